This design comes from an exercise in tuning for small area on the open sky130 flow, not from production work.
RTL that was checked went through simulation tests only; none was proved equivalent to the original.
The runs stand in the order in which they began. Some may have run side by side, so a run need not build on the results above it, and the first need not be the original design.
Some runs may be left out. An edit can pass the tests and still lose a function that they never use.
Only the layout flow was run in runs 2, 3 and 8; the RTL was not checked for function there.
Power figures rest on the tool's default switching activity, not on a simulated workload.

<file path="config.mk">
export PLATFORM = sky130hd
export DESIGN_NAME = isolated_plus_pattern_counter
export DESIGN_NICKNAME = isolated_plus_pattern_counter
export VERILOG_FILES = /design/flow/design.v
export SDC_FILE = /design/flow/constraint.sdc
export NUM_CORES = 4
export LEC_CHECK = 0
export CAP_MARGIN = 20
export CORE_MARGIN = 2
export CORE_UTILIZATION = 40
export SLEW_MARGIN = 20
</file>
<file path="constraint.sdc">
create_clock -name core_clock -period 8.0 [get_ports {clk}]
set_input_delay 1.6000 -clock core_clock [delete_from_list [all_inputs] [get_ports {clk}]]
set_output_delay 1.6000 -clock core_clock [all_outputs]
set_load 0.01 [all_outputs]
</file>
<file path="design.v">
package ippc_pkg;
  localparam logic [2:0] ST_Q = 3'b000;
  localparam logic [2:0] ST_N = 3'b001;
  localparam logic [2:0] ST_A = 3'b011;
  localparam logic [2:0] ST_B = 3'b101;
  localparam logic [2:0] ST_P = 3'b111;
  function automatic logic [5:0] grp_enc(input logic [11:0] s);
    grp_enc = 6'd0;
    case (s)
      12'h000: grp_enc = 6'd0;
      12'h200: grp_enc = 6'd1;
      12'h600: grp_enc = 6'd2;
      12'ha00: grp_enc = 6'd3;
      12'h040: grp_enc = 6'd4;
      12'h240: grp_enc = 6'd5;
      12'he40: grp_enc = 6'd6;
      12'h0c0: grp_enc = 6'd7;
      12'h140: grp_enc = 6'd8;
      12'h008: grp_enc = 6'd9;
      12'h208: grp_enc = 6'd10;
      12'h608: grp_enc = 6'd11;
      12'ha08: grp_enc = 6'd12;
      12'h048: grp_enc = 6'd13;
      12'h248: grp_enc = 6'd14;
      12'h3c8: grp_enc = 6'd15;
      12'h018: grp_enc = 6'd16;
      12'h218: grp_enc = 6'd17;
      12'h618: grp_enc = 6'd18;
      12'ha18: grp_enc = 6'd19;
      12'h028: grp_enc = 6'd20;
      12'h228: grp_enc = 6'd21;
      12'h628: grp_enc = 6'd22;
      12'ha28: grp_enc = 6'd23;
      12'h001: grp_enc = 6'd24;
      12'h201: grp_enc = 6'd25;
      12'h601: grp_enc = 6'd26;
      12'ha01: grp_enc = 6'd27;
      12'h041: grp_enc = 6'd28;
      12'h241: grp_enc = 6'd29;
      12'he41: grp_enc = 6'd30;
      12'h0c1: grp_enc = 6'd31;
      12'h141: grp_enc = 6'd32;
      12'h009: grp_enc = 6'd33;
      12'h209: grp_enc = 6'd34;
      12'h609: grp_enc = 6'd35;
      12'ha09: grp_enc = 6'd36;
      12'h049: grp_enc = 6'd37;
      12'h249: grp_enc = 6'd38;
      12'h079: grp_enc = 6'd39;
      12'h003: grp_enc = 6'd40;
      12'h203: grp_enc = 6'd41;
      12'h603: grp_enc = 6'd42;
      12'ha03: grp_enc = 6'd43;
      12'h043: grp_enc = 6'd44;
      12'h243: grp_enc = 6'd45;
      12'he43: grp_enc = 6'd46;
      12'h0c3: grp_enc = 6'd47;
      12'h143: grp_enc = 6'd48;
      12'h005: grp_enc = 6'd49;
      12'h205: grp_enc = 6'd50;
      12'h605: grp_enc = 6'd51;
      12'ha05: grp_enc = 6'd52;
      12'h045: grp_enc = 6'd53;
      12'h245: grp_enc = 6'd54;
      12'he45: grp_enc = 6'd55;
      12'h0c5: grp_enc = 6'd56;
      12'h145: grp_enc = 6'd57;
      12'h00f: grp_enc = 6'd58;
      12'h20f: grp_enc = 6'd59;
      12'h60f: grp_enc = 6'd60;
      12'ha0f: grp_enc = 6'd61;
      default: grp_enc = 6'd0;
    endcase
  endfunction
  function automatic logic [11:0] grp_dec(input logic [5:0] c);
    grp_dec = 12'h000;
    case (c)
      6'd0: grp_dec = 12'h000;
      6'd1: grp_dec = 12'h200;
      6'd2: grp_dec = 12'h600;
      6'd3: grp_dec = 12'ha00;
      6'd4: grp_dec = 12'h040;
      6'd5: grp_dec = 12'h240;
      6'd6: grp_dec = 12'he40;
      6'd7: grp_dec = 12'h0c0;
      6'd8: grp_dec = 12'h140;
      6'd9: grp_dec = 12'h008;
      6'd10: grp_dec = 12'h208;
      6'd11: grp_dec = 12'h608;
      6'd12: grp_dec = 12'ha08;
      6'd13: grp_dec = 12'h048;
      6'd14: grp_dec = 12'h248;
      6'd15: grp_dec = 12'h3c8;
      6'd16: grp_dec = 12'h018;
      6'd17: grp_dec = 12'h218;
      6'd18: grp_dec = 12'h618;
      6'd19: grp_dec = 12'ha18;
      6'd20: grp_dec = 12'h028;
      6'd21: grp_dec = 12'h228;
      6'd22: grp_dec = 12'h628;
      6'd23: grp_dec = 12'ha28;
      6'd24: grp_dec = 12'h001;
      6'd25: grp_dec = 12'h201;
      6'd26: grp_dec = 12'h601;
      6'd27: grp_dec = 12'ha01;
      6'd28: grp_dec = 12'h041;
      6'd29: grp_dec = 12'h241;
      6'd30: grp_dec = 12'he41;
      6'd31: grp_dec = 12'h0c1;
      6'd32: grp_dec = 12'h141;
      6'd33: grp_dec = 12'h009;
      6'd34: grp_dec = 12'h209;
      6'd35: grp_dec = 12'h609;
      6'd36: grp_dec = 12'ha09;
      6'd37: grp_dec = 12'h049;
      6'd38: grp_dec = 12'h249;
      6'd39: grp_dec = 12'h079;
      6'd40: grp_dec = 12'h003;
      6'd41: grp_dec = 12'h203;
      6'd42: grp_dec = 12'h603;
      6'd43: grp_dec = 12'ha03;
      6'd44: grp_dec = 12'h043;
      6'd45: grp_dec = 12'h243;
      6'd46: grp_dec = 12'he43;
      6'd47: grp_dec = 12'h0c3;
      6'd48: grp_dec = 12'h143;
      6'd49: grp_dec = 12'h005;
      6'd50: grp_dec = 12'h205;
      6'd51: grp_dec = 12'h605;
      6'd52: grp_dec = 12'ha05;
      6'd53: grp_dec = 12'h045;
      6'd54: grp_dec = 12'h245;
      6'd55: grp_dec = 12'he45;
      6'd56: grp_dec = 12'h0c5;
      6'd57: grp_dec = 12'h145;
      6'd58: grp_dec = 12'h00f;
      6'd59: grp_dec = 12'h20f;
      6'd60: grp_dec = 12'h60f;
      6'd61: grp_dec = 12'ha0f;
      default: grp_dec = 12'h000;
    endcase
  endfunction
endpackage
module isolated_plus_pattern_counter (
  input  logic        clk,
  input  logic        rst,
  input  logic        psel,
  input  logic        penable,
  input  logic        pwrite,
  input  logic [2:0]  paddr,
  input  logic [31:0] pwdata,
  output logic [31:0] prdata,
  output logic        pready,
  input  logic        in_valid,
  output logic        in_ready,
  input  logic        cell_is_one,
  output logic        out_valid,
  input  logic        out_ready,
  output logic [19:0] plus_count
);
  logic [10:0] grid_rows;
  logic [10:0] grid_cols;
  logic        cfg_write;
  assign pready    = 1'b1;
  assign cfg_write = psel && penable && pwrite;
  always_ff @(posedge clk) begin
    if (rst) begin
      grid_rows <= 11'd1024;
      grid_cols <= 11'd1024;
    end else if (cfg_write) begin
      if (paddr[2]) grid_cols <= pwdata[10:0];
      else          grid_rows <= pwdata[10:0];
    end
  end
  assign prdata = {21'd0, paddr[2] ? grid_cols : grid_rows};
  logic [9:0] col_last;
  logic [9:0] row_last;
  always_comb begin
    if (grid_cols[10])            col_last = 10'h3ff;
    else if (grid_cols[9:0] == 0) col_last = 10'd0;
    else                          col_last = grid_cols[9:0] - 10'd1;
    if (grid_rows[10])            row_last = 10'h3ff;
    else if (grid_rows[9:0] == 0) row_last = 10'd0;
    else                          row_last = grid_rows[9:0] - 10'd1;
  end
  logic [9:0] col;
  logic [9:0] row;
  logic       pend;
  logic       accept;
  logic       at_last_col;
  logic       at_last_row;
  logic       at_first_row;
  logic       frame_end;
  logic [1:0] k;         
  logic       col_ge1;
  logic       col_ge2;
  assign in_ready     = !pend;
  assign accept       = in_valid && !pend;
  assign at_last_col  = col == col_last;
  assign at_last_row  = row == row_last;
  assign at_first_row = row == 10'd0;
  assign frame_end    = at_last_col && at_last_row;
  assign k            = col_last[1:0] - col[1:0];
  assign col_ge1      = col != 10'd0;
  assign col_ge2      = col[9:1] != 9'd0;
  always_ff @(posedge clk) begin
    if (rst || cfg_write) begin
      col <= '0;
      row <= '0;
    end else if (accept) begin
      if (at_last_col) begin
        col <= '0;
        row <= at_last_row ? 10'd0 : row + 10'd1;
      end else begin
        col <= col + 10'd1;
      end
    end
  end
  logic w1, w2, w3, w4;
  always_ff @(posedge clk) begin
    if (rst || cfg_write) begin
      {w4, w3, w2, w1} <= '0;
    end else if (accept) begin
      if (at_last_col) {w4, w3, w2, w1} <= '0;
      else             {w4, w3, w2, w1} <= {w3, w2, w1, cell_is_one};
    end
  end
  localparam int NSEG = 8;
  logic [5:0]  st_head;
  logic [5:0]  seg_in [NSEG+1];
  logic [5:0]  st_out;
  logic        st_shift;
  logic [5:0]  st_new;
  always_ff @(posedge clk) begin
    if (st_shift) st_head <= st_new;
  end
  assign seg_in[NSEG] = st_head;
  for (genvar i = NSEG - 1; i >= 0; i--) begin : g_seg
    localparam int LEN = 1 << i;
    logic [6*LEN-1:0] sr;
    always_ff @(posedge clk) begin
      if (st_shift) begin
        if (LEN == 1) sr <= seg_in[i+1];
        else          sr <= {sr[6*LEN-7:0], seg_in[i+1]};
      end
    end
    assign seg_in[i] = col_last[2+i] ? sr[6*LEN-1 -: 6] : seg_in[i+1];
  end
  assign st_out = seg_in[0];
  logic [11:0] old_grp;
  assign old_grp = at_first_row ? 12'h000 : ippc_pkg::grp_dec(st_out);
  function automatic logic [3:0] step(input logic [2:0] s, input logic a, input logic b,
                                      input logic c, input logic d, input logic e,
                                      input logic last_row);
    logic t, h, hit;
    logic [2:0] ns;
    t = !b && c && !d;
    h = !a && b && c && d && !e;
    hit = 1'b0;
    if (!c) begin
      ns  = ippc_pkg::ST_Q;
      hit = s == ippc_pkg::ST_B;
    end else if (s == ippc_pkg::ST_P && t) begin
      ns  = ippc_pkg::ST_B;
      hit = last_row;
    end else if (s == ippc_pkg::ST_A && h) begin
      ns  = ippc_pkg::ST_P;
    end else if (s == ippc_pkg::ST_Q && t) begin
      ns  = ippc_pkg::ST_A;
    end else begin
      ns  = ippc_pkg::ST_N;
    end
    step = {hit, ns};
  endfunction
  logic [1:0] pos;         
  logic [2:0] old_main;
  logic [3:0] upd_main;    
  logic [3:0] upd_x1;      
  logic [2:0] new_x0;      
  logic       hit_main;
  logic       hit_x1;
  assign pos      = {k[1], !k[0]};
  assign old_main = old_grp[3*pos +: 3];
  assign upd_main = step(old_main, w4, w3, w2, w1, cell_is_one, at_last_row);
  assign upd_x1   = step(old_grp[8:6], w3, w2, w1, cell_is_one, 1'b0, at_last_row);
  assign new_x0   = cell_is_one ? ippc_pkg::ST_N : ippc_pkg::ST_Q;
  assign hit_main = upd_main[3] && col_ge2;
  assign hit_x1   = upd_x1[3] && col_ge1 && at_last_col;
  logic [2:0] hold0, hold1, hold2;
  assign st_shift = accept && (at_last_col || (col_ge2 && k == 2'd2));
  assign st_new   = ippc_pkg::grp_enc({at_last_col ? new_x0      : upd_main[2:0],
                                       at_last_col ? upd_x1[2:0] : hold2,
                                       at_last_col ? upd_main[2:0] : hold1,
                                       hold0});
  always_ff @(posedge clk) begin
    if (rst || cfg_write) begin
      hold0 <= ippc_pkg::ST_Q;
      hold1 <= ippc_pkg::ST_Q;
      hold2 <= ippc_pkg::ST_Q;
    end else if (accept) begin
      if (st_shift) begin
        hold0 <= ippc_pkg::ST_Q;
        hold1 <= ippc_pkg::ST_Q;
        hold2 <= ippc_pkg::ST_Q;
      end else begin
        if (pos == 2'd0) hold0 <= upd_main[2:0];
        if (pos == 2'd1) hold1 <= upd_main[2:0];
        if (pos == 2'd2) hold2 <= upd_main[2:0];
      end
    end
  end
  logic [19:0] count;
  logic [20:0] sum;
  logic [19:0] count_next;
  logic        res_free;
  assign sum        = {1'b0, count} + 21'(hit_main) + 21'(hit_x1);
  assign count_next = sum[20] ? 20'hfffff : sum[19:0];
  assign res_free   = !out_valid || out_ready;
  always_ff @(posedge clk) begin
    if (rst) begin
      count     <= '0;
      pend      <= 1'b0;
      out_valid <= 1'b0;
    end else begin
      if (accept && frame_end) begin
        if (res_free) begin
          count     <= '0;
          out_valid <= 1'b1;
        end else begin
          count     <= count_next;
          pend      <= 1'b1;
        end
      end else if (pend && res_free) begin
        count     <= '0;
        pend      <= 1'b0;
        out_valid <= 1'b1;
      end else begin
        if (cfg_write) count <= '0;
        else if (accept) count <= count_next;
        if (out_ready) out_valid <= 1'b0;
      end
    end
  end
  always_ff @(posedge clk) begin
    if (accept && frame_end && res_free) plus_count <= count_next;
    else if (pend && res_free)           plus_count <= count;
  end
endmodule
</file>
<file path="run.sh">
#!/bin/bash
# synth_recipe.tcl (not shown) runs the flow's synth.tcl, then flattens the netlist and writes it again
# the make line also repeats each setting of config.mk as NAME=value (left out here)
make -C /OpenROAD-flow-scripts/flow DESIGN_CONFIG=/design/flow/config.mk WORK_HOME=/design/flow/orfs CLKGATE_MAP_FILE= SYNTH_SCRIPT=/design/flow/synth_recipe.tcl finish
</file>
==> results of run 1 <==
==> placed cells by master, fill, tap and decap left out, types with 12 or more instances in the layout <==
cell / netlist / layout
nor4_1: 12 / 12
xnor2_1: 21 / 20
nor2_1: 111 / 109
bufinv_16: 0 / 14
o21ai_0: 67 / 66
conb_1: 2 / 22
a21oi_1: 104 / 103
nand3_1: 47 / 46
buf_4: 24 / 56
xor2_1: 15 / 14
clkdlybuf4s50_1: 0 / 52
clkbuf_1: 51 / 26
mux2i_1: 13 / 13
clkinv_1: 0 / 31
nand2_1: 130 / 130
buf_12: 0 / 14
and2_1: 23 / 23
a31oi_1: 36 / 36
and3_1: 24 / 24
dfxtp_1: 77 / 76
nor2b_1: 14 / 14
clkbuf_16: 0 / 154
edfxtp_1: 1556 / 1556
nand4_1: 25 / 25
clkinv_2: 0 / 21
inv_1: 26 / 25
nor3_1: 38 / 37
or2_2: 12 / 12
ha_1: 17 / 16
mux2_2: 28 / 28
==> logic make-up after synthesis <==
| kind of cell | Yosys count |
|---|---|
| mux | 41 |
| compound gates | 350 |
| fa+ha+maj | 18 |
| buf+inv | 118 |
| xor+xnor | 36 |
| other cells | 2 |
| simple gates | 501 |
| flops | 1633 |
==> timing repair <==
item / in CTS / in global routing
resized for setup: 0 / 5
setup buffers: 0 / 0
endpoints found under the setup margin: 0 / 35
==> layer usage <==
metal / routed length [um] / up-vias / track usage [%]
li1: - / 10990 / -
met2: 32640 / 442 / 14.55
met5: 0 / - / 0
met4: 1991 / 0 / 4.736
met3: 4661 / 141 / 2.892
met1: 40390 / 11790 / 17.48
==> stage by stage <==
step	total power, mW	hold slack [ns]
finish	16.55	0.3975
global route	17.14	0.3984
CTS	16.81	0.3964
detailed placement	9.706	0.4045
global placement	9.702	0.4003
floorplan	9.729	0.4003
==> worst max-delay path: cells and delay by family, from the launching register on <==
kind,cells,cell delay (ns)
buffers and inverters,7,1.21
AOI/OAI and AO/OA,10,2.27
and+or+nand+nor,12,2.56
DFF,1,0.37
adders and majority gates,3,0.87
==> worst paths after layout <==
path,start,end,depth (start not counted)
max,grid_cols[0],plus_count[7],32
min reg2reg,g_seg[7].sr[696],g_seg[7].sr[702],0
max reg2reg,grid_cols[0],plus_count[7],32
min,g_seg[7].sr[696],g_seg[7].sr[702],0
==> sequential cells by signal, indices dropped and copies added (netlist names) <==
signal and flops:
plus_count 20, row 10, pend 1, grid_rows 11, grid_cols 11, w1 1
hold2 3, col 10, w4 1, hold1 3, g_seg.sr 1530, w3 1
out_valid 1, count 20, hold0 3, st_head 6, w2 1
==> layout make-up <==
class,count,share of cell area (%)
antenna,2,0.007970
clock buffer,180,6.293
clock inverter,91,1.526
inverter,28,0.1674
multi-input combinational,968,9.644
sequential,1633,76.87
tap,1781,3.549
timing repair buffer,122,1.945
==> power breakdown <==
group | switching [mW] | leakage [nW] | internal (mW)
combinational | 0.150 | 2.83 | 0.0679
clock | 3.01 | 2.38 | 4.01
sequential | 0.0179 | 12.6 | 9.29
total | 3.18 | 17.8 | 13.4
==> impl_metrics.json, run 1 <==
{
  "r2r_slack_ns": 0.52,
  "multi_input_area_um2": 6056,
  "vias": 23370,
  "fmax_mhz": 133.7,
  "cts_tree": "done",
  "hpwl_um": 44350,
  "grt.total_usage_pct": 11.17,
  "path_class": "flop to flop",
  "synth-xor-area-share_pct": 0.5761,
  "synth_common_cells": "edfxtp_1, nand2_1, nor2_1, a21oi_1, dfxtp_1",
  "cpMaxStageDelayCell": "fa_1",
  "stdcell_count": 4805,
  "fin_area_um2": 62790,
  "cts-root-buf": "clkbuf_16",
  "coreArea_um2": 135600,
  "synth.cell_area_um2": 54730,
  "port_buffers": 52,
  "critPathArrivalTime_ns": 8.05,
  "yosysUniqueCellTypes": 100,
  "insertion_delay_ns": 0.75,
  "fill_cells": 11150,
  "synth_flop_cell": "edfxtp_1",
  "finalMaxSlewViolations": 0,
  "cp.required_ns": 8.58,
  "slew_headroom_pct": 31.77,
  "clock_path_buffers": 3,
  "syn_inst": 2699,
  "synth_most_common_cell": "edfxtp_1",
  "setup_viol": 0,
  "avgRoutedWirePerCell_um": 16.58,
  "drv_cap": 0,
  "grt_max_degree": 160,
  "die_x_um": 373.9,
  "design.die.area_um2": 139800,
  "placed_area_um2": 57860,
  "antenna_found_initial": 6,
  "end_kind": "flop",
  "cts-buffers-inserted": 151,
  "setup-tns-final_ns": 0,
  "async_flop_share_pct": 0,
  "hold_violations": 0,
  "leakage_nw": 17.78,
  "avgViaCountPerCell": 4.864,
  "drc": 0,
  "synthAdderAreaFrac_pct": 0.4252,
  "place.gp.congestion": 0.8150,
  "synth_seq_cells": 1633,
  "peakVddDrop_mv": 0.2667,
  "worst_pin_slew_ns": 1.021,
  "synthSimpleGateAreaFrac_pct": 4.636,
  "period_share_pct": 93.46,
  "syn_to_final_growth_pct": 14.73,
  "synth_edf_count": 1556,
  "dp_slack_ns": 0.2779,
  "cts_htree_levels": 4,
  "yosys_warnings": 2,
  "final_util_pct": 46.29,
  "critical-path-max-stage-delay_ns": 0.43,
  "synth.avg_cell_area_um2": 20.28,
  "ys_seq_area_share_pct": 88.19,
  "drtPass1Iterations": 5,
  "ctsHoldBuffers": 0,
  "pin_count": 98,
  "grt_pass1_wl_um": 124000,
  "synth_top_cell_by_area": "edfxtp_1",
  "synth_compound_area_share_pct": 4.300,
  "die_y_um": 373.9,
  "period_needed_ns": 7.477,
  "cp_max_fo": 15,
  "muxShareOfSynthArea_pct": 0.8138,
  "nets": 2965,
  "status": "timing/DRC/antenna clean",
  "fin_ws_ns": 0.5229,
  "skew_ns": 0.01992,
  "grt_pass1_vias": 22000,
  "cts_sinks": 1633,
  "wl_um": 79680,
  "drt_iter0_drc": 2345,
  "clk_pin_slew_worst_paths_ns": 0.07,
  "seq_area_um2": 48270,
  "dp_cells": 4532,
  "powerDensity_nw_per_um2": 263.6,
  "antenna_left": 0,
  "synth_area_leaders": "edfxtp_1, dfxtp_1, a21oi_1, nand2_1, nor2_1",
  "cp-start-kind": "flop",
  "drive_above_1_share_pct": 12.48,
  "rows": 135,
  "initial_core_util_pct": 40.35,
  "yosys.area.top_type_share_pct": 85.37,
  "grt_remaining_overflow": 0,
  "hold_class": "flop to flop",
  "synth_comb_area_leader": "simple AND/OR/NAND/NOR gates",
  "rsz0062_at_grt": "false"
}
==> inputs of run 2 (changes only) <==
--- a/design.v
+++ b/design.v
@@ -196,4 +196,2 @@
   logic       col_ge2;
-  assign in_ready     = !pend;
-  assign accept       = in_valid && !pend;
   assign at_last_col  = col == col_last;
@@ -311,9 +309,14 @@
   end
-  logic [19:0] count;
-  logic [20:0] sum;
-  logic [19:0] count_next;
-  logic        res_free;
-  assign sum        = {1'b0, count} + 21'(hit_main) + 21'(hit_x1);
-  assign count_next = sum[20] ? 20'hfffff : sum[19:0];
-  assign res_free   = !out_valid || out_ready;
+  logic [17:0] count;
+  logic        hold_in;
+  logic        taken;
+  logic        valid_next;
+  assign plus_count = {2'b00, count};
+  assign in_ready   = !hold_in;
+  assign accept     = in_valid && !hold_in;
+  assign taken      = out_valid && out_ready;
+  always_comb begin
+    if (out_valid) valid_next = !taken || pend || (accept && frame_end);
+    else           valid_next = accept && frame_end;
+  end
   always_ff @(posedge clk) begin
@@ -323,19 +326,17 @@
       out_valid <= 1'b0;
+      hold_in   <= 1'b0;
     end else begin
-      if (accept && frame_end) begin
-        if (res_free) begin
-          count     <= '0;
-          out_valid <= 1'b1;
-        end else begin
-          count     <= count_next;
-          pend      <= 1'b1;
+      out_valid <= valid_next;
+      hold_in   <= valid_next && !out_ready;
+      if (out_valid) begin
+        if (taken) begin
+          count <= '0;
+          pend  <= 1'b0;
+        end else if (accept && frame_end) begin
+          pend  <= 1'b1;
         end
-      end else if (pend && res_free) begin
-        count     <= '0;
-        pend      <= 1'b0;
-        out_valid <= 1'b1;
-      end else begin
-        if (cfg_write) count <= '0;
-        else if (accept) count <= count_next;
-        if (out_ready) out_valid <= 1'b0;
+      end else if (cfg_write) begin
+        count <= '0;
+      end else if (accept) begin
+        count <= count + 18'(hit_main) + 18'(hit_x1);
       end
@@ -343,6 +344,2 @@
   end
-  always_ff @(posedge clk) begin
-    if (accept && frame_end && res_free) plus_count <= count_next;
-    else if (pend && res_free)           plus_count <= count;
-  end
 endmodule
--- a/config.mk
+++ b/config.mk
@@ -9,3 +9,6 @@
 export CORE_MARGIN = 2
-export CORE_UTILIZATION = 40
+export CORE_UTILIZATION = 60
+export CTS_BUF_LIST = sky130_fd_sc_hd__clkbuf_8
+export CTS_CLUSTER_DIAMETER = 60
+export CTS_CLUSTER_SIZE = 18
 export SLEW_MARGIN = 20
==> run 2 against run 1 <==
Sequential power is 1% lower. Final area decreased by 7.9%. Sequential share of layout area increased by 5.6 points. Area after synthesis down 2.0%. Critical path type unchanged. Largest power group unchanged.
==> impl_metrics.json, run 2 <==
{
  "status": "timing/DRC/antenna clean",
  "synth_edf_count": 1536,
  "end_kind": "flop",
  "avgViaCountPerCell": 5.632,
  "yosysUniqueCellTypes": 93,
  "cp.required_ns": 8.69,
  "vias": 22160,
  "synth_common_cells": "edfxtp_1, nand2_1, nor2_1, dfxtp_1, a21oi_1",
  "synth_top_cell_by_area": "edfxtp_1",
  "wl_um": 78740,
  "cp_max_fo": 12,
  "placed_area_um2": 55790,
  "cp-start-kind": "flop",
  "hold_ws_ns": 0.3998,
  "place.gp.congestion": 0.8728,
  "rsz0062_at_grt": "false",
  "finalMaxSlewViolations": 0,
  "multi_input_area_um2": 5585,
  "fin_area_um2": 57810,
  "syn_to_final_growth_pct": 7.818,
  "drive_above_1_share_pct": 9.505,
  "initial_core_util_pct": 60.57,
  "hpwl_um": 45320,
  "setup_viol": 0,
  "hold_class": "flop to flop",
  "drtPass1Iterations": 7,
  "layout_common_cells": "edfxtp_1, nand2_1, nor2_1, clkbuf_8, dfxtp_1",
  "skew_ns": 0.04503,
  "path_class": "flop to flop",
  "antenna_found_initial": 5,
  "peakVddDrop_mv": 0.1553,
  "worst_pin_slew_ns": 1.155,
  "grt_pass1_vias": 21240,
  "yosys_warnings": 2,
  "nets": 2777,
  "die_x_um": 302.9,
  "grt_max_degree": 157,
  "grt.total_usage_pct": 17.14,
  "die_y_um": 302.9,
  "cts-root-buf": "clkbuf_8",
  "coreArea_um2": 88510,
  "critPathArrivalTime_ns": 8.07,
  "cts-buffers-inserted": 108,
  "dp_slack_ns": 0.5912,
  "top_register": "g_seg.sr",
  "dp_cells": 3771,
  "stdcell_count": 3935,
  "cts_tree": "done",
  "antenna_left": 0,
  "synth_most_common_cell": "edfxtp_1",
  "postCtsSetupRepairBufs": 0,
  "period_needed_ns": 7.384,
  "fill_cells": 5720,
  "async_flop_share_pct": 0,
  "drc": 0,
  "clock_path_buffers": 3,
  "reg_top3": "g_seg.sr (1530), count (18)",
  "design.die.area_um2": 91770,
  "fin_ws_ns": 0.6159,
  "ctsHoldBuffers": 0,
  "grt_pass1_wl_um": 120800,
  "synth_area_leaders": "edfxtp_1, dfxtp_1, nand2_1, nor2_1, a21oi_1",
  "hold_violations": 0,
  "syn_inst": 2576,
  "slew_headroom_pct": 23.00,
  "ys_seq_area_share_pct": 88.87,
  "drv_cap": 0,
  "largest_reg_flops": 1530,
  "drt_iter0_drc": 2301,
  "yosys.area.top_type_share_pct": 86.03,
  "cts-resized-gates": 0,
  "setup-tns-final_ns": 0,
  "insertion_delay_ns": 0.80,
  "pin_count": 98,
  "cts_htree_levels": 3,
  "grt_remaining_overflow": 0,
  "port_buffers": 50,
  "synth.cell_area_um2": 53620,
  "period_share_pct": 92.30,
  "seq_area_um2": 47650,
  "mostFrequentLayoutCell": "edfxtp_1",
  "leakage_nw": 16.07,
  "avgRoutedWirePerCell_um": 20.01,
  "synth_seq_cells": 1612,
  "cts_sinks": 1612,
  "synth_flop_cell": "edfxtp_1",
  "synth.avg_cell_area_um2": 20.81,
  "fmax_mhz": 135.4,
  "rows": 109,
  "clk_pin_slew_worst_paths_ns": 0.10,
  "powerDensity_nw_per_um2": 230.4
}
-- run 2: cell count changes after synthesis, sizes merged, moves of 10 or more --
cell,previous run,this run
nand2,130,140
clkbuf,52,36
edfxtp,1556,1536
o21ai,78,54
a21oi,107,72
a31oi,38,22
xor2,15,26
-- run 2: path summary, 6_finish.rpt --
| path | cells past startpoint | slack [ns] | from | to |
|---|---|---|---|---|
| setup / recovery | 20 | 0.62 | grid_cols[1] | count[11] |
| hold / removal | 0 | 0.40 | g_seg[6].sr[184] | g_seg[6].sr[190] |
| setup reg to reg | 20 | 0.62 | grid_cols[1] | count[11] |
| hold reg to reg | 0 | 0.40 | g_seg[6].sr[184] | g_seg[6].sr[190] |
-- run 2: report_power, final --
part	internal, mW	total, mW	switching [mW]
combinational	0.0718	0.234	0.162
sequential	9.16	9.18	0.0199
clock	1.49	3.91	2.42
total	10.7	13.3	2.60
-- run 2: logic make-up after synthesis --
kind of cell,synth area share (%)
muxes,0.8588
DFF,88.87
xor gates and xnor gates,0.8168
other,0.01401
and+or+nand+nor,4.324
buffers and inverters,1.031
adders and majority gates,0.4341
AOI/OAI and AO/OA,3.655
-- run 2: per-layer routing --
| layer | global-route usage [%] | wire, um | up-vias |
|---|---|---|---|
| li1 | - | - | 10250 |
| met1 | 27.48 | 38410 | 11220 |
| met2 | 23.95 | 34140 | 542 |
| met3 | 3.222 | 3787 | 155 |
| met4 | 5.947 | 2397 | 0 |
| met5 | 0 | 0 | - |
-- run 2: critical path: stages, from the launching register on --
cell and delay [ns]:
dfxtp_1 0.44, inv_4 0.12, ha_4 0.18, or4b_4 0.52, o41ai_4 0.52, and3_4 0.42
a31oi_1 0.30, a211o_1 0.42, a21oi_1 0.89, nor3_2 0.17, a32oi_2 0.36, nor3_1 0.15
nor3_4 0.47, mux2i_1 0.24, o2111ai_1 0.16, fa_1 0.47, nor4_1 0.75, nand3_1 0.21
nor2_1 0.14, nor2_1 0.07, a311oi_1 0.27
-- run 2: metrics by stage --
step	util (%)	power [mW]
floorplan	-	9.624
global placement	63.04	9.596
detailed placement	63.04	9.603
CTS	65.30	13.51
global route	65.31	13.82
finish	65.31	13.32
-- run 2: layout make-up --
class / instances / share of cell area (%)
Timing Repair Buffer: 91 / 1.714
Antenna cell: 3 / 0.01299
Inverter: 29 / 0.1970
Multi-Input combinational cell: 874 / 9.662
Clock buffer: 109 / 2.595
Sequential cell: 1612 / 82.42
Tap cell: 1165 / 2.522
Clock inverter: 52 / 0.8723
==> inputs of run 3 (changes only) <==
--- a/config.mk
+++ b/config.mk
@@ -10,5 +10,5 @@
 export CORE_UTILIZATION = 60
-export CTS_BUF_LIST = sky130_fd_sc_hd__clkbuf_8
-export CTS_CLUSTER_DIAMETER = 60
-export CTS_CLUSTER_SIZE = 18
+export CTS_BUF_LIST = sky130_fd_sc_hd__clkbuf_16
+export CTS_CLUSTER_DIAMETER = 80
+export CTS_CLUSTER_SIZE = 22
 export SLEW_MARGIN = 20
==> run 3 against run 2 <==
Still clean on timing, DRC and antenna. Combinational power about the same. Global-route usage is 0.16 points lower. Wire length fell by 1.1%. Power rose by 4.0%. Final area rose by 0.73%. Area after synthesis stayed put. Count of clock-buffer cells in the layout is 21 lower. Final cell count down 1.3%. Register-to-register slack improved by 0.04 ns. Critical path depth unchanged. Critical path type unchanged. Critical endpoint unchanged. Highest routed layer unchanged.
==> impl_metrics.json, run 3 <==
{
  "status": "timing/DRC/antenna clean",
  "final_util_pct": 65.79,
  "period_needed_ns": 7.343,
  "die_x_um": 302.9,
  "antenna_left": 0,
  "hold_class": "flop to flop",
  "ctsHoldBuffers": 0,
  "avgRoutedWirePerCell_um": 20.05,
  "fill_cells": 5688,
  "reg_top3": "g_seg.sr (1530), count (18)",
  "leakage_nw": 16.23,
  "ys_seq_area_share_pct": 88.87,
  "n_antenna_cell": 0,
  "stdcell_count": 3882,
  "insertion_delay_ns": 0.67,
  "worstHoldStart": "g_seg[7].sr[743]",
  "cp_max_fo": 12,
  "startpoint": "grid_cols[1]",
  "skew_ns": 0.02129,
  "r2r_start": "grid_cols[1]",
  "slew_headroom_pct": 22.93,
  "critPathArrivalTime_ns": 7.92,
  "p_total_mw": 13.86,
  "port_buffers": 50,
  "worst_pin_slew_ns": 1.156,
  "mostFrequentLayoutCell": "edfxtp_1",
  "peakVddDrop_mv": 0.1883,
  "finalMaxSlewViolations": 0,
  "pin_count": 98,
  "setup_viol": 0,
  "cts-resized-gates": 0,
  "synth_flop_cell": "edfxtp_1",
  "seq_area_um2": 47650,
  "yosys.area.top_type_share_pct": 86.03,
  "hold_ws_ns": 0.4102,
  "drtPass1Iterations": 5,
  "powerDensity_nw_per_um2": 238.0,
  "fmax_mhz": 136.2,
  "setup-tns-final_ns": 0,
  "synth.cell_area_um2": 53620,
  "cts_tree": "done",
  "yosysUniqueCellTypes": 93,
  "cts-buffers-inserted": 85,
  "cp.required_ns": 8.57,
  "hold_violations": 0,
  "cts-root-buf": "clkbuf_16",
  "synth.avg_cell_area_um2": 20.81,
  "drt_iter0_drc": 2383,
  "place.gp.congestion": 0.8728,
  "syn_inst": 2576,
  "dp_slack_ns": 0.5912,
  "antenna_found_initial": 5,
  "drv_cap": 0,
  "grt_pass1_vias": 21020,
  "layout_common_cells": "edfxtp_1, nand2_1, nor2_1, clkbuf_16, dfxtp_1",
  "grt_pass1_wl_um": 119800,
  "synth_common_cells": "edfxtp_1, nand2_1, nor2_1, dfxtp_1, a21oi_1",
  "drive_above_1_share_pct": 8.024,
  "clk_pin_slew_worst_paths_ns": 0.09,
  "synth_edf_count": 1536,
  "postCtsSetupRepairBufs": 0,
  "grt.total_usage_pct": 16.98,
  "cp-start-kind": "flop",
  "cts_sinks": 1612,
  "async_flop_share_pct": 0,
  "end_kind": "flop",
  "avgViaCountPerCell": 5.689,
  "grt_max_degree": 157,
  "dp_cells": 3771,
  "placed_area_um2": 55790,
  "synth_seq_cells": 1612,
  "path_class": "flop to flop",
  "synth_area_leaders": "edfxtp_1, dfxtp_1, nand2_1, nor2_1, a21oi_1",
  "design.die.area_um2": 91770,
  "fin_area_um2": 58230,
  "period_share_pct": 91.79,
  "multi_input_area_um2": 5585,
  "nets": 2754,
  "largest_reg_flops": 1530,
  "initial_core_util_pct": 60.57,
  "syn_to_final_growth_pct": 8.607,
  "fin_ws_ns": 0.6570,
  "rsz0062_at_grt": "false",
  "drc": 0,
  "synth_most_common_cell": "edfxtp_1",
  "wl_um": 77840,
  "cts_htree_levels": 3,
  "hpwl_um": 45320,
  "synth_top_cell_by_area": "edfxtp_1",
  "coreArea_um2": 88510,
  "die_y_um": 302.9,
  "clock_path_buffers": 3,
  "yosys_warnings": 2,
  "rows": 109,
  "top_register": "g_seg.sr",
  "grt_remaining_overflow": 0,
  "vias": 22090
}
run 3: cell types whose count changed in the layout (fill, tap and decap cells not counted), moves of 3 or more:
cell / delta
clkbuf_8: -109
bufinv_16: -5
inv_6: -3
clkinv_2: -10
clkbuf_16: +88
clkinv_1: -4
clkinv_8: -3
diode_2: -3
clkinvlp_4: -4
run 3: final cells by class:
type	count	share of cell area [%]
clock buffer	88	3.782
timing repair buffer	91	1.702
clock inverter	23	0.3997
sequential	1612	81.83
tap	1165	2.503
inverter	29	0.1955
multi-input combinational	874	9.592
run 3: worst paths after layout:
kind | to | slack [ns] | depth (start not counted)
worst max-delay path | count[11] | 0.66 | 20
worst min-delay path | g_seg[7].sr[749] | 0.41 | 0
worst max register to register | count[11] | 0.66 | 20
worst min register to register | g_seg[7].sr[749] | 0.41 | 0
run 3: layer usage:
layer / share of wire [%] / track usage [%] / vias to the layer above
li1: - / - / 10200
met1: 49 / 27.55 / 11270
met2: 44 / 23.95 / 485
met3: 3.8 / 2.277 / 136
met4: 3.0 / 6.158 / 0
met5: 0 / 0 / -
run 3: report_power, final:
part           total [mW]  internal, mW  switching, mW  leakage (nW)
clock network        4.45          2.04           2.41          1.24
registers            9.18          9.16         0.0200          12.4
logic               0.234        0.0718          0.162          2.56
run 3: cells by family (layout without fill, tap and decap cells):
logic type	after synthesis	count (layout)	synth area share, %
compound gates	270	270	3.655
xor+xnor	50	50	0.8168
fa+ha+maj	18	18	0.4341
buf+inv	112	231	1.031
flops	1612	1612	88.87
mux	43	43	0.8588
other cells	2	24	0.01401
simple gates	469	469	4.324
run 3: critical path: stages (launching register included):
cell       delay [ns]
dfxtp_1          0.44
inv_4            0.12
ha_4             0.18
or4b_4           0.52
o41ai_4          0.53
and3_4           0.41
a31oi_1          0.30
a211o_1          0.42
a21oi_1          0.89
nor3_2           0.17
a32oi_2          0.37
nor3_1           0.15
nor3_4           0.47
mux2i_1          0.24
o2111ai_1        0.15
fa_1             0.47
nor4_1           0.75
nand3_1          0.21
nor2_1           0.13
nor2_1           0.06
a311oi_1         0.27
==> inputs of run 4 (changes only) <==
--- a/design.v
+++ b/design.v
@@ -7,136 +7,22 @@
   function automatic logic [5:0] grp_enc(input logic [11:0] s);
-    grp_enc = 6'd0;
-    case (s)
-      12'h000: grp_enc = 6'd0;
-      12'h200: grp_enc = 6'd1;
-      12'h600: grp_enc = 6'd2;
-      12'ha00: grp_enc = 6'd3;
-      12'h040: grp_enc = 6'd4;
-      12'h240: grp_enc = 6'd5;
-      12'he40: grp_enc = 6'd6;
-      12'h0c0: grp_enc = 6'd7;
-      12'h140: grp_enc = 6'd8;
-      12'h008: grp_enc = 6'd9;
-      12'h208: grp_enc = 6'd10;
-      12'h608: grp_enc = 6'd11;
-      12'ha08: grp_enc = 6'd12;
-      12'h048: grp_enc = 6'd13;
-      12'h248: grp_enc = 6'd14;
-      12'h3c8: grp_enc = 6'd15;
-      12'h018: grp_enc = 6'd16;
-      12'h218: grp_enc = 6'd17;
-      12'h618: grp_enc = 6'd18;
-      12'ha18: grp_enc = 6'd19;
-      12'h028: grp_enc = 6'd20;
-      12'h228: grp_enc = 6'd21;
-      12'h628: grp_enc = 6'd22;
-      12'ha28: grp_enc = 6'd23;
-      12'h001: grp_enc = 6'd24;
-      12'h201: grp_enc = 6'd25;
-      12'h601: grp_enc = 6'd26;
-      12'ha01: grp_enc = 6'd27;
-      12'h041: grp_enc = 6'd28;
-      12'h241: grp_enc = 6'd29;
-      12'he41: grp_enc = 6'd30;
-      12'h0c1: grp_enc = 6'd31;
-      12'h141: grp_enc = 6'd32;
-      12'h009: grp_enc = 6'd33;
-      12'h209: grp_enc = 6'd34;
-      12'h609: grp_enc = 6'd35;
-      12'ha09: grp_enc = 6'd36;
-      12'h049: grp_enc = 6'd37;
-      12'h249: grp_enc = 6'd38;
-      12'h079: grp_enc = 6'd39;
-      12'h003: grp_enc = 6'd40;
-      12'h203: grp_enc = 6'd41;
-      12'h603: grp_enc = 6'd42;
-      12'ha03: grp_enc = 6'd43;
-      12'h043: grp_enc = 6'd44;
-      12'h243: grp_enc = 6'd45;
-      12'he43: grp_enc = 6'd46;
-      12'h0c3: grp_enc = 6'd47;
-      12'h143: grp_enc = 6'd48;
-      12'h005: grp_enc = 6'd49;
-      12'h205: grp_enc = 6'd50;
-      12'h605: grp_enc = 6'd51;
-      12'ha05: grp_enc = 6'd52;
-      12'h045: grp_enc = 6'd53;
-      12'h245: grp_enc = 6'd54;
-      12'he45: grp_enc = 6'd55;
-      12'h0c5: grp_enc = 6'd56;
-      12'h145: grp_enc = 6'd57;
-      12'h00f: grp_enc = 6'd58;
-      12'h20f: grp_enc = 6'd59;
-      12'h60f: grp_enc = 6'd60;
-      12'ha0f: grp_enc = 6'd61;
-      default: grp_enc = 6'd0;
-    endcase
+    grp_enc[0] = (s[6] && !s[8] && !s[9]) || (!s[2] && !s[3] && !s[6] && s[9] && !s[10]) || (s[3] && !s[4] && !s[9]) || (s[3] && !s[4] && !s[5] && s[10]) || (s[4] && s[9] && !s[10]) || (s[7]) || (!s[3] && !s[10] && s[11]) || (s[5] && !s[10] && !s[11]) || (s[2] && s[10] && !s[11]);
+    grp_enc[1] = !((!s[7] && !s[9]) || (!s[2] && !s[3] && s[9] && !s[10] && !s[11]) || (!s[2] && s[3] && !s[4] && s[11]) || (s[2] && !s[3] && s[11]) || (s[4] && !s[10] && !s[11]));
+    grp_enc[2] = (s[6] && !s[8]) || (s[5]) || (s[3] && !s[4] && s[11]) || (s[7]) || (s[1] && !s[3] && !s[8] && !s[9]);
+    grp_enc[3] = (s[0] && !s[2] && !s[3] && !s[8]) || (!s[0] && s[3] && !s[4] && !s[5]) || (s[1]) || (s[5] && s[6]) || (!s[0] && s[8]) || (s[2] && !s[6] && !s[9]);
+    grp_enc[4] = (s[0] && !s[1] && !s[3] && !s[8]) || (s[2]) || (s[4]) || (s[5]) || (s[1] && !s[6] && !s[9]);
+    grp_enc[5] = !((!s[0]) || (!s[1] && !s[2] && !s[3] && !s[8]));
   endfunction
   function automatic logic [11:0] grp_dec(input logic [5:0] c);
-    grp_dec = 12'h000;
-    case (c)
-      6'd0: grp_dec = 12'h000;
-      6'd1: grp_dec = 12'h200;
-      6'd2: grp_dec = 12'h600;
-      6'd3: grp_dec = 12'ha00;
-      6'd4: grp_dec = 12'h040;
-      6'd5: grp_dec = 12'h240;
-      6'd6: grp_dec = 12'he40;
-      6'd7: grp_dec = 12'h0c0;
-      6'd8: grp_dec = 12'h140;
-      6'd9: grp_dec = 12'h008;
-      6'd10: grp_dec = 12'h208;
-      6'd11: grp_dec = 12'h608;
-      6'd12: grp_dec = 12'ha08;
-      6'd13: grp_dec = 12'h048;
-      6'd14: grp_dec = 12'h248;
-      6'd15: grp_dec = 12'h3c8;
-      6'd16: grp_dec = 12'h018;
-      6'd17: grp_dec = 12'h218;
-      6'd18: grp_dec = 12'h618;
-      6'd19: grp_dec = 12'ha18;
-      6'd20: grp_dec = 12'h028;
-      6'd21: grp_dec = 12'h228;
-      6'd22: grp_dec = 12'h628;
-      6'd23: grp_dec = 12'ha28;
-      6'd24: grp_dec = 12'h001;
-      6'd25: grp_dec = 12'h201;
-      6'd26: grp_dec = 12'h601;
-      6'd27: grp_dec = 12'ha01;
-      6'd28: grp_dec = 12'h041;
-      6'd29: grp_dec = 12'h241;
-      6'd30: grp_dec = 12'he41;
-      6'd31: grp_dec = 12'h0c1;
-      6'd32: grp_dec = 12'h141;
-      6'd33: grp_dec = 12'h009;
-      6'd34: grp_dec = 12'h209;
-      6'd35: grp_dec = 12'h609;
-      6'd36: grp_dec = 12'ha09;
-      6'd37: grp_dec = 12'h049;
-      6'd38: grp_dec = 12'h249;
-      6'd39: grp_dec = 12'h079;
-      6'd40: grp_dec = 12'h003;
-      6'd41: grp_dec = 12'h203;
-      6'd42: grp_dec = 12'h603;
-      6'd43: grp_dec = 12'ha03;
-      6'd44: grp_dec = 12'h043;
-      6'd45: grp_dec = 12'h243;
-      6'd46: grp_dec = 12'he43;
-      6'd47: grp_dec = 12'h0c3;
-      6'd48: grp_dec = 12'h143;
-      6'd49: grp_dec = 12'h005;
-      6'd50: grp_dec = 12'h205;
-      6'd51: grp_dec = 12'h605;
-      6'd52: grp_dec = 12'ha05;
-      6'd53: grp_dec = 12'h045;
-      6'd54: grp_dec = 12'h245;
-      6'd55: grp_dec = 12'he45;
-      6'd56: grp_dec = 12'h0c5;
-      6'd57: grp_dec = 12'h145;
-      6'd58: grp_dec = 12'h00f;
-      6'd59: grp_dec = 12'h20f;
-      6'd60: grp_dec = 12'h60f;
-      6'd61: grp_dec = 12'ha0f;
-      default: grp_dec = 12'h000;
-    endcase
+    grp_dec[0] = (c[5]) || (c[3] && c[4]);
+    grp_dec[1] = !((!c[5]) || (!c[3]) || (c[0] && c[2] && c[4]) || (!c[0] && !c[1] && !c[2] && c[4]));
+    grp_dec[2] = !((!c[5]) || (!c[4]) || (!c[1] && c[2] && c[3]));
+    grp_dec[3] = !((!c[3] && !c[4] && !c[5]) || (!c[3] && c[4] && c[5]) || (c[3] && !c[4] && c[5]) || (c[3] && c[4] && !c[5]) || (!c[0] && !c[1] && !c[2] && !c[4]) || (!c[0] && !c[1] && c[4] && c[5]));
+    grp_dec[4] = (!c[2] && !c[3] && c[4] && !c[5]) || (c[0] && c[2] && c[3] && c[4] && c[5]);
+    grp_dec[5] = (c[2] && !c[3] && c[4] && !c[5]) || (c[0] && c[2] && c[3] && c[4] && c[5]);
+    grp_dec[6] = !((c[1] && !c[2]) || (c[0] && !c[2]) || (!c[3] && c[4] && !c[5]) || (!c[0] && c[3] && c[4] && c[5]) || (!c[2] && !c[3] && !c[5]) || (!c[2] && c[4] && !c[5]) || (!c[0] && !c[1] && c[2] && c[3] && !c[4] && !c[5]) || (!c[0] && !c[1] && c[2] && !c[3] && !c[4] && c[5]));
+    grp_dec[7] = !((!c[2]) || (!c[1]) || (!c[0]) || (!c[3] && c[4] && !c[5]));
+    grp_dec[8] = (!c[0] && !c[1] && !c[2] && !c[3] && c[5]) || (!c[0] && !c[1] && !c[2] && c[3] && !c[4]) || (c[0] && c[1] && c[2] && c[3] && !c[4] && !c[5]);
+    grp_dec[9] = !((!c[0] && !c[1] && !c[2]) || (c[0] && !c[1] && c[2]) || (c[0] && c[2] && c[5]) || (!c[1] && c[3] && c[4] && c[5]) || (c[0] && c[2] && c[3] && c[4]) || (c[0] && c[2] && !c[3] && !c[4]) || (!c[1] && !c[2] && c[3] && !c[4] && !c[5]) || (!c[1] && !c[2] && !c[3] && !c[4] && c[5]));
+    grp_dec[10] = (!c[0] && c[1] && c[4] && !c[5]) || (!c[0] && c[1] && !c[3] && !c[5]) || (!c[0] && c[1] && c[3] && !c[4] && c[5]) || (c[0] && c[1] && !c[2] && c[4] && c[5]) || (c[0] && c[1] && !c[3] && !c[4] && c[5]) || (c[0] && c[1] && !c[2] && c[3] && !c[4] && !c[5]) || (!c[0] && !c[1] && c[2] && !c[3] && c[4] && c[5]);
+    grp_dec[11] = !((!c[0] && !c[2]) || (c[0] && c[2]) || (!c[1] && c[3] && c[4]) || (c[1] && !c[3] && c[5]) || (!c[1] && !c[2] && !c[5]) || (!c[1] && c[3] && c[5]) || (c[1] && c[3] && !c[4] && !c[5]) || (c[0] && !c[3] && !c[4] && c[5]) || (!c[2] && c[3] && c[4] && c[5]) || (!c[1] && !c[3] && !c[4] && !c[5]) || (c[1] && c[2] && !c[3] && c[4]));
   endfunction
@@ -286,8 +172,10 @@
   assign hit_x1   = upd_x1[3] && col_ge1 && at_last_col;
-  logic [2:0] hold0, hold1, hold2;
+  logic [2:0]  hold0, hold1, hold2;
+  logic [11:0] grp_new;
   assign st_shift = accept && (at_last_col || (col_ge2 && k == 2'd2));
-  assign st_new   = ippc_pkg::grp_enc({at_last_col ? new_x0      : upd_main[2:0],
-                                       at_last_col ? upd_x1[2:0] : hold2,
-                                       at_last_col ? upd_main[2:0] : hold1,
-                                       hold0});
+  assign grp_new  = {at_last_col ? new_x0        : upd_main[2:0],
+                     at_last_col ? upd_x1[2:0]   : hold2,
+                     at_last_col ? upd_main[2:0] : hold1,
+                     hold0};
+  assign st_new   = ippc_pkg::grp_enc(grp_new);
   always_ff @(posedge clk) begin
--- a/config.mk
+++ b/config.mk
@@ -10,5 +10,5 @@
 export CORE_UTILIZATION = 60
-export CTS_BUF_LIST = sky130_fd_sc_hd__clkbuf_16
-export CTS_CLUSTER_DIAMETER = 80
-export CTS_CLUSTER_SIZE = 22
+export CTS_BUF_LIST = sky130_fd_sc_hd__clkbuf_8
+export CTS_CLUSTER_DIAMETER = 60
+export CTS_CLUSTER_SIZE = 18
 export SLEW_MARGIN = 20
==> run 4 against run 3 <==
Clock skew up 0.012 ns. Non-clock buffer count down 12. Die area decreased by 1.4%. Final cell count decreased by 2.1%. Area after synthesis fell by 1.4%. Via count fell by 4.4%. Count of clock-buffer cells in the layout up 19. Worst hold slack worse by 0.0090 ns. Utilization fell by 0.54 points. First-iteration DRC count down 18%. Combinational power decreased by 9.4%. Synthesized cell count down 4.8%. Largest cell class unchanged. Largest power group unchanged.
==> impl_metrics.json, run 4 <==
{
  "rsz0062_at_grt": "false",
  "drc": 0,
  "ys_seq_area_share_pct": 90.16,
  "r2r_start": "grid_cols[5]",
  "fill_cells": 5717,
  "hold_path_depth": 0,
  "initial_core_util_pct": 60.73,
  "hold_ws_ns": 0.4013,
  "cts-resized-gates": 0,
  "end_kind": "flop",
  "yosysUniqueCellTypes": 98,
  "leakage_nw": 15.46,
  "fin_ws_ns": 0.6474,
  "syn_to_final_growth_pct": 7.441,
  "path_buf_inv": 2,
  "cts-root-buf": "clkbuf_8",
  "worstHoldStart": "g_seg[7].sr[173]",
  "hold_class": "flop to flop",
  "vias": 21120,
  "synth_common_cells": "edfxtp_1, nand2_1, nor2_1, dfxtp_1, a21oi_1",
  "port_buffers": 50,
  "cp.required_ns": 8.64,
  "die_x_um": 300.8,
  "critical-path-max-stage-delay_ns": 0.62,
  "finalMaxSlewViolations": 0,
  "synth_flop_cell": "edfxtp_1",
  "cts-buffers-inserted": 107,
  "synth-xor-area-share_pct": 0.7458,
  "cp_max_fo": 13,
  "period_needed_ns": 7.353,
  "period_share_pct": 91.91,
  "clk_pin_slew_worst_paths_ns": 0.11,
  "coreArea_um2": 87020,
  "skew_ns": 0.03299,
  "largest_reg_flops": 1530,
  "die_y_um": 300.8,
  "antenna_left": 0,
  "drive_above_1_share_pct": 9.342,
  "critPathArrivalTime_ns": 7.99,
  "grt_remaining_overflow": 0,
  "yosys.area.top_type_share_pct": 87.28,
  "hold_violations": 0,
  "mostFrequentLayoutCell": "edfxtp_1",
  "cts_tree": "done",
  "drt_iter0_drc": 1944,
  "cp_common_cell": "and3_1",
  "grt.total_usage_pct": 16.41,
  "wl_um": 73800,
  "path_class": "flop to flop",
  "grt_pass1_wl_um": 115400,
  "dp_slack_ns": 0.7605,
  "synth.cell_area_um2": 52850,
  "crit_family": "compound AO/OA/AOI/OAI gates",
  "clock_path_buffers": 3,
  "slew_headroom_pct": 28.96,
  "p_total_mw": 13.18,
  "fmax_mhz": 136.0,
  "avgViaCountPerCell": 5.555,
  "design.die.area_um2": 90470,
  "synth_edf_count": 1536,
  "synth_seq_cells": 1612,
  "layout_common_cells": "edfxtp_1, nand2_1, clkbuf_8, nor2_1, dfxtp_1",
  "cpMaxStageDelayCell": "or4_4",
  "worst_pin_slew_ns": 1.066,
  "nets": 2650,
  "final_util_pct": 65.25,
  "muxShareOfSynthArea_pct": 0.7434,
  "peakVddDrop_mv": 0.1673,
  "grt_pass1_vias": 20260,
  "rows": 108,
  "status": "timing/DRC/antenna clean",
  "cp-start-kind": "flop",
  "yosys_warnings": 2,
  "postCtsSetupRepairBufs": 0,
  "r2r_slack_ns": 0.65,
  "syn_inst": 2452,
  "hpwl_um": 41760,
  "cts_sinks": 1612,
  "synth_compound_area_share_pct": 3.210,
  "top_register": "g_seg.sr",
  "drv_cap": 0,
  "insertion_delay_ns": 0.77,
  "synth_top_cell_by_area": "edfxtp_1",
  "drtPass1Iterations": 5,
  "pin_count": 98,
  "grt_max_degree": 216,
  "synth_most_common_cell": "edfxtp_1",
  "hold-path-endpoint": "g_seg[7].sr[179]",
  "reg_top3": "g_seg.sr (1530), count (18)",
  "rr_worst_depth": 26,
  "synthAdderAreaFrac_pct": 0.2983,
  "synth_area_leaders": "edfxtp_1, dfxtp_1, nand2_1, nor2_1, a21oi_1",
  "async_flop_share_pct": 0,
  "powerDensity_nw_per_um2": 232.1,
  "avgRoutedWirePerCell_um": 19.42,
  "setup-tns-final_ns": 0,
  "ctsHoldBuffers": 0,
  "setup_viol": 0,
  "r2r-end": "count[16]",
  "synth_comb_area_leader": "simple AND/OR/NAND/NOR gates",
  "antenna_found_initial": 4,
  "synthSimpleGateAreaFrac_pct": 3.930,
  "place.gp.congestion": 0.8317,
  "synth.avg_cell_area_um2": 21.55,
  "cts_htree_levels": 3
}
run 4: changes by cell type after synthesis, moves of 6 or more:
cell      change
nand3_1      -11
clkbuf_1      -8
o21ai_0      -13
nor2_1       -11
and2_1       -10
ha_1          -6
a211o_1       -8
a22oi_1       +8
mux2i_1       -9
nand2_1      -13
xnor2_1       -6
run 4: report_power, final:
group | switching (mW) | internal [mW] | leakage, nW
clock network | 2.37 | 1.42 | 0.999
registers | 0.0189 | 9.16 | 12.4
logic | 0.149 | 0.0627 | 2.04
total | 2.53 | 10.6 | 15.5
run 4: worst reg2reg max path, cell delays in order (launching register included):
cell      delay (ns)
dfxtp_1         0.44
or4_4           0.62
o31ai_4         0.49
a21boi_1        0.18
o311ai_2        0.42
a32oi_2         0.27
a21boi_4        0.45
inv_2           0.16
a21oi_2         0.24
nand3_1         0.12
a311o_1         0.41
and3_1          0.27
or3_1           0.38
a2111o_1        0.46
fa_1            0.43
inv_1           0.08
ha_1            0.16
and3_1          0.20
and3_1          0.21
and3_1          0.23
nand2_1         0.07
nor2_1          0.15
and3_1          0.22
nand3_1         0.11
nor2_1          0.12
nor2_1          0.06
a311oi_1        0.27
run 4: metal layers:
layer	routed length, um	GRT usage, %	vias to the layer above
met5	0	0	-
met4	1620	4.572	0
met1	37350	27.33	10800
met3	3266	2.944	107
met2	31570	22.58	429
li1	-	-	9778
run 4: final cells by class:
class | instances | area [um2] | share of cell area (%)
clock inverter | 51 | 432.9 | 0.7624
inverter | 27 | 107.6 | 0.1895
sequential | 1612 | 47650 | 83.92
clock buffer | 107 | 1473 | 2.594
timing repair buffer | 79 | 792.0 | 1.395
multi-input combinational | 768 | 4873 | 8.583
tap | 1155 | 1445 | 2.545
antenna | 2 | 5.005 | 0.008814
run 4: how the worst max path moves through the flow:
stage / slack, ns / cells past startpoint / start / endpoint
after floorplan: -17.97 / 12 / grid_cols[1] / g_seg[0].sr[0]
after detailed placement: 0.76 / 26 / grid_cols[5] / count[16]
final: 0.65 / 26 / grid_cols[5] / count[16]
after global routing: 0.16 / 28 / grid_cols[1] / count[16]
after global placement: 0.77 / 26 / grid_cols[5] / count[16]
after CTS: 0.69 / 26 / grid_cols[5] / count[16]
run 4: logic make-up after synthesis:
| kind of cell | after synthesis |
|---|---|
| AND/OR/NAND/NOR | 419 |
| other | 2 |
| XOR/XNOR | 45 |
| buffers and inverters | 94 |
| multiplexers | 36 |
| AO/OA/AOI/OAI | 232 |
| adder cells (fa/ha/maj) | 12 |
| flip-flops | 1612 |
run 4: stage by stage:
stage               instances  area [um2]
CTS                      3798       56740
detailed placement       3640       54840
global route             3801       56780
finish                   3801       56780
floorplan                2474       53020
global placement         3640       54840
==> inputs of run 5 (changes only) <==
--- a/design.v
+++ b/design.v
@@ -61,4 +61,4 @@
   assign prdata = {21'd0, paddr[2] ? grid_cols : grid_rows};
-  logic [9:0] col_last;
-  logic [9:0] row_last;
+  logic [9:0]  col_last;
+  logic [10:0] row_count;
   always_comb begin
@@ -67,5 +67,5 @@
     else                          col_last = grid_cols[9:0] - 10'd1;
-    if (grid_rows[10])            row_last = 10'h3ff;
-    else if (grid_rows[9:0] == 0) row_last = 10'd0;
-    else                          row_last = grid_rows[9:0] - 10'd1;
+    if (grid_rows[10])            row_count = 11'd1024;
+    else if (grid_rows[9:0] == 0) row_count = 11'd1;
+    else                          row_count = grid_rows;
   end
@@ -73,2 +73,3 @@
   logic [9:0] row;
+  logic [10:0] row_inc;
   logic       pend;
@@ -83,3 +84,4 @@
   assign at_last_col  = col == col_last;
-  assign at_last_row  = row == row_last;
+  assign row_inc      = {1'b0, row} + 11'd1;
+  assign at_last_row  = row_inc == row_count;
   assign at_first_row = row == 10'd0;
@@ -96,3 +98,3 @@
         col <= '0;
-        row <= at_last_row ? 10'd0 : row + 10'd1;
+        row <= at_last_row ? 10'd0 : row_inc[9:0];
       end else begin
==> flow/run.sh (new file) <==
#!/bin/bash
set -euo pipefail
export CTS_ARGS="-sink_clustering_enable -repair_clock_nets -sink_clustering_size 18 -sink_clustering_max_diameter 60 -buf_list sky130_fd_sc_hd__clkbuf_8 -dont_use_dummy_load"
export BUFFER_PORTS_ARGS="-buffer_cell sky130_fd_sc_hd__buf_1"
bash standard.sh > standard.log 2>&1
==> standard.sh (new file) <==
#!/bin/bash
# synth_recipe.tcl (not shown) runs the flow's synth.tcl, then flattens the netlist and writes it again
# the make line also repeats each setting of config.mk as NAME=value (left out here)
make -C /OpenROAD-flow-scripts/flow DESIGN_CONFIG=/design/flow/config.mk WORK_HOME=/design/flow/orfs CLKGATE_MAP_FILE= SYNTH_SCRIPT=/design/flow/synth_recipe.tcl "${@:-finish}"
removed: run.sh
==> run 5 against run 4 <==
Flip-flop and latch count stayed put. Register-to-register slack better by 0.78 ns. Area after synthesis is 0.24% lower. Combinational power is about 20% lower. First-iteration DRC count is 4.8% higher. Still clean. Non-clock buffer count is 1 lower. Final area is 1.7% lower. Worst hold slack worse by 0.051 ns. Sequential share of layout area is 1.5 points higher. Critical path type unchanged. Sequential power hardly changed. Critical path depth is 1 lower.
==> impl_metrics.json, run 5 <==
{
  "top_register": "g_seg.sr",
  "dp_cells": 3623,
  "postCtsSetupRepairBufs": 0,
  "rows": 108,
  "path_class": "flop to flop",
  "multi_input_area_um2": 4608,
  "synth_area_leaders": "edfxtp_1, dfxtp_1, nand2_1, nor2_1, a21oi_1",
  "drt_iter0_drc": 2037,
  "async_flop_share_pct": 0,
  "critical-path-max-stage-delay_ns": 0.72,
  "end_kind": "flop",
  "rr_worst_depth": 25,
  "r2r_start": "grid_cols[0]",
  "cp_common_cell": "a21oi_1",
  "r2r-end": "count[9]",
  "avgViaCountPerCell": 5.582,
  "drtPass1Iterations": 5,
  "fin_area_um2": 55790,
  "initial_core_util_pct": 60.68,
  "seq_area_um2": 47650,
  "cts-root-buf": "clkbuf_8",
  "ys_seq_area_share_pct": 90.37,
  "vias": 20830,
  "die_x_um": 300.4,
  "ctsHoldBuffers": 0,
  "period_needed_ns": 6.569,
  "syn_inst": 2451,
  "setup_viol": 0,
  "fill_cells": 5748,
  "insertion_delay_ns": 0.77,
  "synth_most_common_cell": "edfxtp_1",
  "cts_htree_levels": 3,
  "skew_ns": 0.1096,
  "largest_reg_flops": 1530,
  "cts-resized-gates": 0,
  "grtUsageMet2_pct": 20.62,
  "synth.avg_cell_area_um2": 21.51,
  "hold_path_depth": 0,
  "stdcell_count": 3732,
  "grt_pass1_wl_um": 111200,
  "yosys.area.top_type_share_pct": 87.49,
  "fmax_mhz": 152.2,
  "synth_common_cells": "edfxtp_1, nand2_1, nor2_1, dfxtp_1, a21oi_1",
  "cp.required_ns": 8.58,
  "grt.total_usage_pct": 15.84,
  "place.gp.congestion": 0.8841,
  "clk_pin_slew_worst_paths_ns": 0.10,
  "die_y_um": 300.4,
  "clock_path_buffers": 3,
  "synth_flop_cell": "edfxtp_1",
  "rsz0062_at_grt": "false",
  "yosysUniqueCellTypes": 94,
  "status": "timing/DRC/antenna clean",
  "coreArea_um2": 86890,
  "drv_cap": 0,
  "hold_class": "flop to flop",
  "wl_um": 71010,
  "powerDensity_nw_per_um2": 228.9,
  "synth_edf_count": 1536,
  "grt_pass1_vias": 19690,
  "cts-buffers-inserted": 108,
  "synth.cell_area_um2": 52720,
  "critPathArrivalTime_ns": 7.15,
  "hpwl_um": 39140,
  "slew_headroom_pct": 25.48,
  "hold-path-endpoint": "g_seg[7].sr[20]",
  "design.die.area_um2": 90260,
  "mostFrequentLayoutCell": "edfxtp_1",
  "worstHoldStart": "g_seg[7].sr[14]",
  "avgRoutedWirePerCell_um": 19.03,
  "syn_to_final_growth_pct": 5.826,
  "placed_area_um2": 54300,
  "grt_remaining_overflow": 0,
  "setup-tns-final_ns": 0,
  "grt_max_degree": 210,
  "reg_top3": "g_seg.sr (1530), count (18)",
  "cts_tree": "done",
  "cpMaxStageDelayCell": "a211oi_1",
  "cp-start-kind": "flop",
  "antenna_found_initial": 4,
  "top_usage_layer": "met1",
  "hold_violations": 0,
  "antenna_left": 0,
  "leakage_nw": 15.21,
  "peakVddDrop_mv": 0.1636,
  "synth_seq_cells": 1612,
  "period_share_pct": 82.11,
  "worst_pin_slew_ns": 1.118,
  "layout_common_cells": "edfxtp_1, nand2_1, clkbuf_8, nor2_1, dfxtp_1",
  "pin_count": 98,
  "crit_family": "compound AO/OA/AOI/OAI gates",
  "finalMaxSlewViolations": 0,
  "nets": 2632,
  "synth_top_cell_by_area": "edfxtp_1",
  "port_buffers": 50,
  "drc": 0,
  "grtUsageMet3_pct": 2.785,
  "cp_max_fo": 14,
  "grtUsageMet1_pct": 27.29,
  "r2r_slack_ns": 1.43,
  "cts_sinks": 1612,
  "path_buf_inv": 4,
  "drive_above_1_share_pct": 7.220,
  "yosys_warnings": 2
}
-- run 5: layout make-up --
type | instances | area share [%]
antenna | 1 | 0.004485
tap | 1155 | 2.590
timing repair buffer | 78 | 0.8701
inverter | 30 | 0.2130
sequential | 1612 | 85.40
multi-input combinational | 748 | 8.260
clock buffer | 108 | 2.664
-- run 5: stage by stage --
step | util (%) | worst slack (ns) | total power [mW] | hold WS (ns)
after floorplan | - | -18.33 | 9.593 | 0.4003
final | 64.21 | 1.431 | 12.77 | 0.3499
after global placement | 62.50 | 1.716 | 9.541 | 0.4005
after CTS | 64.21 | 1.483 | 12.99 | 0.3488
after detailed placement | 62.50 | 1.497 | 9.545 | 0.4045
after global routing | 64.21 | 0.9476 | 13.28 | 0.3548
-- run 5: cell families after synthesis --
family / count (synthesis) / share of synthesized area, %
compound gates: 248 / 3.218
xor+xnor: 45 / 0.7476
fa+ha+maj: 11 / 0.2753
buf+inv: 113 / 1.070
flops: 1612 / 90.37
mux: 29 / 0.5933
other cells: 2 / 0.01424
simple gates: 391 / 3.707
-- run 5: worst max path at each step --
stage,start,endpoint,slack (ns),depth (start not counted)
after global placement,grid_cols[0],count[16],1.72,27
final,grid_cols[0],count[9],1.43,25
after floorplan,grid_cols[2],hold0[2],-18.33,16
after CTS,grid_cols[0],count[9],1.48,25
after global routing,grid_cols[0],count[8],0.95,26
after detailed placement,grid_cols[0],count[8],1.50,26
-- run 5: where the power goes --
group / internal (mW) / switching (mW)
sequential: 9.16 / 0.0201
combinational: 0.0442 / 0.126
clock: 1.21 / 2.21
-- run 5: per-layer routing --
metal  vias up  share of wire, %  wire length (um)
met5         -                 0                 0
met2       439                41             29430
li1       9685                 -                 -
met3       116               4.9              3508
met4         0               2.2              1562
met1     10590                51             36510
==> inputs of run 6 (changes only) <==
==> flow/run.sh (replaced) <==
#!/bin/bash
set -euo pipefail
export CTS_ARGS="-sink_clustering_enable -repair_clock_nets -sink_clustering_size 30 -sink_clustering_max_diameter 70 -buf_list sky130_fd_sc_hd__clkbuf_16 -dont_use_dummy_load"
export BUFFER_PORTS_ARGS="-buffer_cell sky130_fd_sc_hd__buf_1"
bash standard.sh > standard.log 2>&1
==> run 6 against run 5 <==
Power rose by 2.7%. Clock skew fell by 0.025 ns. Wire length fell by 0.66%. Flip-flop and latch count did not move. Count of clock-buffer cells in the layout fell by 39. Worst setup slack got worse by 0.012 ns. Worst hold slack improved by 0.028 ns. Via count fell by 0.68%. Sequential power barely moved. Area after synthesis did not move. Maximum frequency fell by 0.18%. Largest power group unchanged. Highest routed layer unchanged.
==> impl_metrics.json, run 6 <==
{
  "syn_to_final_growth_pct": 6.277,
  "initial_core_util_pct": 60.68,
  "status": "timing/DRC/antenna clean",
  "cts-root-buf": "clkbuf_16",
  "ctsHoldBuffers": 0,
  "drt_iter0_drc": 2107,
  "synth_top_cell_by_area": "edfxtp_1",
  "setup_viol": 0,
  "period_share_pct": 82.26,
  "avgViaCountPerCell": 5.605,
  "cp_max_fo": 14,
  "yosys_warnings": 2,
  "grt_pass1_vias": 19280,
  "worst_pin_slew_ns": 1.100,
  "n_antenna_cell": 0,
  "cp-start-kind": "flop",
  "synthAdderAreaFrac_pct": 0.2753,
  "largest_reg_flops": 1530,
  "cts-buffers-inserted": 69,
  "leakage_nw": 15.28,
  "synth_area_leaders": "edfxtp_1, dfxtp_1, nand2_1, nor2_1, a21oi_1",
  "cts_tree": "done",
  "fmax_mhz": 152.0,
  "cts_sinks": 1612,
  "yosysUniqueCellTypes": 94,
  "coreArea_um2": 86890,
  "peakVddDrop_mv": 0.2197,
  "synth_compound_area_share_pct": 3.218,
  "path_class": "flop to flop",
  "mostFrequentLayoutCell": "edfxtp_1",
  "end_kind": "flop",
  "critPathArrivalTime_ns": 7.03,
  "hpwl_um": 39140,
  "rr_worst_depth": 26,
  "synth_common_cells": "edfxtp_1, nand2_1, nor2_1, dfxtp_1, a21oi_1",
  "ys_seq_area_share_pct": 90.37,
  "drtPass1Iterations": 5,
  "muxShareOfSynthArea_pct": 0.5933,
  "die_x_um": 300.4,
  "cts_htree_levels": 3,
  "synth.cell_area_um2": 52720,
  "port_buffers": 50,
  "clk_pin_slew_worst_paths_ns": 0.11,
  "clock_path_buffers": 3,
  "setup-tns-final_ns": 0,
  "design.die.area_um2": 90260,
  "top_register": "g_seg.sr",
  "hold_path_depth": 0,
  "drv_cap": 0,
  "avgRoutedWirePerCell_um": 19.11,
  "powerDensity_nw_per_um2": 234.0,
  "hold_violations": 0,
  "antenna_left": 0,
  "stdcell_count": 3692,
  "r2r-end": "count[8]",
  "grt.total_usage_pct": 15.67,
  "synth_edf_count": 1536,
  "worstHoldStart": "g_seg[3].sr[1]",
  "r2r_slack_ns": 1.42,
  "rsz0062_at_grt": "false",
  "nets": 2593,
  "slew_headroom_pct": 26.66,
  "synthSimpleGateAreaFrac_pct": 3.707,
  "cts-resized-gates": 0,
  "die_y_um": 300.4,
  "yosys.area.top_type_share_pct": 87.49,
  "dp_cells": 3623,
  "cpMaxStageDelayCell": "a211oi_1",
  "vias": 20690,
  "synth.avg_cell_area_um2": 21.51,
  "synth_comb_area_leader": "simple AND/OR/NAND/NOR gates",
  "hold-path-endpoint": "g_seg[3].sr[7]",
  "drc": 0,
  "rows": 108,
  "pin_count": 98,
  "syn_inst": 2451,
  "synth_seq_cells": 1612,
  "grt_pass1_wl_um": 110200,
  "hold_class": "flop to flop",
  "place.gp.congestion": 0.8841,
  "drive_above_1_share_pct": 5.794,
  "critical-path-max-stage-delay_ns": 0.69,
  "layout_common_cells": "edfxtp_1, nand2_1, nor2_1, dfxtp_1, clkbuf_16",
  "antenna_found_initial": 2,
  "synth_most_common_cell": "edfxtp_1",
  "synth-xor-area-share_pct": 0.7476,
  "synth_flop_cell": "edfxtp_1",
  "cp.required_ns": 8.45,
  "postCtsSetupRepairBufs": 0,
  "wl_um": 70540,
  "async_flop_share_pct": 0,
  "r2r_start": "grid_cols[0]",
  "grt_remaining_overflow": 0,
  "grt_max_degree": 210,
  "period_needed_ns": 6.581,
  "skew_ns": 0.08437,
  "finalMaxSlewViolations": 0,
  "insertion_delay_ns": 0.65,
  "reg_top3": "g_seg.sr (1530), count (18)"
}
run 6: changes by cell type in the layout (fill, tap and decap cells not counted), sizes merged:
cell	previous run	this run
clkbuf	108	69
diode	1	0
run 6: cells by family after synthesis:
logic type               after synthesis
other                                  2
multiplexers                          29
buffers and inverters                113
XOR/XNOR                              45
AO/OA/AOI/OAI                        248
adder cells (fa/ha/maj)               11
AND/OR/NAND/NOR                      391
flip-flops                          1612
run 6: per-layer routing:
| metal | vias to the layer above | routed length [um] | global-route usage, % |
|---|---|---|---|
| met5 | - | 0 | 0 |
| met4 | 0 | 1493 | 3.964 |
| met3 | 93 | 3061 | 2.569 |
| met2 | 412 | 29930 | 21.07 |
| met1 | 10560 | 36060 | 26.93 |
| li1 | 9630 | - | - |
run 6: how the worst max path moves through the flow:
stage               slack, ns          from  depth (start not counted)         to
floorplan              -18.33  grid_cols[2]                         16   hold0[2]
global placement         1.72  grid_cols[0]                         27  count[16]
detailed placement       1.50  grid_cols[0]                         26   count[8]
CTS                      1.47  grid_cols[0]                         26   count[8]
global route             0.91  grid_cols[0]                         26   count[8]
finish                   1.42  grid_cols[0]                         26   count[8]
run 6: metrics by stage:
step	power (mW)	util, %	cell area [um2]	hold slack, ns	worst slack (ns)
2_1_floorplan	9.593	-	52830	0.4003	-18.33
3_3_place_gp	9.541	62.50	54300	0.4005	1.716
3_5_place_dp	9.545	62.50	54300	0.4045	1.497
4_1_cts	13.32	64.49	56030	0.3753	1.471
5_1_grt	13.57	64.49	56030	0.3812	0.9108
6_report	13.11	64.49	56030	0.3775	1.419
run 6: where the power goes:
part / switching, mW / internal (mW)
clock network: 2.20 / 1.56
logic: 0.126 / 0.0442
registers: 0.0201 / 9.16
run 6: cell type report:
class,instances,area (um2)
clock buffers,69,1727
fillers,5713,30860
inverters,30,118.9
multi-input cells,748,4608
flip-flops and latches,1612,47650
well taps,1155,1445
repair buffers,78,485.5
run 6: critical path, delay by kind of cell, from the launching register on:
kind	cells	cell delay [ns]
simple gates	7	1.46
buf+inv	5	0.77
compound gates	10	2.72
flops	1	0.38
fa+ha+maj	4	1.12
==> inputs of run 7 (changes only) <==
==> flow/run.sh (replaced) <==
#!/bin/bash
set -euo pipefail
export CTS_ARGS="-sink_clustering_enable -repair_clock_nets -sink_clustering_size 18 -sink_clustering_max_diameter 60 -buf_list sky130_fd_sc_hd__clkbuf_8 -dont_use_dummy_load"
export BUFFER_PORTS_ARGS="-buffer_cell sky130_fd_sc_hd__buf_1"
bash standard.sh > standard.log 2>&1
--- a/config.mk
+++ b/config.mk
@@ -7,8 +7,5 @@
 export LEC_CHECK = 0
-export CAP_MARGIN = 20
+export CAP_MARGIN = 0
 export CORE_MARGIN = 2
 export CORE_UTILIZATION = 60
-export CTS_BUF_LIST = sky130_fd_sc_hd__clkbuf_8
-export CTS_CLUSTER_DIAMETER = 60
-export CTS_CLUSTER_SIZE = 18
-export SLEW_MARGIN = 20
+export SLEW_MARGIN = 0
==> run 7 against run 6 <==
Still clean on timing, DRC and antenna. Global-route usage rose by 0.17 points. Area after synthesis is the same. Synthesized cell count is the same. Sequential power about the same. Wire length is 0.70% higher. Highest routed layer unchanged.
==> impl_metrics.json, run 7 <==
{
  "rr_worst_depth": 26,
  "fin_ws_ns": 1.423,
  "async_flop_share_pct": 0,
  "dp_slack_ns": 1.497,
  "synth_edf_count": 1536,
  "cp_max_fo": 14,
  "hold_ws_ns": 0.3499,
  "insertion_delay_ns": 0.77,
  "wl_um": 71030,
  "yosysUniqueCellTypes": 94,
  "path_depth": 26,
  "grtUsageMet1_pct": 27.29,
  "setup-tns-final_ns": 0,
  "peakVddDrop_mv": 0.1636,
  "cts_tree": "done",
  "critical-path-max-stage-delay_ns": 0.72,
  "die_y_um": 300.4,
  "grt_max_degree": 210,
  "largest_reg_flops": 1530,
  "hold_violations": 0,
  "synth_flop_cell": "edfxtp_1",
  "grt_pass1_wl_um": 111200,
  "startpoint": "grid_cols[0]",
  "end_kind": "flop",
  "syn_to_final_growth_pct": 5.826,
  "hpwl_um": 39140,
  "cp.required_ns": 8.59,
  "antenna_found_initial": 4,
  "grtUsageMet3_pct": 2.785,
  "grtUsageMet2_pct": 20.62,
  "drc": 0,
  "hold_class": "flop to flop",
  "cts_htree_levels": 3,
  "reg_top3": "g_seg.sr (1530), count (18)",
  "syn_inst": 2451,
  "cts_sinks": 1612,
  "worst_pin_slew_ns": 1.281,
  "cp-endpoint": "count[8]",
  "top_register": "g_seg.sr",
  "multi_input_area_um2": 4608,
  "slew_headroom_pct": 13.67,
  "r2r_start": "grid_cols[0]",
  "drt_iter0_drc": 2037,
  "clk_pin_slew_worst_paths_ns": 0.12,
  "cp-start-kind": "flop",
  "synth_most_common_cell": "edfxtp_1",
  "ctsHoldBuffers": 0,
  "synth_seq_cells": 1612,
  "design.die.area_um2": 90260,
  "postCtsSetupRepairBufs": 0,
  "fill_cells": 5748,
  "powerDensity_nw_per_um2": 228.9,
  "clock_path_buffers": 3,
  "vias": 20830,
  "period_share_pct": 82.21,
  "p_sw_mw": 2.361,
  "status": "timing/DRC/antenna clean",
  "synth_area_leaders": "edfxtp_1, dfxtp_1, nand2_1, nor2_1, a21oi_1",
  "finalMaxSlewViolations": 0,
  "p_int_mw": 10.41,
  "setup_viol": 0,
  "seq_area_um2": 47650,
  "cts-resized-gates": 0,
  "cts-buffers-inserted": 108,
  "grt_pass1_vias": 19690,
  "comb_power_share_pct": 1.3,
  "rsz0062_at_grt": "false",
  "layout_common_cells": "edfxtp_1, nand2_1, clkbuf_8, nor2_1, dfxtp_1",
  "synth_top_cell_by_area": "edfxtp_1",
  "avgRoutedWirePerCell_um": 19.03,
  "path_class": "flop to flop",
  "cpMaxStageDelayCell": "a211oi_1",
  "period_needed_ns": 6.577,
  "top_usage_layer": "met1",
  "cts-root-buf": "clkbuf_8",
  "crit_family": "compound AO/OA/AOI/OAI gates",
  "yosys_warnings": 2,
  "drtPass1Iterations": 6,
  "synth_common_cells": "edfxtp_1, nand2_1, nor2_1, dfxtp_1, a21oi_1",
  "nets": 2632,
  "synth.avg_cell_area_um2": 21.51,
  "grt.total_usage_pct": 15.84,
  "synth.cell_area_um2": 52720,
  "avgViaCountPerCell": 5.581,
  "switching_share_pct": 18.48,
  "power_frac_seq_pct": 71.9,
  "mostFrequentLayoutCell": "edfxtp_1",
  "antenna_left": 0,
  "die_x_um": 300.4,
  "critPathArrivalTime_ns": 7.16,
  "leakage_nw": 15.21,
  "drive_above_1_share_pct": 7.220,
  "rows": 108,
  "skew_ns": 0.1096,
  "port_buffers": 50,
  "drv_cap": 0,
  "r2r_slack_ns": 1.42,
  "ys_seq_area_share_pct": 90.37,
  "coreArea_um2": 86890,
  "initial_core_util_pct": 60.68,
  "p_clk_share_pct": 26.8,
  "r2r-end": "count[8]",
  "yosys.area.top_type_share_pct": 87.49,
  "fmax_mhz": 152.0,
  "pin_count": 98,
  "path_buf_inv": 5,
  "grt_remaining_overflow": 0,
  "place.gp.congestion": 0.8841
}
-- run 7: worst min-delay path by stage --
| stage | startpoint | to | slack [ns] | cells past startpoint |
|---|---|---|---|---|
| 2_1_floorplan | g_seg[1].sr[4] | g_seg[1].sr[10] | 0.40 | 0 |
| 3_3_place_gp | g_seg[3].sr[13] | g_seg[3].sr[19] | 0.40 | 0 |
| 3_5_place_dp | g_seg[1].sr[4] | g_seg[1].sr[10] | 0.40 | 0 |
| 4_1_cts | g_seg[5].sr[81] | g_seg[5].sr[87] | 0.35 | 0 |
| 5_1_grt | g_seg[7].sr[41] | g_seg[7].sr[47] | 0.35 | 0 |
| 6_report | g_seg[7].sr[14] | g_seg[7].sr[20] | 0.35 | 0 |
-- run 7: stage by stage --
stage / util [%] / instances / power [mW] / instance area (um2)
floorplan: - / 2473 / 9.593 / 52830
detailed placement: 62.50 / 3623 / 9.545 / 54300
CTS: 64.21 / 3731 / 12.99 / 55790
global placement: 62.50 / 3623 / 9.541 / 54300
finish: 64.21 / 3732 / 12.77 / 55790
global route: 64.21 / 3732 / 13.28 / 55790
-- run 7: kinds of logic after synthesis --
logic type	Yosys count	share of synthesized area, %
xor+xnor	45	0.7476
fa+ha+maj	11	0.2753
flops	1612	90.37
other cells	2	0.01424
buf+inv	113	1.070
simple gates	391	3.707
compound gates	248	3.218
mux	29	0.5933
-- run 7: area by class of cell --
class	instances	share of cell area, %
tap	1155	2.590
clock buffer	108	2.664
inverter	30	0.2130
antenna	1	0.004485
timing repair buffer	78	0.8701
multi-input combinational	748	8.260
sequential	1612	85.40
-- run 7: power groups by stage --
| stage | clock [mW] | sequential (mW) | combinational [mW] |
|---|---|---|---|
| 2_1_floorplan | 0 | 9.46 | 0.136 |
| 3_3_place_gp | 0 | 9.37 | 0.167 |
| 3_5_place_dp | 0 | 9.37 | 0.170 |
| 4_1_cts | 3.63 | 9.18 | 0.170 |
| 5_1_grt | 3.90 | 9.19 | 0.189 |
| 6_report | 3.42 | 9.18 | 0.170 |
-- run 7: routing by layer --
metal,up-vias,part of all wire (%)
met5,-,0
met2,436,41
met1,10590,51
met3,116,4.9
met4,0,2.2
li1,9685,-
==> inputs of run 8 (changes only) <==
--- a/design.v
+++ b/design.v
@@ -113,4 +113,4 @@
   end
-  localparam int NSEG = 8;
-  logic [5:0]  st_head;
+  localparam int NSEG = 7;
+  logic [11:0] st_head;
   logic [5:0]  seg_in [NSEG+1];
@@ -118,17 +118,15 @@
   logic        st_shift;
+  logic        st_pad;
   logic [5:0]  st_new;
   always_ff @(posedge clk) begin
-    if (st_shift) st_head <= st_new;
-  end
-  assign seg_in[NSEG] = st_head;
+    if (st_shift) st_head <= {st_head[5:0], st_new};
+  end
+  assign seg_in[NSEG] = st_head[11:6];
   for (genvar i = NSEG - 1; i >= 0; i--) begin : g_seg
-    localparam int LEN = 1 << i;
+    localparam int LEN = 2 << i;
     logic [6*LEN-1:0] sr;
     always_ff @(posedge clk) begin
-      if (st_shift) begin
-        if (LEN == 1) sr <= seg_in[i+1];
-        else          sr <= {sr[6*LEN-7:0], seg_in[i+1]};
-      end
-    end
-    assign seg_in[i] = col_last[2+i] ? sr[6*LEN-1 -: 6] : seg_in[i+1];
+      if (st_shift) sr <= {sr[6*LEN-7:0], seg_in[i+1]};
+    end
+    assign seg_in[i] = col_last[3+i] ? sr[6*LEN-1 -: 6] : seg_in[i+1];
   end
@@ -173,6 +171,7 @@
   assign hit_main = upd_main[3] && col_ge2;
-  assign hit_x1   = upd_x1[3] && col_ge1 && at_last_col;
+  assign hit_x1   = upd_x1[3] && col_ge2 && at_last_col;
   logic [2:0]  hold0, hold1, hold2;
   logic [11:0] grp_new;
-  assign st_shift = accept && (at_last_col || (col_ge2 && k == 2'd2));
+  assign st_pad   = !col_ge1 && !at_last_col && !col_last[2];
+  assign st_shift = accept && (at_last_col || st_pad || (col_ge2 && k == 2'd2));
   assign grp_new  = {at_last_col ? new_x0        : upd_main[2:0],
--- a/config.mk
+++ b/config.mk
@@ -7,5 +7,8 @@
 export LEC_CHECK = 0
-export CAP_MARGIN = 0
+export CAP_MARGIN = 20
 export CORE_MARGIN = 2
 export CORE_UTILIZATION = 60
-export SLEW_MARGIN = 0
+export CTS_BUF_LIST = sky130_fd_sc_hd__clkbuf_8
+export CTS_CLUSTER_DIAMETER = 60
+export CTS_CLUSTER_SIZE = 18
+export SLEW_MARGIN = 20
==> run 8 against run 7 <==
Synthesized cell count rose by 0.49%. First-iteration DRC count increased by 1.8%. Wire length grew 5.8%. Final cell count rose by 0.83%. Flip-flop and latch count unchanged. Critical endpoint is now count[14]. Clock power grew 1%. Sequential share of layout area decreased by 0.24 points. Worst hold slack improved by 0.0018 ns. Die area hardly changed. Worst setup slack lost 0.77 ns. Largest cell class unchanged. Clock skew down 0.0092 ns.
==> impl_metrics.json, run 8 <==
{
  "cts-root-buf": "clkbuf_8",
  "top_register": "g_seg.sr",
  "cts-buffers-inserted": 110,
  "place.gp.congestion": 0.8586,
  "clock_path_buffers": 3,
  "synth-xor-area-share_pct": 0.6317,
  "skew_ns": 0.1004,
  "drc": 0,
  "period_needed_ns": 7.349,
  "grt_pass1_vias": 20130,
  "critPathArrivalTime_ns": 7.98,
  "clk_pin_slew_worst_paths_ns": 0.10,
  "synth_top_cell_by_area": "edfxtp_1",
  "synth.cell_area_um2": 52690,
  "synth_flop_cell": "edfxtp_1",
  "grt_pass1_wl_um": 116900,
  "insertion_delay_ns": 0.77,
  "period_share_pct": 91.87,
  "hold_ws_ns": 0.3517,
  "slew_headroom_pct": 30.53,
  "design.die.area_um2": 90200,
  "syn_to_final_growth_pct": 6.205,
  "async_flop_share_pct": 0,
  "rows": 108,
  "drv_cap": 0,
  "drive_above_1_share_pct": 7.763,
  "rsz0062_at_grt": "false",
  "hpwl_um": 42190,
  "muxShareOfSynthArea_pct": 0.5937,
  "postCtsSetupRepairBufs": 0,
  "powerDensity_nw_per_um2": 232.2,
  "die_y_um": 300.3,
  "grt_remaining_overflow": 0,
  "peakVddDrop_mv": 0.1719,
  "mostFrequentLayoutCell": "edfxtp_1",
  "vias": 21050,
  "drtPass1Iterations": 7,
  "antenna_left": 0,
  "cts_sinks": 1612,
  "finalMaxSlewViolations": 0,
  "port_buffers": 50,
  "leakage_nw": 15.19,
  "grt.total_usage_pct": 16.77,
  "synth_most_common_cell": "edfxtp_1",
  "synth_seq_cells": 1612,
  "nets": 2658,
  "path_class": "flop to flop",
  "synth_compound_area_share_pct": 3.223,
  "synth.avg_cell_area_um2": 21.39,
  "setup-tns-final_ns": 0,
  "end_kind": "flop",
  "cp_max_fo": 13,
  "wl_um": 75190,
  "p_total_mw": 12.99,
  "ctsHoldBuffers": 0,
  "synth_area_leaders": "edfxtp_1, dfxtp_1, nor2_1, nand2_1, a21oi_1",
  "synth_common_cells": "edfxtp_1, nor2_1, nand2_1, dfxtp_1, a21oi_1",
  "die_x_um": 300.3,
  "hold_violations": 0,
  "initial_core_util_pct": 60.64,
  "grt_max_degree": 174,
  "cp.required_ns": 8.64,
  "synthSimpleGateAreaFrac_pct": 3.786,
  "hold_class": "flop to flop",
  "synth_edf_count": 1536,
  "largest_reg_flops": 1524,
  "avgViaCountPerCell": 5.594,
  "cp-start-kind": "flop",
  "drt_iter0_drc": 2073,
  "yosys.area.top_type_share_pct": 87.55,
  "fmax_mhz": 136.1,
  "antenna_found_initial": 4,
  "reg_top3": "g_seg.sr (1524), count (18), st_head (12)",
  "cts-resized-gates": 0,
  "avgRoutedWirePerCell_um": 19.98,
  "status": "timing/DRC/antenna clean",
  "pin_count": 98,
  "ys_seq_area_share_pct": 90.43,
  "cts_htree_levels": 3,
  "cts_tree": "done",
  "synth_comb_area_leader": "simple AND/OR/NAND/NOR gates",
  "yosysUniqueCellTypes": 87,
  "setup_viol": 0,
  "worst_pin_slew_ns": 1.035,
  "yosys_warnings": 2,
  "syn_inst": 2463,
  "coreArea_um2": 86890,
  "layout_common_cells": "edfxtp_1, nor2_1, nand2_1, clkbuf_8, dfxtp_1",
  "synthAdderAreaFrac_pct": 0.2755
}
run 8: cell count changes in the layout (fill, tap and decap cells not counted), moves of 7 or more:
cell / change
o211a_1: +8
nand4_1: -7
o21ai_0: +9
a31oi_1: -7
o22ai_1: -7
nand3_1: +10
nor3_1: -11
nor2_1: +32
nand2b_1: -7
run 8: final cells by class:
cell class                 instances  area [um2]
fill                            5739       30930
sequential                      1612       47650
tap                             1155        1445
multi-input combinational        763        4656
antenna                            6       15.01
inverter                          35       135.1
clock buffer                     110        1514
timing repair buffer              82       541.8
run 8: path summary, 6_finish.rpt:
path | start | endpoint | slack (ns) | depth (start not counted)
setup / recovery | grid_cols[1] | count[14] | 0.65 | 26
setup reg to reg | grid_cols[1] | count[14] | 0.65 | 26
hold / removal | g_seg[6].sr[19] | g_seg[6].sr[25] | 0.35 | 0
hold reg to reg | g_seg[6].sr[19] | g_seg[6].sr[25] | 0.35 | 0
run 8: power by group:
part	internal [mW]	total (mW)	switching [mW]	leakage, nW
logic	0.0550	0.246	0.191	1.98
clock network	1.23	3.46	2.24	0.791
registers	9.25	9.28	0.0336	12.4
total	10.5	13.0	2.46	15.2
run 8: cells by family (layout without fill, tap and decap cells):
| kind of cell | count (synthesis) | count (layout) |
|---|---|---|
| other cells | 2 | 30 |
| xor+xnor | 38 | 38 |
| simple gates | 416 | 416 |
| flops | 1612 | 1612 |
| compound gates | 245 | 245 |
| fa+ha+maj | 11 | 11 |
| buf+inv | 110 | 227 |
| mux | 29 | 29 |
run 8: per-layer routing:
layer / up-vias / track usage [%] / routed length (um)
li1: 9715 / - / -
met3: 128 / 3.093 / 4143
met1: 10770 / 27.84 / 37850
met5: - / 0 / 13
met4: 2 / 5.405 / 1669
met2: 433 / 22.76 / 31510
run 8: metrics by stage:
step | worst slack, ns | cell area, um2 | std cells | utilization, %
finish | 0.6506 | 55950 | 3763 | 64.40
global route | 0.1900 | 55940 | 3758 | 64.38
CTS | 0.8371 | 55930 | 3756 | 64.37
detailed placement | 0.8666 | 54410 | 3646 | 62.62
global placement | 1.015 | 54410 | 3646 | 62.62
floorplan | -17.90 | 52860 | 2485 | -
run 8: worst max-delay path, stage by stage (launching register included):
cell and delay, ns:
dfxtp_2 0.38, inv_2 0.09, ha_4 0.16, nor4b_1 0.68, a2111oi_1 0.17, o311a_1 0.43, a221o_1 0.35, a221o_1 0.39
nor2_1 0.72, nor2_1 0.08, a2111oi_0 0.69, a311o_1 0.26, nand3_1 0.16, nor3_1 0.20, o211ai_1 0.18, fa_1 0.47
inv_1 0.10, ha_1 0.16, and3_1 0.19, and3_1 0.20, and3_1 0.21, and3_1 0.22, and2_1 0.19, nand3_1 0.11
nor2_1 0.13, nor2_1 0.06, a311oi_1 0.27
==> inputs of run 9 (changes only) <==
--- a/design.v
+++ b/design.v
@@ -113,4 +113,4 @@
   end
-  localparam int NSEG = 7;
-  logic [11:0] st_head;
+  localparam int NSEG = 8;
+  logic [5:0]  st_head;
   logic [5:0]  seg_in [NSEG+1];
@@ -118,15 +118,17 @@
   logic        st_shift;
-  logic        st_pad;
   logic [5:0]  st_new;
   always_ff @(posedge clk) begin
-    if (st_shift) st_head <= {st_head[5:0], st_new};
-  end
-  assign seg_in[NSEG] = st_head[11:6];
+    if (st_shift) st_head <= st_new;
+  end
+  assign seg_in[NSEG] = st_head;
   for (genvar i = NSEG - 1; i >= 0; i--) begin : g_seg
-    localparam int LEN = 2 << i;
+    localparam int LEN = 1 << i;
     logic [6*LEN-1:0] sr;
     always_ff @(posedge clk) begin
-      if (st_shift) sr <= {sr[6*LEN-7:0], seg_in[i+1]};
-    end
-    assign seg_in[i] = col_last[3+i] ? sr[6*LEN-1 -: 6] : seg_in[i+1];
+      if (st_shift) begin
+        if (LEN == 1) sr <= seg_in[i+1];
+        else          sr <= {sr[6*LEN-7:0], seg_in[i+1]};
+      end
+    end
+    assign seg_in[i] = col_last[2+i] ? sr[6*LEN-1 -: 6] : seg_in[i+1];
   end
@@ -171,7 +173,6 @@
   assign hit_main = upd_main[3] && col_ge2;
-  assign hit_x1   = upd_x1[3] && col_ge2 && at_last_col;
+  assign hit_x1   = upd_x1[3] && col_ge1 && at_last_col;
   logic [2:0]  hold0, hold1, hold2;
   logic [11:0] grp_new;
-  assign st_pad   = !col_ge1 && !at_last_col && !col_last[2];
-  assign st_shift = accept && (at_last_col || st_pad || (col_ge2 && k == 2'd2));
+  assign st_shift = accept && (at_last_col || (col_ge2 && k == 2'd2));
   assign grp_new  = {at_last_col ? new_x0        : upd_main[2:0],
==> flow/run.sh (replaced) <==
#!/bin/bash
set -euo pipefail
export CTS_ARGS="-sink_clustering_enable -repair_clock_nets -sink_clustering_size 20 -sink_clustering_max_diameter 50 -buf_list sky130_fd_sc_hd__clkbuf_8 -dont_use_dummy_load"
export BUFFER_PORTS_ARGS="-buffer_cell sky130_fd_sc_hd__buf_1"
bash standard.sh > standard.log 2>&1
--- a/config.mk
+++ b/config.mk
@@ -10,5 +10,3 @@
 export CORE_UTILIZATION = 60
-export CTS_BUF_LIST = sky130_fd_sc_hd__clkbuf_8
-export CTS_CLUSTER_DIAMETER = 60
-export CTS_CLUSTER_SIZE = 18
+export PLACE_DENSITY = 0.75
 export SLEW_MARGIN = 20
==> run 9 against run 8 <==
Via count is 0.53% higher. Final cell count down 0.69%. Highest routed layer unchanged. Wire length is 1.8% lower. Still clean.
==> impl_metrics.json, run 9 <==
{
  "status": "timing/DRC/antenna clean",
  "synth_top_cell_by_area": "edfxtp_1",
  "layout_common_cells": "edfxtp_1, nand2_1, clkbuf_8, nor2_1, dfxtp_1",
  "wl_um": 73870,
  "p_total_mw": 12.84,
  "synth_seq_cells": 1612,
  "cts_tree": "done",
  "setup-tns-final_ns": 0,
  "yosys_warnings": 2,
  "clock_path_buffers": 3,
  "drv_cap": 0,
  "startpoint": "grid_cols[0]",
  "synth_flop_cell": "edfxtp_1",
  "cts-buffers-inserted": 115,
  "slew_headroom_pct": 31.70,
  "synth.cell_area_um2": 52720,
  "clk_pin_slew_worst_paths_ns": 0.10,
  "reg_top3": "g_seg.sr (1530), count (18)",
  "cp-start-kind": "flop",
  "powerDensity_nw_per_um2": 229.7,
  "design.die.area_um2": 90260,
  "finalMaxSlewViolations": 0,
  "drive_above_1_share_pct": 7.400,
  "critical-path-max-stage-delay_ns": 0.82,
  "syn_inst": 2451,
  "postCtsSetupRepairBufs": 0,
  "end_kind": "flop",
  "antenna_left": 0,
  "avgViaCountPerCell": 5.663,
  "grt_pass1_wl_um": 113600,
  "async_flop_share_pct": 0,
  "pin_count": 98,
  "leakage_nw": 15.26,
  "rsz0062_at_grt": "false",
  "cp.required_ns": 8.56,
  "largest_reg_flops": 1530,
  "yosysUniqueCellTypes": 94,
  "nets": 2637,
  "avgRoutedWirePerCell_um": 19.77,
  "yosys.area.top_type_share_pct": 87.49,
  "synth_most_common_cell": "edfxtp_1",
  "vias": 21160,
  "cts_htree_levels": 3,
  "synth.avg_cell_area_um2": 21.51,
  "port_buffers": 50,
  "grt.total_usage_pct": 16.22,
  "place.gp.congestion": 0.8603,
  "path_class": "flop to flop",
  "initial_core_util_pct": 60.68,
  "drc": 0,
  "drtPass1Iterations": 5,
  "mostFrequentLayoutCell": "edfxtp_1",
  "r2r_slack_ns": 1.21,
  "critPathArrivalTime_ns": 7.35,
  "fmax_mhz": 147.4,
  "placed_area_um2": 54320,
  "skew_ns": 0.1499,
  "final_util_pct": 64.34,
  "fin_ws_ns": 1.214,
  "grt_max_degree": 187,
  "die_y_um": 300.4,
  "period_needed_ns": 6.786,
  "hold_class": "flop to flop",
  "rows": 108,
  "cp_max_fo": 14,
  "antenna_found_initial": 3,
  "cts_sinks": 1612,
  "ctsHoldBuffers": 0,
  "peakVddDrop_mv": 0.2044,
  "grt_remaining_overflow": 0,
  "r2r-end": "count[8]",
  "synth_common_cells": "edfxtp_1, nand2_1, nor2_1, dfxtp_1, a21oi_1",
  "setup_viol": 0,
  "die_x_um": 300.4,
  "cts-root-buf": "clkbuf_8",
  "worst_pin_slew_ns": 1.015,
  "synth_edf_count": 1536,
  "ys_seq_area_share_pct": 90.37,
  "insertion_delay_ns": 0.80,
  "r2r_start": "grid_cols[0]",
  "coreArea_um2": 86890,
  "syn_to_final_growth_pct": 6.042,
  "grt_pass1_vias": 19970,
  "dp_slack_ns": 1.423,
  "fin_area_um2": 55910,
  "period_share_pct": 84.83,
  "hpwl_um": 41690,
  "drt_iter0_drc": 2374,
  "cts-resized-gates": 0,
  "cpMaxStageDelayCell": "a211oi_1",
  "top_register": "g_seg.sr",
  "rr_worst_depth": 25,
  "cp-endpoint": "count[8]",
  "synth_area_leaders": "edfxtp_1, dfxtp_1, nand2_1, nor2_1, a21oi_1",
  "hold_violations": 0
}
## run 9: cell types whose count changed after synthesis, sizes merged, moves of 6 or more
cell	before	now
nor2	123	91
buf	37	45
o22ai	3	10
nor3	23	33
nand2b	8	15
a21oi	75	69
a31oi	15	21
o31ai	7	13
nand3	43	33
and2	11	5
o211a	8	0
nand4	18	24
## run 9: per-stage QoR
stage | std cells | hold slack [ns]
5_1_grt | 3737 | 0.3205
3_5_place_dp | 3621 | 0.4045
3_3_place_gp | 3620 | 0.4001
2_1_floorplan | 2473 | 0.4003
4_1_cts | 3736 | 0.3194
6_report | 3737 | 0.3272
## run 9: final cells by class
class | count | area [um2]
Fill cell | 5444 | 30980
Tap cell | 1155 | 1445
Multi-Input combinational cell | 748 | 4602
Antenna cell | 1 | 2.502
Clock buffer | 115 | 1583
Timing Repair Buffer | 76 | 509.2
Inverter | 30 | 118.9
Sequential cell | 1612 | 47650
## run 9: worst min-delay path by stage
stage,to,slack [ns],from,depth (start not counted)
6_report,g_seg[4].sr[23],0.33,g_seg[4].sr[17],0
4_1_cts,g_seg[2].sr[8],0.32,g_seg[2].sr[2],0
3_5_place_dp,g_seg[4].sr[22],0.40,g_seg[4].sr[16],0
2_1_floorplan,g_seg[1].sr[10],0.40,g_seg[1].sr[4],0
5_1_grt,g_seg[3].sr[29],0.32,g_seg[3].sr[23],0
3_3_place_gp,g_seg[3].sr[13],0.40,g_seg[3].sr[7],0
## run 9: cell families after synthesis
kind of cell    after synthesis  share of synthesized area [%]
buf+inv                     113                          1.070
compound gates              248                          3.218
mux                          29                         0.5933
xor+xnor                     45                         0.7476
simple gates                391                          3.707
other cells                   2                        0.01424
flops                      1612                          90.37
fa+ha+maj                    11                         0.2753
## run 9: power breakdown
part	internal, mW	switching [mW]	total, mW
Sequential	9.16	0.0207	9.18
Combinational	0.0444	0.126	0.170
Clock	1.28	2.21	3.49
## run 9: critical path, delay by kind of cell (launching register included)
family	cells	cell delay, ns
buf+inv	4	0.46
flops	1	0.49
fa+ha+maj	4	1.22
compound gates	10	2.81
simple gates	7	1.59
## run 9: layer usage
metal | global-route usage [%] | part of all wire, %
met5 | 0 | 0.018
met4 | 4.214 | 2.0
met3 | 3.074 | 6.0
met2 | 22.95 | 44
met1 | 26.41 | 48
==> inputs of run 10 (changes only) <==
==> flow/run.sh (replaced) <==
#!/bin/bash
set -euo pipefail
export CTS_ARGS="-sink_clustering_enable -repair_clock_nets -sink_clustering_size 22 -sink_clustering_max_diameter 45 -buf_list sky130_fd_sc_hd__clkbuf_8 -dont_use_dummy_load"
export BUFFER_PORTS_ARGS="-buffer_cell sky130_fd_sc_hd__buf_1"
bash standard.sh > standard.log 2>&1
--- a/config.mk
+++ b/config.mk
@@ -10,3 +10,3 @@
 export CORE_UTILIZATION = 60
-export PLACE_DENSITY = 0.75
+export PLACE_DENSITY = 0.85
 export SLEW_MARGIN = 20
==> run 10 against run 9 <==
Largest cell class unchanged. Utilization up 0.065 points. Final cell count up 0.11%. First-iteration DRC count up 9.8%. Worst hold slack better by 0.0047 ns. Flip-flop and latch count unchanged. Still clean on timing, DRC and antenna. Combinational power about the same. Global-route usage up 1.3 points. Count of clock-buffer cells in the layout up 5. Register-to-register slack worse by 0.03 ns.
==> impl_metrics.json, run 10 <==
{
  "comb_power_share_pct": 1.3,
  "antenna_left": 0,
  "syn_to_final_growth_pct": 6.149,
  "die_y_um": 300.4,
  "power_frac_seq_pct": 71.2,
  "synth_flop_cell": "edfxtp_1",
  "skew_ns": 0.1330,
  "rsz0062_at_grt": "false",
  "hold-path-endpoint": "g_seg[4].sr[27]",
  "synth_most_common_cell": "edfxtp_1",
  "cts-resized-gates": 0,
  "avgViaCountPerCell": 5.704,
  "critPathArrivalTime_ns": 7.46,
  "slew_headroom_pct": 19.50,
  "reg_top3": "g_seg.sr (1530), count (18)",
  "path_cells": "inv_1 > ha_1 > nor4b_1 > a211oi_1 > or2_1 > a31oi_1 > a21oi_1 > o21ba_1 > inv_4 > ha_1 > inv_1 > nor3_1 > o2111ai_1 > o311a_1 > nand2_1 > nor2_1 > a21oi_1 > or3_1 > fa_1 > nor2b_1 > and2_1 > nand2_1 > or3_1 > a21oi_1",
  "mostFrequentLayoutCell": "edfxtp_1",
  "grt_max_degree": 220,
  "wl_um": 80070,
  "die_x_um": 300.4,
  "ctsHoldBuffers": 0,
  "switching_share_pct": 18.35,
  "crit_family": "compound AO/OA/AOI/OAI gates",
  "grt_pass1_wl_um": 120100,
  "r2r_start": "grid_cols[0]",
  "synth.avg_cell_area_um2": 21.51,
  "coreArea_um2": 86890,
  "drtPass1Iterations": 5,
  "postCtsSetupRepairBufs": 0,
  "p_clk_share_pct": 27.5,
  "startpoint": "grid_cols[0]",
  "clock_path_buffers": 3,
  "powerDensity_nw_per_um2": 230.6,
  "period_share_pct": 85.20,
  "drive_above_1_share_pct": 7.544,
  "nets": 2641,
  "r2r_slack_ns": 1.18,
  "peakVddDrop_mv": 0.1803,
  "path_buf_inv": 3,
  "drc": 0,
  "insertion_delay_ns": 0.80,
  "port_buffers": 50,
  "antenna_found_initial": 2,
  "hold_class": "flop to flop",
  "synth_area_leaders": "edfxtp_1, dfxtp_1, nand2_1, nor2_1, a21oi_1",
  "cp_max_fo": 14,
  "hpwl_um": 46900,
  "synth_edf_count": 1536,
  "setup_viol": 0,
  "cp-start-kind": "flop",
  "largest_reg_flops": 1530,
  "drv_cap": 0,
  "synth_common_cells": "edfxtp_1, nand2_1, nor2_1, dfxtp_1, a21oi_1",
  "critical-path-max-stage-delay_ns": 0.88,
  "yosys.area.top_type_share_pct": 87.49,
  "cts_tree": "done",
  "yosysUniqueCellTypes": 94,
  "initial_core_util_pct": 60.68,
  "grt.total_usage_pct": 17.52,
  "layout_common_cells": "edfxtp_1, clkbuf_8, nand2_1, nor2_1, dfxtp_1",
  "async_flop_share_pct": 0,
  "worst_pin_slew_ns": 1.207,
  "yosys_warnings": 2,
  "cpMaxStageDelayCell": "a211oi_1",
  "drt_iter0_drc": 2607,
  "stdcell_count": 3741,
  "end_kind": "flop",
  "clk_pin_slew_worst_paths_ns": 0.10,
  "place.gp.congestion": 0.8526,
  "synth_seq_cells": 1612,
  "vias": 21340,
  "grt_remaining_overflow": 0,
  "cts-buffers-inserted": 120,
  "hold_ws_ns": 0.3318,
  "cp_common_cell": "a21oi_1",
  "avgRoutedWirePerCell_um": 21.40,
  "synth_top_cell_by_area": "edfxtp_1",
  "worstHoldStart": "g_seg[4].sr[21]",
  "synth.cell_area_um2": 52720,
  "grt_pass1_vias": 20550,
  "cts_sinks": 1612,
  "syn_inst": 2451,
  "leakage_nw": 15.29,
  "cp.required_ns": 8.64,
  "p_sw_mw": 2.368,
  "rows": 108,
  "cts_htree_levels": 3,
  "finalMaxSlewViolations": 0,
  "setup-tns-final_ns": 0,
  "fill_cells": 5334,
  "p_int_mw": 10.54,
  "hold_violations": 0,
  "period_needed_ns": 6.816,
  "status": "timing/DRC/antenna clean",
  "rr_worst_depth": 24,
  "design.die.area_um2": 90260,
  "hold_path_depth": 0,
  "path_class": "flop to flop",
  "fmax_mhz": 146.7,
  "ys_seq_area_share_pct": 90.37,
  "top_register": "g_seg.sr",
  "pin_count": 98,
  "dp_cells": 3619,
  "r2r-end": "count[9]",
  "cts-root-buf": "clkbuf_8"
}
## run 10: cell counts after synthesis
No cell type changed its count.
## run 10: worst max path at each step
stage           endpoint  slack, ns  cells after the start
2_1_floorplan   hold0[2]     -18.33                     16
3_3_place_gp   count[16]       1.52                     26
3_5_place_dp    count[9]       1.35                     24
4_1_cts        count[16]       1.33                     26
5_1_grt        count[16]       0.67                     26
6_report        count[9]       1.18                     24
## run 10: cell type report
| type | instances | area [um2] | share of cell area [%] |
|---|---|---|---|
| diodes | 1 | 2.502 | 0.004472 |
| clock buffers | 120 | 1652 | 2.951 |
| inverters | 30 | 118.9 | 0.2124 |
| multi-input cells | 748 | 4602 | 8.223 |
| flip-flops and latches | 1612 | 47650 | 85.14 |
| well taps | 1155 | 1445 | 2.582 |
| repair buffers | 75 | 496.7 | 0.8876 |
## run 10: power groups by stage
| stage | Clock [mW] | Sequential (mW) | Combinational, mW |
|---|---|---|---|
| after floorplan | 0 | 9.46 | 0.136 |
| after global placement | 0 | 9.37 | 0.161 |
| after detailed placement | 0 | 9.38 | 0.168 |
| after CTS | 3.69 | 9.19 | 0.168 |
| after global routing | 3.99 | 9.19 | 0.187 |
| final | 3.55 | 9.19 | 0.171 |
## run 10: logic make-up (layout without fill, tap and decap cells)
group,count (synthesis),in the layout,share of synthesized area (%)
other cells,2,25,0.01424
mux,29,29,0.5933
simple gates,391,391,3.707
flops,1612,1612,90.37
buf+inv,113,225,1.070
compound gates,248,248,3.218
fa+ha+maj,11,11,0.2753
xor+xnor,45,45,0.7476
## run 10: routing by layer
layer,up-vias,track usage (%),part of all wire [%]
li1,9715,-,-
met1,10800,26.24,44
met2,673,27.32,48
met3,149,3.218,6.3
met4,0,4.286,2.0
met5,-,0,0
## run 10: metrics by stage
step           setup slack (ns)  utilization [%]  power, mW  cell area, um2
6_report                  1.184            64.41      12.91           55960
5_1_grt                  0.6709            64.41      13.37           55960
4_1_cts                   1.331            64.37      13.04           55930
3_5_place_dp              1.353            62.47      9.545           54280
3_3_place_gp              1.520            62.47      9.534           54280
2_1_floorplan            -18.33                -      9.593           52830
==> inputs of run 11 (changes only) <==
--- a/design.v
+++ b/design.v
@@ -81,3 +81,2 @@
   logic [1:0] k;         
-  logic       col_ge1;
   logic       col_ge2;
@@ -89,3 +88,2 @@
   assign k            = col_last[1:0] - col[1:0];
-  assign col_ge1      = col != 10'd0;
   assign col_ge2      = col[9:1] != 9'd0;
@@ -104,9 +102,9 @@
   end
-  logic w1, w2, w3, w4;
+  logic [7:1] w;
   always_ff @(posedge clk) begin
     if (rst || cfg_write) begin
-      {w4, w3, w2, w1} <= '0;
+      w <= '0;
     end else if (accept) begin
-      if (at_last_col) {w4, w3, w2, w1} <= '0;
-      else             {w4, w3, w2, w1} <= {w3, w2, w1, cell_is_one};
+      if (at_last_col) w <= '0;
+      else             w <= {w[6:1], cell_is_one};
     end
@@ -160,41 +158,16 @@
   endfunction
-  logic [1:0] pos;         
-  logic [2:0] old_main;
-  logic [3:0] upd_main;    
-  logic [3:0] upd_x1;      
-  logic [2:0] new_x0;      
-  logic       hit_main;
-  logic       hit_x1;
-  assign pos      = {k[1], !k[0]};
-  assign old_main = old_grp[3*pos +: 3];
-  assign upd_main = step(old_main, w4, w3, w2, w1, cell_is_one, at_last_row);
-  assign upd_x1   = step(old_grp[8:6], w3, w2, w1, cell_is_one, 1'b0, at_last_row);
-  assign new_x0   = cell_is_one ? ippc_pkg::ST_N : ippc_pkg::ST_Q;
-  assign hit_main = upd_main[3] && col_ge2;
-  assign hit_x1   = upd_x1[3] && col_ge1 && at_last_col;
-  logic [2:0]  hold0, hold1, hold2;
+  logic [7:0]  win;        
+  logic [3:0]  upd [4];
   logic [11:0] grp_new;
+  logic [2:0]  hits;
+  assign win = at_last_col ? {w[5:1], cell_is_one, 2'b00} : {w, cell_is_one};
+  for (genvar g = 0; g < 4; g++) begin : g_upd
+    assign upd[g] = step(old_grp[3*g +: 3], win[7-g], win[6-g], win[5-g], win[4-g], win[3-g],
+                         at_last_row);
+  end
   assign st_shift = accept && (at_last_col || (col_ge2 && k == 2'd2));
-  assign grp_new  = {at_last_col ? new_x0        : upd_main[2:0],
-                     at_last_col ? upd_x1[2:0]   : hold2,
-                     at_last_col ? upd_main[2:0] : hold1,
-                     hold0};
+  assign grp_new  = {upd[3][2:0], upd[2][2:0], upd[1][2:0], upd[0][2:0]};
   assign st_new   = ippc_pkg::grp_enc(grp_new);
-  always_ff @(posedge clk) begin
-    if (rst || cfg_write) begin
-      hold0 <= ippc_pkg::ST_Q;
-      hold1 <= ippc_pkg::ST_Q;
-      hold2 <= ippc_pkg::ST_Q;
-    end else if (accept) begin
-      if (st_shift) begin
-        hold0 <= ippc_pkg::ST_Q;
-        hold1 <= ippc_pkg::ST_Q;
-        hold2 <= ippc_pkg::ST_Q;
-      end else begin
-        if (pos == 2'd0) hold0 <= upd_main[2:0];
-        if (pos == 2'd1) hold1 <= upd_main[2:0];
-        if (pos == 2'd2) hold2 <= upd_main[2:0];
-      end
-    end
-  end
+  assign hits     = st_shift ? 3'(upd[0][3]) + 3'(upd[1][3]) + 3'(upd[2][3]) + 3'(upd[3][3])
+                             : 3'd0;
   logic [17:0] count;
@@ -230,3 +203,3 @@
       end else if (accept) begin
-        count <= count + 18'(hit_main) + 18'(hit_x1);
+        count <= count + 18'(hits);
       end
==> flow/run.sh (replaced) <==
#!/bin/bash
set -euo pipefail
export CTS_ARGS="-sink_clustering_enable -repair_clock_nets -sink_clustering_size 18 -sink_clustering_max_diameter 60 -buf_list sky130_fd_sc_hd__clkbuf_8 -dont_use_dummy_load"
export BUFFER_PORTS_ARGS="-buffer_cell sky130_fd_sc_hd__buf_1"
bash standard.sh > standard.log 2>&1
--- a/config.mk
+++ b/config.mk
@@ -10,3 +10,5 @@
 export CORE_UTILIZATION = 60
-export PLACE_DENSITY = 0.85
+export CTS_BUF_LIST = sky130_fd_sc_hd__clkbuf_8
+export CTS_CLUSTER_DIAMETER = 60
+export CTS_CLUSTER_SIZE = 18
 export SLEW_MARGIN = 20
==> run 11 against run 10 <==
Still clean. Via count decreased by 1.8%. Maximum frequency shrank 7.5%. Clock skew decreased by 0.025 ns. Worst hold slack better by 0.023 ns. Largest cell class unchanged. Highest routed layer unchanged.
==> impl_metrics.json, run 11 <==
{
  "grt_pass1_vias": 19880,
  "path_class": "flop to flop",
  "avgViaCountPerCell": 5.568,
  "critical-path-max-stage-delay_ns": 0.52,
  "end_kind": "flop",
  "leakage_nw": 15.19,
  "drt_iter0_drc": 1668,
  "reg_top3": "g_seg.sr (1530), count (18)",
  "startpoint": "grid_cols[0]",
  "synth.cell_area_um2": 52810,
  "r2r_start": "grid_cols[0]",
  "synth_most_common_cell": "edfxtp_1",
  "grt_remaining_overflow": 0,
  "pin_count": 98,
  "yosysUniqueCellTypes": 100,
  "coreArea_um2": 87020,
  "slew_headroom_pct": 31.13,
  "rows": 108,
  "hold_class": "flop to flop",
  "cp_common_cell": "ha_1",
  "clk_pin_slew_worst_paths_ns": 0.10,
  "antenna_found_initial": 4,
  "drc": 0,
  "rsz0062_at_grt": "false",
  "dp_slack_ns": 0.3649,
  "syn_inst": 2470,
  "rr_worst_depth": 31,
  "cts-buffers-inserted": 108,
  "avgRoutedWirePerCell_um": 19.55,
  "design.die.area_um2": 90410,
  "worst_pin_slew_ns": 1.033,
  "drv_cap": 0,
  "wl_um": 73620,
  "synth_seq_cells": 1606,
  "skew_ns": 0.1080,
  "port_buffers": 50,
  "antenna_left": 0,
  "grt_max_degree": 198,
  "clock_path_buffers": 3,
  "insertion_delay_ns": 0.78,
  "cts-root-buf": "clkbuf_8",
  "synth.avg_cell_area_um2": 21.38,
  "synth_area_leaders": "edfxtp_1, dfxtp_1, nand2_1, a21oi_1, nor2_1",
  "async_flop_share_pct": 0,
  "hold_violations": 0,
  "die_y_um": 300.7,
  "synth_flop_cell": "edfxtp_1",
  "grt_pass1_wl_um": 115100,
  "dp_cells": 3651,
  "cts_tree": "done",
  "setup-tns-final_ns": 0,
  "drtPass1Iterations": 5,
  "synth_top_cell_by_area": "edfxtp_1",
  "fmax_mhz": 135.7,
  "grt.total_usage_pct": 16.46,
  "cts_htree_levels": 3,
  "largest_reg_flops": 1530,
  "cp-start-kind": "flop",
  "nets": 2665,
  "peakVddDrop_mv": 0.1905,
  "vias": 20960,
  "initial_core_util_pct": 60.69,
  "place.gp.congestion": 0.8669,
  "cp-endpoint": "count[17]",
  "cp_max_fo": 12,
  "setup_viol": 0,
  "synth_common_cells": "edfxtp_1, nand2_1, nor2_1, a21oi_1, dfxtp_1",
  "yosys_warnings": 3,
  "cts_sinks": 1606,
  "syn_to_final_growth_pct": 6.020,
  "critPathArrivalTime_ns": 8.01,
  "postCtsSetupRepairBufs": 0,
  "cp.required_ns": 8.65,
  "die_x_um": 300.7,
  "status": "timing/DRC/antenna clean",
  "hpwl_um": 41200,
  "period_needed_ns": 7.367,
  "synth_edf_count": 1536,
  "period_share_pct": 92.09,
  "r2r_slack_ns": 0.63,
  "powerDensity_nw_per_um2": 226.9,
  "ctsHoldBuffers": 0,
  "fin_ws_ns": 0.6330,
  "yosys.area.top_type_share_pct": 87.34,
  "stdcell_count": 3765,
  "cpMaxStageDelayCell": "or4_1",
  "finalMaxSlewViolations": 0,
  "top_register": "g_seg.sr",
  "ys_seq_area_share_pct": 89.99,
  "mostFrequentLayoutCell": "edfxtp_1",
  "drive_above_1_share_pct": 7.946,
  "layout_common_cells": "edfxtp_1, nand2_1, clkbuf_8, nor2_1, a21oi_1",
  "r2r-end": "count[17]"
}
-- run 11: per-stage QoR --
step                hold WS (ns)  cell area (um2)  total power, mW  utilization, %
floorplan                 0.4003            52980            9.504               -
finish                    0.3545            55990            12.71           64.34
global route              0.3434            55990            13.18           64.34
CTS                       0.3595            55940            12.91           64.29
detailed placement        0.4045            54460            9.477           62.58
global placement          0.4002            54460            9.472           62.58
-- run 11: cell type report --
cell class,instances,area (um2)
Timing Repair Buffer,82,510.5
Fill cell,5767,31030
Multi-Input combinational cell,776,4880
Tap cell,1155,1445
Inverter,33,128.9
Antenna cell,5,12.51
Clock buffer,108,1486
Sequential cell,1606,47530
-- run 11: critical path, delay by kind of cell (launching register included) --
kind | cells | cell delay (ns)
compound gates | 10 | 2.33
fa+ha+maj | 6 | 1.76
buf+inv | 3 | 0.32
flops | 1 | 0.37
simple gates | 12 | 2.45
-- run 11: report_power, final --
group          internal, mW  total, mW  switching (mW)
Sequential             9.11       9.13          0.0142
Clock                  1.21       3.42            2.21
Combinational        0.0402      0.159           0.118
Total                  10.4       12.7            2.35
-- run 11: worst min path at each step --
stage / end / startpoint / slack [ns] / cells after the start
floorplan: g_seg[1].sr[10] / g_seg[1].sr[4] / 0.40 / 0
CTS: g_seg[7].sr[197] / g_seg[7].sr[191] / 0.36 / 0
detailed placement: g_seg[3].sr[16] / g_seg[3].sr[10] / 0.40 / 0
finish: g_seg[7].sr[197] / g_seg[7].sr[191] / 0.35 / 0
global placement: g_seg[4].sr[14] / g_seg[4].sr[8] / 0.40 / 0
global route: g_seg[7].sr[197] / g_seg[7].sr[191] / 0.34 / 0
-- run 11: what timing repair did --
| action | CTS | global route |
|---|---|---|
| setup endpoints to repair | 0 | 4 |
| resized for setup | 0 | 3 |
| endpoints found under the hold margin | 0 | 0 |
-- run 11: kinds of logic (layout without fill, tap and decap cells) --
logic type,count (synthesis),after routing,share of synthesized area (%)
and+or+nand+nor,399,399,3.781
AOI/OAI and AO/OA,282,282,3.750
xor gates and xnor gates,33,33,0.5473
muxes,23,23,0.4809
adders and majority gates,15,15,0.3838
DFF,1606,1606,89.99
other,2,29,0.01422
buffers and inverters,110,223,1.052
-- run 11: layer usage --
layer / global-route usage (%) / share of wire [%] / vias to the layer above
met2: 22.78 / 43 / 421
met4: 5.070 / 2.7 / 0
met3: 3.009 / 4.2 / 129
met1: 27.03 / 50 / 10600
met5: 0 / 0 / -
li1: - / - / 9808
==> inputs of run 12 (changes only) <==
--- a/config.mk
+++ b/config.mk
@@ -7,2 +7,3 @@
 export LEC_CHECK = 0
+export ABC_AREA = 1
 export CAP_MARGIN = 20
@@ -10,5 +11,2 @@
 export CORE_UTILIZATION = 60
-export CTS_BUF_LIST = sky130_fd_sc_hd__clkbuf_8
-export CTS_CLUSTER_DIAMETER = 60
-export CTS_CLUSTER_SIZE = 18
 export SLEW_MARGIN = 20
==> run 12 against run 11 <==
Worst hold slack improved by 0.0037 ns. First-iteration DRC count is 29% higher. Critical path depth increased by 10. Sequential power about the same. Clock skew down 0.0015 ns. Combinational power grew 33%. Clock power about the same. Synthesized cell count up 7.4%. Still clean. Via count up 1.7%.
==> impl_metrics.json, run 12 <==
{
  "fill_cells": 5742,
  "nets": 2857,
  "yosys_warnings": 3,
  "cts_htree_levels": 3,
  "cts-root-buf": "clkbuf_8",
  "period_needed_ns": 7.207,
  "yosys.area.top_type_share_pct": 87.28,
  "drtPass1Iterations": 5,
  "layout_common_cells": "edfxtp_1, nand2_1, nand3_1, inv_1, clkbuf_8",
  "die_y_um": 300.8,
  "cts-resized-gates": 0,
  "p_total_mw": 12.78,
  "synth_top_cell_by_area": "edfxtp_1",
  "skew_ns": 0.1065,
  "yosysUniqueCellTypes": 53,
  "die_x_um": 300.8,
  "switching_share_pct": 18.69,
  "grt_pass1_wl_um": 118500,
  "period_share_pct": 90.09,
  "leakage_nw": 15.84,
  "p_clk_share_pct": 26.7,
  "place.gp.congestion": 0.8094,
  "path_class": "flop to flop",
  "cpMaxStageDelayCell": "fa_1",
  "cts-buffers-inserted": 108,
  "largest_reg_flops": 1530,
  "drive_above_1_share_pct": 8.759,
  "worst_pin_slew_ns": 1.070,
  "cp-start-kind": "flop",
  "p_sw_mw": 2.388,
  "setup_viol": 0,
  "p_int_mw": 10.39,
  "ys_seq_area_share_pct": 89.93,
  "grt.total_usage_pct": 17.26,
  "fmax_mhz": 138.8,
  "power_frac_seq_pct": 71.6,
  "critPathArrivalTime_ns": 7.89,
  "postCtsSetupRepairBufs": 0,
  "ctsHoldBuffers": 0,
  "multi_input_area_um2": 4549,
  "reg_top3": "g_seg.sr (1530), count (18)",
  "synth.avg_cell_area_um2": 19.92,
  "clock_path_buffers": 3,
  "avgRoutedWirePerCell_um": 19.54,
  "synth_edf_count": 1536,
  "cp_max_fo": 11,
  "grt_max_degree": 233,
  "pin_count": 98,
  "syn_inst": 2653,
  "initial_core_util_pct": 60.72,
  "critical-path-max-stage-delay_ns": 0.50,
  "synth_area_leaders": "edfxtp_1, dfxtp_1, nand2_1, nand3_1, inv_1",
  "syn_to_final_growth_pct": 5.957,
  "grt_pass1_vias": 20440,
  "hold_violations": 0,
  "antenna_left": 0,
  "vias": 21320,
  "hold_ws_ns": 0.3582,
  "hold_class": "flop to flop",
  "antenna_found_initial": 6,
  "synth_most_common_cell": "edfxtp_1",
  "drv_cap": 0,
  "hpwl_um": 45070,
  "synth_seq_cells": 1606,
  "rsz0062_at_grt": "false",
  "synth.cell_area_um2": 52840,
  "end_kind": "flop",
  "drt_iter0_drc": 2151,
  "cts_tree": "done",
  "seq_area_um2": 47530,
  "grt_remaining_overflow": 0,
  "avgViaCountPerCell": 5.388,
  "powerDensity_nw_per_um2": 228.2,
  "coreArea_um2": 87020,
  "synth_common_cells": "edfxtp_1, nand2_1, nand3_1, inv_1, nor2_1",
  "slew_headroom_pct": 28.69,
  "synth_flop_cell": "edfxtp_1",
  "clk_pin_slew_worst_paths_ns": 0.10,
  "cts_sinks": 1606,
  "wl_um": 77320,
  "mostFrequentLayoutCell": "edfxtp_1",
  "insertion_delay_ns": 0.77,
  "top_register": "g_seg.sr",
  "drc": 0,
  "finalMaxSlewViolations": 0,
  "port_buffers": 50,
  "peakVddDrop_mv": 0.1587,
  "async_flop_share_pct": 0,
  "cp.required_ns": 8.68,
  "comb_power_share_pct": 1.7,
  "design.die.area_um2": 90460,
  "rows": 108,
  "status": "timing/DRC/antenna clean"
}
run 12: changes by cell type after synthesis, moves of 11 or more:
cell	previous run	this run
nand2_1	121	261
nand3_1	41	146
inv_1	30	128
or2_2	4	28
inv_2	1	23
nand2_2	0	16
mux2_2	15	0
xnor2_1	16	1
a22oi_1	13	0
o21a_1	14	1
and3_1	12	0
buf_2	15	4
nor2_1	89	100
xor2_1	17	28
run 12: area by class of cell:
cell class,count,share of cell area (%)
flip-flops and latches,1606,84.88
multi-input cells,862,8.125
well taps,1155,2.581
repair buffers,69,0.7151
inverters,152,1.023
clock buffers,108,2.655
diodes,5,0.02235
run 12: power groups by stage:
stage               Combinational (mW)  Clock, mW  Sequential (mW)
floorplan                        0.160          0             9.36
global placement                 0.207          0             9.34
detailed placement               0.211          0             9.34
CTS                              0.211       3.60             9.15
global route                     0.235       3.86             9.16
finish                           0.211       3.41             9.15
run 12: worst max-delay path, delay by kind of cell, from the launching register on:
| kind | cells | cell delay (ns) |
|---|---|---|
| buffers and inverters | 5 | 0.60 |
| AOI/OAI and AO/OA | 4 | 0.87 |
| and+or+nand+nor | 27 | 3.80 |
| adders and majority gates | 5 | 1.46 |
| DFF | 1 | 0.39 |
run 12: worst paths after layout:
kind | startpoint | to | slack (ns) | depth (start not counted)
setup / recovery | grid_cols[1] | count[17] | 0.79 | 41
hold / removal | g_seg[4].sr[7] | g_seg[4].sr[13] | 0.36 | 0
setup reg to reg | grid_cols[1] | count[17] | 0.79 | 41
hold reg to reg | g_seg[4].sr[7] | g_seg[4].sr[13] | 0.36 | 0
run 12: logic make-up after synthesis:
kind of cell | Yosys count | share of synthesized area (%)
adders and majority gates | 15 | 0.3836
and+or+nand+nor | 636 | 5.694
buffers and inverters | 207 | 1.728
AOI/OAI and AO/OA | 157 | 1.733
other | 2 | 0.01421
xor gates and xnor gates | 30 | 0.5114
DFF | 1606 | 89.93
run 12: metal layers:
metal / global-route usage, % / share of wire, %
met1: 28.85 / 51
met2: 23.43 / 42
met3: 3.218 / 5.5
met4: 5.023 / 2.3
met5: 0 / 0
run 12: per-stage QoR:
step	instance area [um2]	TNS [ns]	util, %	worst slack [ns]	instances
after floorplan	52990	-783.40	-	-2.257	2675
after global placement	54470	0	62.59	0.8183	3843
after detailed placement	54470	0	62.59	0.7711	3843
after CTS	55950	0	64.30	0.7743	3951
after global routing	55980	0	64.33	0.1375	3953
final	55990	0	64.34	0.7931	3957
==> inputs of run 13 (changes only) <==
--- a/config.mk
+++ b/config.mk
@@ -7,3 +7,2 @@
 export LEC_CHECK = 0
-export ABC_AREA = 1
 export CAP_MARGIN = 20
@@ -11,2 +10,3 @@
 export CORE_UTILIZATION = 60
+export GPL_TIMING_DRIVEN = 0
 export SLEW_MARGIN = 20
==> run 13 against run 12 <==
Flip-flop and latch count unchanged. Register-to-register slack got worse by 0.30 ns. Sequential share of layout area decreased by 3.0 points. First-iteration DRC count decreased by 21%. Combinational power decreased by 6%. Still clean. Utilization increased by 2.3 points. Critical path depth decreased by 8. Final area increased by 3.6%. Count of clock-buffer cells in the layout decreased by 1. Worst hold slack improved by 0.019 ns. Via count increased by 1.0%.
==> impl_metrics.json, run 13 <==
{
  "ctsHoldBuffers": 0,
  "antenna_left": 0,
  "syn_to_final_growth_pct": 9.858,
  "yosys_warnings": 3,
  "grt_remaining_overflow": 0,
  "cp-start-kind": "flop",
  "grt_max_degree": 30,
  "rows": 108,
  "power_frac_seq_pct": 71.8,
  "insertion_delay_ns": 0.78,
  "hold-path-endpoint": "g_seg[5].sr[140]",
  "critPathArrivalTime_ns": 8.17,
  "synth.avg_cell_area_um2": 21.38,
  "die_y_um": 300.7,
  "cts-buffers-inserted": 107,
  "fmax_mhz": 133.3,
  "r2r-end": "count[17]",
  "reg_top3": "g_seg.sr (1530), count (18)",
  "cts-resized-gates": 0,
  "async_flop_share_pct": 0,
  "pin_count": 98,
  "finalMaxSlewViolations": 0,
  "postCtsSetupRepairBufs": 0,
  "slew_headroom_pct": 25.98,
  "cts_sinks": 1606,
  "skew_ns": 0.07680,
  "r2r_slack_ns": 0.50,
  "synth_seq_cells": 1606,
  "drtPass1Iterations": 5,
  "cts_htree_levels": 3,
  "leakage_nw": 16.08,
  "worstHoldStart": "g_seg[5].sr[134]",
  "period_share_pct": 93.79,
  "rsz0062_at_grt": "false",
  "design.die.area_um2": 90410,
  "hold_violations": 0,
  "layout_common_cells": "edfxtp_1, nand2_1, clkbuf_8, nor2_1, a21oi_1",
  "synth_common_cells": "edfxtp_1, nand2_1, nor2_1, a21oi_1, dfxtp_1",
  "cpMaxStageDelayCell": "a211oi_1",
  "largest_reg_flops": 1530,
  "hpwl_um": 46360,
  "switching_share_pct": 18.40,
  "place.gp.congestion": 0.8304,
  "p_clk_share_pct": 26.7,
  "cts-root-buf": "clkbuf_8",
  "drive_above_1_share_pct": 10.74,
  "r2r_start": "grid_cols[0]",
  "drc": 0,
  "cp_common_cell": "ha_1",
  "top_register": "g_seg.sr",
  "p_sw_mw": 2.340,
  "yosysUniqueCellTypes": 100,
  "hold_path_depth": 0,
  "cts_tree": "done",
  "syn_inst": 2470,
  "critical-path-max-stage-delay_ns": 0.54,
  "synth_most_common_cell": "edfxtp_1",
  "avgRoutedWirePerCell_um": 19.52,
  "coreArea_um2": 87020,
  "p_int_mw": 10.38,
  "setup_viol": 0,
  "synth_edf_count": 1536,
  "final_util_pct": 66.67,
  "yosys.area.top_type_share_pct": 87.34,
  "peakVddDrop_mv": 0.1926,
  "grt_pass1_wl_um": 118200,
  "worst_pin_slew_ns": 1.100,
  "avgViaCountPerCell": 5.558,
  "grt_pass1_vias": 20880,
  "drv_cap": 0,
  "status": "timing/DRC/antenna clean",
  "powerDensity_nw_per_um2": 219.2,
  "nets": 2780,
  "ys_seq_area_share_pct": 89.99,
  "drt_iter0_drc": 1699,
  "antenna_found_initial": 3,
  "port_buffers": 49,
  "clk_pin_slew_worst_paths_ns": 0.11,
  "synth_top_cell_by_area": "edfxtp_1",
  "path_class": "flop to flop",
  "comb_power_share_pct": 1.6,
  "rr_worst_depth": 33,
  "end_kind": "flop",
  "synth_flop_cell": "edfxtp_1",
  "initial_core_util_pct": 60.69,
  "grt.total_usage_pct": 16.98,
  "setup-tns-final_ns": 0,
  "clock_path_buffers": 3,
  "period_needed_ns": 7.503,
  "mostFrequentLayoutCell": "edfxtp_1",
  "wl_um": 75660,
  "synth_area_leaders": "edfxtp_1, dfxtp_1, nand2_1, a21oi_1, nor2_1",
  "cp_max_fo": 10,
  "vias": 21540,
  "die_x_um": 300.7,
  "synth.cell_area_um2": 52810,
  "hold_class": "flop to flop",
  "cp.required_ns": 8.67
}
run 13: final cells by class:
class                   instances  area (um2)
diodes                          1       2.502
plain buffers                  77       451.7
clock buffers                 107        1473
fillers                      5522       29010
inverters                      33       128.9
multi-input cells             776        4898
flip-flops and latches       1606       47530
well taps                    1155        1445
repair buffers                121        2091
run 13: critical path, delay by kind of cell (launching register included):
| kind | cells | cell delay (ns) |
|---|---|---|
| AOI/OAI and AO/OA | 10 | 2.63 |
| adders and majority gates | 5 | 1.50 |
| buffers and inverters | 5 | 0.99 |
| DFF | 1 | 0.36 |
| muxes | 1 | 0.11 |
| and+or+nand+nor | 12 | 1.88 |
run 13: routing by layer:
layer  global-route usage [%]  vias up  routed length (um)
li1                         -    10070                   -
met1                    27.83    10920               37650
met2                    23.53      427               32450
met3                    3.131      126                3503
met4                    5.212        0                2061
met5                        0        -                   0
run 13: how the worst max path moves through the flow:
stage,start,end,cells after the start
2_1_floorplan,grid_cols[3],count[16],21
3_3_place_gp,grid_cols[0],count[16],22
3_5_place_dp,grid_cols[0],count[17],32
4_1_cts,grid_cols[0],count[17],32
5_1_grt,grid_cols[0],count[17],33
6_report,grid_cols[0],count[17],33
run 13: cell families after synthesis:
group	Yosys count	synth area share [%]
and+or+nand+nor	399	3.781
other	2	0.01422
AOI/OAI and AO/OA	282	3.750
DFF	1606	89.99
xor gates and xnor gates	33	0.5473
muxes	23	0.4809
buffers and inverters	110	1.052
adders and majority gates	15	0.3838
run 13: stage by stage:
stage                     hold slack (ns)  area, um2  cells  setup slack, ns  power (mW)
after floorplan                    0.4003      52980   2492           -24.00       9.504
after global placement             0.4007      54610   3696           -32.18       9.575
after detailed placement           0.4045      56520   3768           0.2974       9.513
after CTS                          0.3815      57990   3875           0.2778       12.90
after global routing               0.3854      58020   3876          0.04782       13.20
final                              0.3776      58020   3876           0.4969       12.71
run 13: power groups by stage:
stage                     Clock [mW]  Sequential [mW]  Combinational, mW
final                           3.39             9.12              0.199
after global routing            3.85             9.13              0.218
after CTS                       3.58             9.13              0.196
after floorplan                    0             9.38              0.123
after global placement             0             9.41              0.167
after detailed placement           0             9.32              0.196

[separate check: timing with driven ports]
How much do the figures lean on ideal ports? The routed layouts below were timed once more, with nothing changed but the port constraints. Step 1: set_driving_cell puts a clkbuf_16 on clk and a buf_2 on each other input, an assumption about the parent block. Step 2 times the ports against the registers' clock, not the clock port: input delays grow and output delays shrink by t, the midpoint of the rising clock arrivals with the driver on. Three values: ideal ports, drivers, drivers and shift; two values: the first two.
| run | t, ns | setup WS [ns] | worst setup path after step 2 | clock arrival spread, ns | worst register clock-pin slew, ns |
|---|---|---|---|---|---|
| run 1 | 0.814 | 0.523 / 0.523 / 0.523 | register to register | 0.022 / 0.022 | 0.07 / 0.07 |
| run 2 | 0.837 | 0.616 / 0.616 / 0.616 | register to register | 0.045 / 0.045 | 0.11 / 0.11 |
| run 3 | 0.719 | 0.657 / 0.657 / 0.657 | register to register | 0.024 / 0.024 | 0.09 / 0.09 |
| run 4 | 0.819 | 0.647 / 0.647 / 0.647 | register to register | 0.036 / 0.036 | 0.11 / 0.11 |
| run 5 | 0.771 | 1.431 / 1.431 / 1.431 | register to register | 0.109 / 0.110 | 0.12 / 0.12 |
| run 6 | 0.665 | 1.419 / 1.419 / 1.419 | register to register | 0.084 / 0.084 | 0.11 / 0.11 |
| run 7 | 0.771 | 1.423 / 1.423 / 1.423 | register to register | 0.110 / 0.110 | 0.12 / 0.12 |
| run 8 | 0.792 | 0.651 / 0.651 / 0.651 | register to register | 0.100 / 0.100 | 0.11 / 0.11 |
| run 9 | 0.786 | 1.214 / 1.214 / 1.214 | register to register | 0.150 / 0.150 | 0.11 / 0.11 |
| run 10 | 0.793 | 1.184 / 1.184 / 1.184 | register to register | 0.137 / 0.137 | 0.12 / 0.12 |
| run 11 | 0.794 | 0.633 / 0.633 / 0.633 | register to register | 0.109 / 0.109 | 0.11 / 0.11 |
| run 12 | 0.773 | 0.793 / 0.793 / 0.793 | register to register | 0.109 / 0.109 | 0.11 / 0.11 |
| run 13 | 0.799 | 0.497 / 0.497 / 0.497 | register to register | 0.077 / 0.077 | 0.11 / 0.11 |
After both steps every run listed still meets setup and hold.
